What follows belongs to an exercise in optimizing a design on an open flow for a short achievable clock period and few clock cycles; a production flow would make more cautious choices. The RTL was checked by simulation tests, not by an equivalence proof against the original design. The runs stand in the order in which they began. Some may have run side by side, so a run need not build on the results above it, and the first need not be the original design. The series may have gaps, and a smaller design here may also do less where the tests do not look. Power and IR drop assume default switching activity.

===== config.mk =====
export PLATFORM = sky130hd
export DESIGN_NAME = pipelineCpu
export DESIGN_NICKNAME = pipelineCpu
export VERILOG_FILES = /design/flow/design.v
export SDC_FILE = /design/flow/constraint.sdc
export NUM_CORES = 4
export LEC_CHECK = 0
export CAP_MARGIN = 20
export CORE_MARGIN = 2
export CORE_UTILIZATION = 40
export SLEW_MARGIN = 20

===== constraint.sdc =====
create_clock -name core_clock -period 8.0 [get_ports {clk}]
set_input_delay 1.6000 -clock core_clock [delete_from_list [all_inputs] [get_ports {clk}]]
set_output_delay 1.6000 -clock core_clock [all_outputs]
set_load 0.01 [all_outputs]

===== design.v =====
package cpuPkg;
	typedef logic [31:0] wordT;     
	typedef logic [31:0] instrT;    
	typedef logic [4:0]  regAddrT;  
	localparam int regCount = 32;
	typedef enum logic [5:0] {
		opRType = 6'h00,
		opBeq   = 6'h04,
		opAddi  = 6'h08,
		opLw    = 6'h23,
		opSw    = 6'h2b
	} opcodeT;
	typedef enum logic [5:0] {
		fnSll = 6'h00,
		fnAdd = 6'h20,
		fnSub = 6'h22,
		fnAnd = 6'h24,
		fnOr  = 6'h25,
		fnSlt = 6'h2a
	} functT;
	typedef enum logic [3:0] {
		aluAnd = 4'h0,
		aluOr  = 4'h1,
		aluAdd = 4'h2,
		aluSub = 4'h6,
		aluSlt = 4'h7,
		aluSll = 4'h8
	} aluOpT;
	typedef enum logic [1:0] {
		fwdNone = 2'd0,  
		fwdMem  = 2'd1,  
		fwdWb   = 2'd2   
	} fwdSelT;
	localparam int opHi    = 31;
	localparam int opLo    = 26;
	localparam int rsHi    = 25;
	localparam int rsLo    = 21;
	localparam int rtHi    = 20;
	localparam int rtLo    = 16;
	localparam int rdHi    = 15;
	localparam int rdLo    = 11;
	localparam int shamtHi = 10;
	localparam int shamtLo = 6;
	localparam int functHi = 5;
	localparam int functLo = 0;
	localparam int immHi   = 15;
	localparam int immLo   = 0;
endpackage
`timescale 1ns/1ps
module fetchStage #(
	parameter cpuPkg::wordT resetPc = '0
) (
	input  logic          clk,
	input  logic          reset,
	input  cpuPkg::instrT instr,         
	input  logic          stall,
	input  logic          freeze,
	input  logic          branchTaken,
	input  cpuPkg::wordT  branchTarget,
	output cpuPkg::wordT  instrAddr,
	output cpuPkg::instrT ifInstr,
	output cpuPkg::wordT  ifPcPlus4
);
	cpuPkg::wordT pc;
	cpuPkg::wordT pcPlus4;
	assign instrAddr = pc;
	assign pcPlus4   = pc + 32'd4;  
	always_ff @(posedge clk)
	begin
		if (reset)
		begin
			pc      <= resetPc;
			ifInstr <= '0;  
		end
		else if (!freeze)
		begin
			if (branchTaken)
			begin
				pc      <= branchTarget;
				ifInstr <= '0;  
			end
			else if (!stall)
			begin
				pc      <= pcPlus4;
				ifInstr <= instr;
			end
		end
	end
	always_ff @(posedge clk)
	begin
		if (!freeze && !stall)
			ifPcPlus4 <= pcPlus4;
	end
endmodule
`timescale 1ns/1ps
module decodeStage (
	input  logic            clk,
	input  logic            reset,
	input  cpuPkg::instrT   ifInstr,
	input  cpuPkg::wordT    ifPcPlus4,
	input  logic            stall,
	input  logic            freeze,
	input  logic            branchTaken,
	input  cpuPkg::wordT    rsData,
	input  cpuPkg::wordT    rtData,
	output cpuPkg::regAddrT rsAddr,
	output cpuPkg::regAddrT rtAddr,
	output cpuPkg::regAddrT idRs,
	output cpuPkg::regAddrT idRt,
	output cpuPkg::regAddrT idDest,
	output cpuPkg::wordT    idA,
	output cpuPkg::wordT    idB,
	output cpuPkg::wordT    idImm,
	output cpuPkg::wordT    idPcPlus4,
	output cpuPkg::aluOpT   idAluOp,
	output logic [4:0]      idShamt,
	output logic            idAluSrc,
	output logic            idRegWrite,
	output logic            idMemRead,
	output logic            idMemWrite,
	output logic            idBranch
);
	cpuPkg::opcodeT  opcode;
	cpuPkg::functT   funct;
	cpuPkg::regAddrT rdAddr;
	cpuPkg::regAddrT dest;
	cpuPkg::wordT    imm;
	cpuPkg::aluOpT   aluOp;
	logic            aluSrc;
	logic            regWrite;
	logic            memRead;
	logic            memWrite;
	logic            branch;
	assign opcode = cpuPkg::opcodeT'(ifInstr[cpuPkg::opHi:cpuPkg::opLo]);
	assign funct  = cpuPkg::functT'(ifInstr[cpuPkg::functHi:cpuPkg::functLo]);
	assign rsAddr = ifInstr[cpuPkg::rsHi:cpuPkg::rsLo];  
	assign rtAddr = ifInstr[cpuPkg::rtHi:cpuPkg::rtLo];
	assign rdAddr = ifInstr[cpuPkg::rdHi:cpuPkg::rdLo];
	assign imm    = {{16{ifInstr[cpuPkg::immHi]}}, ifInstr[cpuPkg::immHi:cpuPkg::immLo]};
	assign dest   = (opcode == cpuPkg::opRType) ? rdAddr : rtAddr;
	always_comb
	begin
		aluOp    = cpuPkg::aluAdd;
		aluSrc   = 1'b0;
		regWrite = 1'b0;
		memRead  = 1'b0;
		memWrite = 1'b0;
		branch   = 1'b0;
		case (opcode)
			cpuPkg::opRType:
			begin
				regWrite = 1'b1;
				case (funct)
					cpuPkg::fnAdd: aluOp = cpuPkg::aluAdd;
					cpuPkg::fnSub: aluOp = cpuPkg::aluSub;
					cpuPkg::fnAnd: aluOp = cpuPkg::aluAnd;
					cpuPkg::fnOr:  aluOp = cpuPkg::aluOr;
					cpuPkg::fnSlt: aluOp = cpuPkg::aluSlt;
					cpuPkg::fnSll: aluOp = cpuPkg::aluSll;
					default:       regWrite = 1'b0;  
				endcase
			end
			cpuPkg::opAddi:
			begin
				regWrite = 1'b1;
				aluSrc   = 1'b1;
			end
			cpuPkg::opLw:
			begin
				regWrite = 1'b1;
				memRead  = 1'b1;
				aluSrc   = 1'b1;  
			end
			cpuPkg::opSw:
			begin
				memWrite = 1'b1;
				aluSrc   = 1'b1;
			end
			cpuPkg::opBeq: branch = 1'b1;  
			default: ;                     
		endcase
	end
	always_ff @(posedge clk)
	begin
		if (reset)
		begin
			idRegWrite <= 1'b0;
			idMemRead  <= 1'b0;
			idMemWrite <= 1'b0;
			idBranch   <= 1'b0;
		end
		else if (!freeze)
		begin
			if (stall || branchTaken)
			begin
				idRegWrite <= 1'b0;
				idMemRead  <= 1'b0;
				idMemWrite <= 1'b0;
				idBranch   <= 1'b0;
			end
			else
			begin
				idRegWrite <= regWrite && (dest != '0);  
				idMemRead  <= memRead;
				idMemWrite <= memWrite;
				idBranch   <= branch;
			end
		end
	end
	always_ff @(posedge clk)
	begin
		if (!freeze)
		begin
			idRs      <= rsAddr;
			idRt      <= rtAddr;
			idDest    <= dest;
			idA       <= rsData;
			idB       <= rtData;
			idImm     <= imm;
			idPcPlus4 <= ifPcPlus4;
			idAluOp   <= aluOp;
			idShamt   <= ifInstr[cpuPkg::shamtHi:cpuPkg::shamtLo];
			idAluSrc  <= aluSrc;
		end
	end
endmodule
`timescale 1ns/1ps
module registerFile (
	input  logic            clk,
	input  cpuPkg::regAddrT rsAddr,
	input  cpuPkg::regAddrT rtAddr,
	input  logic            wbRegWrite,
	input  cpuPkg::regAddrT wbDest,
	input  cpuPkg::wordT    wbData,
	output cpuPkg::wordT    rsData,
	output cpuPkg::wordT    rtData
);
	cpuPkg::wordT regs [cpuPkg::regCount];
	assign rsData = (rsAddr == '0) ? '0 :
		(wbRegWrite && (wbDest == rsAddr)) ? wbData : regs[rsAddr];
	assign rtData = (rtAddr == '0) ? '0 :
		(wbRegWrite && (wbDest == rtAddr)) ? wbData : regs[rtAddr];
	always_ff @(posedge clk)
	begin
		if (wbRegWrite && (wbDest != '0))
			regs[wbDest] <= wbData;  
	end
endmodule
`timescale 1ns/1ps
module hazardUnit (
	input  cpuPkg::regAddrT rsAddr,      
	input  cpuPkg::regAddrT rtAddr,
	input  cpuPkg::regAddrT idRs,        
	input  cpuPkg::regAddrT idRt,
	input  logic            idMemRead,
	input  cpuPkg::regAddrT idDest,
	input  logic            exRegWrite,
	input  cpuPkg::regAddrT exDest,
	input  logic            wbRegWrite,
	input  cpuPkg::regAddrT wbDest,
	output cpuPkg::fwdSelT  fwdA,
	output cpuPkg::fwdSelT  fwdB,
	output logic            stall
);
	function automatic logic [1:0] pickFwd(logic [4:0] src);
		if (src == '0)
			pickFwd = cpuPkg::fwdNone;  
		else if (exRegWrite && (exDest == src))
			pickFwd = cpuPkg::fwdMem;
		else if (wbRegWrite && (wbDest == src))
			pickFwd = cpuPkg::fwdWb;
		else
			pickFwd = cpuPkg::fwdNone;
	endfunction
	assign fwdA = cpuPkg::fwdSelT'(pickFwd(idRs));
	assign fwdB = cpuPkg::fwdSelT'(pickFwd(idRt));
	assign stall = idMemRead && (idDest != '0) &&
		((idDest == rsAddr) || (idDest == rtAddr));
endmodule
`timescale 1ns/1ps
module executeStage (
	input  logic            clk,
	input  logic            reset,
	input  cpuPkg::wordT    idA,
	input  cpuPkg::wordT    idB,
	input  cpuPkg::wordT    idImm,
	input  cpuPkg::wordT    idPcPlus4,
	input  cpuPkg::regAddrT idDest,
	input  cpuPkg::aluOpT   idAluOp,
	input  logic [4:0]      idShamt,
	input  logic            idAluSrc,
	input  logic            idRegWrite,
	input  logic            idMemRead,
	input  logic            idMemWrite,
	input  logic            idBranch,
	input  cpuPkg::fwdSelT  fwdA,
	input  cpuPkg::fwdSelT  fwdB,
	input  cpuPkg::wordT    wbData,
	input  logic            freeze,
	output cpuPkg::wordT    exAluOut,
	output cpuPkg::wordT    exStoreData,
	output cpuPkg::regAddrT exDest,
	output logic            exRegWrite,
	output logic            exMemRead,
	output logic            exMemWrite,
	output logic            branchTaken,
	output cpuPkg::wordT    branchTarget
);
	cpuPkg::wordT opA;
	cpuPkg::wordT rtVal;
	cpuPkg::wordT opB;
	cpuPkg::wordT aluResult;
	function automatic logic [31:0] fwdMux(logic [1:0] sel, logic [31:0] regVal);
		case (sel)
			cpuPkg::fwdMem: fwdMux = exAluOut;  
			cpuPkg::fwdWb:  fwdMux = wbData;
			default:        fwdMux = regVal;
		endcase
	endfunction
	assign opA   = fwdMux(fwdA, idA);
	assign rtVal = fwdMux(fwdB, idB);  
	assign opB   = idAluSrc ? idImm : rtVal;
	always_comb
	begin
		case (idAluOp)
			cpuPkg::aluAdd: aluResult = opA + opB;
			cpuPkg::aluSub: aluResult = opA - opB;
			cpuPkg::aluAnd: aluResult = opA & opB;
			cpuPkg::aluOr:  aluResult = opA | opB;
			cpuPkg::aluSlt: aluResult = ($signed(opA) < $signed(opB)) ? 32'd1 : 32'd0;
			cpuPkg::aluSll: aluResult = opB << idShamt;  
			default:        aluResult = opA + opB;
		endcase
	end
	assign branchTaken  = idBranch && (opA == rtVal);
	assign branchTarget = idPcPlus4 + {idImm[29:0], 2'b00};
	always_ff @(posedge clk)
	begin
		if (reset)
		begin
			exRegWrite <= 1'b0;
			exMemRead  <= 1'b0;
			exMemWrite <= 1'b0;
		end
		else if (!freeze)
		begin
			exRegWrite <= idRegWrite;
			exMemRead  <= idMemRead;
			exMemWrite <= idMemWrite;
		end
	end
	always_ff @(posedge clk)
	begin
		if (!freeze)
		begin
			exAluOut    <= aluResult;
			exStoreData <= rtVal;
			exDest      <= idDest;
		end
	end
endmodule
`timescale 1ns/1ps
module memoryStage (
	input  logic            clk,
	input  logic            reset,
	input  cpuPkg::wordT    exAluOut,
	input  cpuPkg::wordT    exStoreData,
	input  cpuPkg::regAddrT exDest,
	input  logic            exRegWrite,
	input  logic            exMemRead,
	input  logic            exMemWrite,
	input  cpuPkg::wordT    wbDatI,
	input  logic            wbAck,
	output logic            wbCyc,
	output logic            wbStb,
	output logic            wbWe,
	output cpuPkg::wordT    wbAdr,
	output cpuPkg::wordT    wbDatO,
	output logic            freeze,
	output logic            wbRegWrite,
	output cpuPkg::regAddrT wbDest,
	output cpuPkg::wordT    wbData
);
	logic         memAccess;
	logic         acked;      
	logic         wbIsLoad;
	cpuPkg::wordT wbAluOut;
	cpuPkg::wordT wbLoadData;
	assign memAccess = exMemRead || exMemWrite;
	assign wbStb     = memAccess && !acked;  
	assign wbCyc     = wbStb;
	assign wbWe      = exMemWrite;
	assign wbAdr     = {exAluOut[31:2], 2'b00};  
	assign wbDatO    = exStoreData;
	assign freeze = memAccess && !(wbStb && wbAck);
	always_ff @(posedge clk)
	begin
		if (reset)
			acked <= 1'b0;
		else
			acked <= wbStb && wbAck;
	end
	always_ff @(posedge clk)
	begin
		if (reset)
			wbRegWrite <= 1'b0;
		else if (!freeze)
			wbRegWrite <= exRegWrite;
	end
	always_ff @(posedge clk)
	begin
		if (!freeze)
		begin
			wbDest     <= exDest;
			wbIsLoad   <= exMemRead;
			wbAluOut   <= exAluOut;
			wbLoadData <= wbDatI;  
		end
	end
	assign wbData = wbIsLoad ? wbLoadData : wbAluOut;
endmodule
`timescale 1ns/1ps
module pipelineCpu #(
	parameter cpuPkg::wordT resetPc = '0
) (
	input  logic          clk,
	input  logic          reset,
	input  cpuPkg::instrT instr,
	input  cpuPkg::wordT  wbDatI,
	input  logic          wbAck,
	output cpuPkg::wordT  instrAddr,
	output logic          wbCyc,
	output logic          wbStb,
	output logic          wbWe,
	output cpuPkg::wordT  wbAdr,
	output cpuPkg::wordT  wbDatO
);
	cpuPkg::instrT   ifInstr;
	cpuPkg::wordT    ifPcPlus4;
	cpuPkg::regAddrT rsAddr, rtAddr, idRs, idRt, idDest, exDest, wbDest;
	cpuPkg::wordT    rsData, rtData, idA, idB, idImm, idPcPlus4;
	cpuPkg::aluOpT   idAluOp;
	logic [4:0]      idShamt;
	logic            idAluSrc, idRegWrite, idMemRead, idMemWrite, idBranch;
	cpuPkg::fwdSelT  fwdA, fwdB;
	logic            stall, freeze, branchTaken;
	cpuPkg::wordT    branchTarget, exAluOut, exStoreData, wbData;
	logic            exRegWrite, exMemRead, exMemWrite, wbRegWrite;
	fetchStage #(.resetPc(resetPc)) fetch (.*);
	decodeStage decode (.*);
	registerFile regFile (.*);
	hazardUnit hazard (.*);
	executeStage execute (.*);
	memoryStage memory (.*);
endmodule

===== run.sh =====
#!/bin/bash
# synth_recipe.tcl (not shown) runs the flow's synth.tcl, then flattens the netlist and writes it again
# the make line also repeats each setting of config.mk as NAME=value (left out here)
make -C /OpenROAD-flow-scripts/flow DESIGN_CONFIG=/design/flow/config.mk WORK_HOME=/design/flow/orfs CLKGATE_MAP_FILE= SYNTH_SCRIPT=/design/flow/synth_recipe.tcl finish

==> results of run 1 <==
worst max-delay path, cell delays in order, from the launching register on:
cell	delay, ns
edfxtp_1	0.45
xor2_1	0.16
nor4_1	0.07
and3_1	0.17
nor4_1	0.66
ha_2	0.42
nand2b_1	0.42
buf_4	0.31
o221ai_1	0.70
mux2i_1	0.36
inv_1	0.12
ha_1	0.33
nor2_1	0.15
nor4_1	0.23
o21ai_0	0.11
a31o_2	0.29
a21oi_1	0.57
o21ai_0	0.32
o41ai_1	0.35
buf_4	0.20
o221a_2	0.18
o211ai_1	0.11
layout make-up:
class                           count  area (µm²)
Fill cell                       15400       97200
Sequential cell                  1400       41300
Multi-Input combinational cell   2938       29000
Clock buffer                      186        3970
Tap cell                         2355        2950
Timing Repair Buffer              308        2890
Clock inverter                     79         767
Inverter                          140         529
Antenna cell                        4        10.0
placed cells by master, fill, tap and decap left out, types with 59 or more instances in the layout:
cell	count
o21ai_0	129
clkbuf_16	152
nor2_1	320
a211oi_1	109
a21oi_1	230
clkdlybuf4s50_1	162
inv_1	130
dfxtp_1	63
ha_1	130
xnor2_1	80
edfxtp_1	1327
buf_4	131
a22oi_1	59
mux4_2	550
nand2_1	196
mux2i_1	194
per-stage QoR:
stage	setup slack [ns]	util (%)	area, µm²
2_1_floorplan	0.772	-	72200
3_3_place_gp	1.13	42.9	76700
3_5_place_dp	1.16	42.9	76700
4_1_cts	1.19	45.6	81400
5_1_grt	0.519	45.6	81400
6_report	1.02	45.6	81500
path summary, 6_finish.rpt:
kind / from / to / slack (ns)
worst min register to register: fetch.ifPcPlus4[5] / decode.idPcPlus4[5] / 0.42
worst max register to register: execute.exDest[2] / execute.exAluOut[29] / 1.02
worst max-delay path: execute.exDest[2] / execute.exAluOut[29] / 1.02
worst min-delay path: fetch.ifPcPlus4[5] / decode.idPcPlus4[5] / 0.42
routing by layer:
layer | up-vias | wire [µm]
met1 | 24600 | 94200
met5 | - | 35
met3 | 540 | 21800
met4 | 6 | 12200
met2 | 2687 | 116000
li1 | 19700 | -
power breakdown:
part	total, mW	internal (mW)	switching [mW]	leakage (nW)
clock network	6.82	3.83	2.99	2.31
logic	4.31	1.42	2.90	11.4
registers	9.74	9.27	0.476	13.2
flip-flops by register name, summed over array words and instances (netlist names), 12 cells and up:
register	count
decode.idPcPlus4	32
decode.idB	32
memory.wbLoadData	32
fetch.ifPcPlus4	32
fetch.ifInstr	32
regFile.regs	1024
memory.wbAluOut	32
decode.idA	32
execute.exAluOut	32
fetch.pc	32
execute.exStoreData	32
decode.idImm	12
kinds of logic after synthesis:
kind of cell | after synthesis | share of synthesized area (%)
XOR/XNOR | 130 | 1.58
AND/OR/NAND/NOR | 877 | 5.68
adder cells (fa/ha/maj) | 134 | 2.36
flip-flops | 1400 | 57.4
other | 1 | 0.00521
AO/OA/AOI/OAI | 956 | 9.10
multiplexers | 807 | 20.9
buffers and inverters | 525 | 3.03
==> impl_summary.log, run 1 <==
[metrics] setup clock skew after layout: 0.0313 ns
[metrics] # Post-CTS Setup Buffers: 0
[metrics] global-route layer with the greatest usage: met2
[metrics] Wirelength per Cell: 33.0 µm
[metrics] Yosys top cell area share: 55.3%
[metrics] Relative slew margins: 12.7%
[metrics] CTS H-tree depth: 4
[metrics] die area: 183000 µm²
[metrics] vertical die dimension: 428 µm
[metrics] Syn Area/Cell: 14.9 µm²
[metrics] crit path launch type: flop
[metrics] count of mapped cells out of synthesis: 4830
[metrics] worst endpoint required time: 8.52 ns
[metrics] path category of the worst min-delay check: flop to flop
[metrics] insertion delay of the later-clocked pin in the worst-skew pair: 0.81 ns
[metrics] met2 Resource Use GR: 42.6%
[metrics] Iteration-0 DRC Markers: 6149
[metrics] HPWL after detailed placement: 153000 µm
[metrics] Arr. time, crit path: 7.49 ns
[metrics] number of flops mapped to enable cells by yosys: 1327
[metrics] Final Critical Period: 6.98 ns
[metrics] Root Buffer: clkbuf_16
[metrics] final layout net count: 5139
[metrics] met3 usage: 5.02%
[metrics] highest clock rate: 0.143 GHz
[metrics] DRC: 0
[metrics] Final Slew Violations: 0
[metrics] met1 Use GR: 34.6%
[metrics] total number of placement rows: 155
[metrics] via count of the first global-routing pass: 47100
[metrics] Syn-to-layout area delta: 13.1%
[metrics] number of antenna violations at the first check in global routing: 10
[metrics] count of input and output buffers: 163
[metrics] Main synth FF type: edfxtp_1
[metrics] post-cts resize count: 0
[metrics] cell with the most instances after synthesis: edfxtp_1
[metrics] path depth of the worst reg2reg path: 21
[metrics] clock buffers created by TritonCTS: 150
[metrics] most instantiated cells after synthesis: edfxtp_1 (1327), mux4_2 (550), nor2_1 (352), clkbuf_1 (240), a21oi_1 (230)
[metrics] maximum clock insertion buffer count: 3
[metrics] count of final hold-check violations: 0
[metrics] Critical Path Sink Type: flop
[metrics] pin count of the biggest net entering global routing: 154
[metrics] grt ovf: 0
[metrics] cell types occupying the most area after synthesis: edfxtp_1 (55%), mux4_2 (17%), mux2i_1 (2.7%), ha_1 (2.3%), dfxtp_1 (2.0%)
[metrics] number of detailed-route iterations in the first pass: 7
[metrics] period utilization: 87.2%
[metrics] Final Setup Violations: 0
[metrics] total power density per cell area: 256 nW/µm²
[metrics] final weighted congestion in routability-driven placement: 1.02
[metrics] Worst Path Class, Setup: flop to flop
[metrics] floorplan die width: 428 µm
[metrics] clock-pin transition on the worst setup and hold timing paths: 0.06 ns
[metrics] first-pass GRT wire length: 348000 µm
[metrics] Total Neg Setup Slack: 0 ns
[metrics] Leak Pwr: 27.0 nW
[metrics] core area: 179000 µm²
[metrics] total wirelength of the detailed-routed design: 245000 µm
[metrics] global-route usage over all layers: 26.3%
[metrics] count of clock tree sinks: 1400
[metrics] final hold slack: 0.417 ns
[metrics] Async SR Flop Fraction: 0%
[metrics] Maximum Capacitance Violations: 0
[metrics] fraction of layout cells with a size suffix above 1: 20.8%
[metrics] Initial Util: 40.3%
[metrics] Top-Level Pins: 166
[metrics] maximum resistive drop on vdd: 0.000223 V
[metrics] CTS tree: done
[metrics] number of standard cells in the final layout excluding fillers: 7410
[metrics] Post-DRT Antenna Nets: 0
[metrics] number of vias per cell: 6.42
[metrics] number of cells in the design after placement: 7140
[metrics] routed via count: 47500
[metrics] largest fanout on the critical path: 10
[metrics] largest area contributor in the netlist: edfxtp_1
[metrics] number of warnings issued by yosys: 6
[metrics] synthesized area: 72000 µm²
[metrics] Seq/Total Area, Yosys: 57.4%
[metrics] power after layout: 20.9 mW
[metrics] actual transition at the worst max-transition pin: 1.30 ns
[metrics] flop and latch count out of synthesis: 1400
[metrics] Yosys cell types: 82
[metrics] worst hold path cell count: 0
[metrics] unrepaired setup endpoints after global routing: false
[metrics] status: timing/DRC/antenna clean
[metrics] quantity of hold-fixing buffers added after cts: 0
Testbench counts, summed over its fixed seeds: cycles 35,750.
==> run 2, diff against run 1 <==
==> design.v (replaced) <==
package cpuPkg;
	typedef logic [31:0] wordT;     
	typedef logic [31:0] instrT;    
	typedef logic [4:0]  regAddrT;  
	localparam int regCount = 32;
	typedef enum logic [5:0] {
		opRType = 6'h00,
		opBeq   = 6'h04,
		opAddi  = 6'h08,
		opLw    = 6'h23,
		opSw    = 6'h2b
	} opcodeT;
	typedef enum logic [5:0] {
		fnSll = 6'h00,
		fnAdd = 6'h20,
		fnSub = 6'h22,
		fnAnd = 6'h24,
		fnOr  = 6'h25,
		fnSlt = 6'h2a
	} functT;
	typedef enum logic [3:0] {
		aluAnd = 4'h0,
		aluOr  = 4'h1,
		aluAdd = 4'h2,
		aluSub = 4'h6,
		aluSlt = 4'h7,
		aluSll = 4'h8
	} aluOpT;
	typedef enum logic [1:0] {
		fwdNone = 2'd0,  
		fwdMem  = 2'd1,  
		fwdWb   = 2'd2   
	} fwdSelT;
	localparam int opHi    = 31;
	localparam int opLo    = 26;
	localparam int rsHi    = 25;
	localparam int rsLo    = 21;
	localparam int rtHi    = 20;
	localparam int rtLo    = 16;
	localparam int rdHi    = 15;
	localparam int rdLo    = 11;
	localparam int shamtHi = 10;
	localparam int shamtLo = 6;
	localparam int functHi = 5;
	localparam int functLo = 0;
	localparam int immHi   = 15;
	localparam int immLo   = 0;
endpackage
`timescale 1ns/1ps
module registerFile (
	input  logic        clk,
	input  logic [31:1] rsHot,
	input  logic [31:1] rtHot,
	input  logic        aWe,
	input  logic [4:0]  aAddr,
	input  logic [31:0] aData,
	input  logic        lWe,
	input  logic [4:0]  lAddr,
	input  logic [31:0] lData,
	output logic [31:0] rsData,
	output logic [31:0] rtData
);
	logic [31:1][31:0] regs;
	always_comb
	begin
		rsData = '0;
		rtData = '0;
		for (int i = 1; i < 32; i++)
		begin
			rsData = rsData | ({32{rsHot[i]}} & regs[i]);
			rtData = rtData | ({32{rtHot[i]}} & regs[i]);
		end
	end
	always_ff @(posedge clk)
	begin
		for (int i = 1; i < 32; i++)
		begin
			if (aWe && (aAddr == 5'(i)))
				regs[i] <= aData;
			else if (lWe && (lAddr == 5'(i)))
				regs[i] <= lData;
		end
	end
endmodule
`timescale 1ns/1ps
module pipelineCpu (
	input  logic        clk,
	input  logic        reset,
	input  logic [31:0] instr,
	input  logic [31:0] wbDatI,
	input  logic        wbAck,
	output logic [31:0] instrAddr,
	output logic        wbCyc,
	output logic        wbStb,
	output logic        wbWe,
	output logic [31:0] wbAdr,
	output logic [31:0] wbDatO
);
	logic [31:2] pc;
	logic        dValid;
	logic [31:0] dInstr;
	logic [31:1] dRsHot, dRtHot;  
	logic [31:2] dPc4;
	logic [31:0] eA, eB, eOpB;    
	logic [31:0] eOpBn;           
	logic [4:0]  eShamt, eRs, eRt, eDest;
	logic        eAdd, eSub, eAnd, eOr, eSlt, eSll, eUseImm;
	logic        eWrite, eLoad, eStore, eBranch;
	logic        eWaitA, eWaitB;
	logic [31:2] eTarget;
	logic [31:0] wRes;
	logic [4:0]  wDest;
	logic        wWrite;
	logic        q0v, q0we, q1v, q1we;
	logic [31:2] q0adr, q1adr;
	logic [31:0] q0dat, q1dat;
	logic [4:0]  q0dest, q1dest;
	logic        ldValid;
	logic [4:0]  ldDest;
	logic [31:0] ldData;
	logic [31:1] pend;
	logic        exHold, exRedirect, idRedirect, stallF;
	logic [31:2] dTarget;
	logic        pop, ackLd, push, kill;
	logic [31:0] aluRes, sum, dif, logicRes;
	logic        fTake;
	logic [8:0]  fLo;
	logic [31:2] fTarget, pcInc;
	assign instrAddr = {pc, 2'b00};
	assign pcInc     = pc + 30'd1;
	assign fLo   = {1'b0, pcInc[9:2]} + {1'b0, instr[7:0]};
	assign fTake = (instr[31:26] == 6'h04) && (instr[25:21] == instr[20:16]) &&
		((instr[15:7] == 9'h000) || (instr[15:7] == 9'h1ff)) &&
		(fLo[8] == instr[15]);
	assign fTarget = {pcInc[31:10], fLo[7:0]};
	always_ff @(posedge clk)
	begin
		if (reset)
			pc <= '0;
		else if (exRedirect)
			pc <= eTarget;
		else if (idRedirect)
			pc <= dTarget;
		else if (!stallF)
			pc <= fTake ? fTarget : pcInc;
	end
	always_ff @(posedge clk)
	begin
		if (reset || exRedirect || idRedirect)
			dValid <= 1'b0;
		else if (!stallF)
			dValid <= !fTake;  
	end
	always_ff @(posedge clk)
	begin
		if (!stallF)
		begin
			dInstr <= instr;
			dPc4   <= pcInc;
			for (int i = 1; i < 32; i++)
			begin
				dRsHot[i] <= (instr[25:21] == 5'(i));
				dRtHot[i] <= (instr[20:16] == 5'(i));
			end
		end
	end
	logic [5:0]  dOp, dFn;
	logic [4:0]  dRs, dRt, dRd, dDest;
	logic        dR, dFAdd, dFSub, dFAnd, dFOr, dFSlt, dFSll, dRKnown;
	logic        dAddi, dLw, dSw, dBeq;
	logic        dWr, dUseRs, dUseRt, idGo;
	logic [31:0] rfA, rfB, rdA, rdB, nxA, nxB;
	logic        pendRs, pendRt, exLdRs, exLdRt, fwdA, fwdB, ackRs, ackRt;
	assign dOp   = dInstr[31:26];
	assign dFn   = dInstr[5:0];
	assign dRs   = dInstr[25:21];
	assign dRt   = dInstr[20:16];
	assign dRd   = dInstr[15:11];
	assign dR    = (dOp == 6'h00);
	assign dFAdd = dR && (dFn == 6'h20);
	assign dFSub = dR && (dFn == 6'h22);
	assign dFAnd = dR && (dFn == 6'h24);
	assign dFOr  = dR && (dFn == 6'h25);
	assign dFSlt = dR && (dFn == 6'h2a);
	assign dFSll = dR && (dFn == 6'h00);
	assign dRKnown = dFAdd || dFSub || dFAnd || dFOr || dFSlt || dFSll;
	assign dAddi = (dOp == 6'h08);
	assign dLw   = (dOp == 6'h23);
	assign dSw   = (dOp == 6'h2b);
	assign dBeq  = (dOp == 6'h04);
	assign dDest = dR ? dRd : dRt;
	assign dWr    = (dRKnown || dAddi) && (dDest != 5'd0);
	assign dUseRs = (dRKnown && !dFSll) || dAddi || dLw || dSw || dBeq;
	assign dUseRt = dRKnown || dSw || dBeq;
	assign idGo   = dValid && !exRedirect;
	logic idEarly, addZero, subZero;
	assign addZero = &(~(eA ^ eOpB ^ {eA[30:0] | eOpB[30:0], 1'b0}));
	assign subZero = (eA == eOpB);
	assign idEarly = dBeq && (((dRs == 5'd0) && fwdB) || ((dRt == 5'd0) && fwdA)) &&
		(eAdd || eSub);
	assign idRedirect = idGo && !exHold && idEarly && (eAdd ? addZero : subZero);
	assign dTarget = dPc4 + {{14{dInstr[15]}}, dInstr[15:0]};
	assign stallF = dValid && exHold;
	registerFile regFile (
		.clk(clk), .rsHot(dRsHot), .rtHot(dRtHot),
		.aWe(wWrite), .aAddr(wDest), .aData(wRes),
		.lWe(ldValid), .lAddr(ldDest), .lData(ldData),
		.rsData(rfA), .rtData(rfB)
	);
	assign rdA = (wWrite && (wDest == dRs)) ? wRes :
		(ldValid && (ldDest == dRs)) ? ldData : rfA;
	assign rdB = (wWrite && (wDest == dRt)) ? wRes :
		(ldValid && (ldDest == dRt)) ? ldData : rfB;
	assign pendRs = |(pend & dRsHot);
	assign pendRt = |(pend & dRtHot);
	assign fwdA   = eWrite && (eDest == dRs);
	assign fwdB   = eWrite && (eDest == dRt);
	assign exLdRs = eLoad && (eDest == dRs) && (dRs != 5'd0);
	assign exLdRt = eLoad && (eDest == dRt) && (dRt != 5'd0);
	assign ackRs  = ackLd && (q0dest == dRs) && pendRs && !fwdA && !exLdRs;
	assign ackRt  = ackLd && (q0dest == dRt) && pendRt && !fwdB && !exLdRt;
	assign nxA    = (fwdA && eAdd) ? sum : (fwdA && eSub) ? dif : fwdA ? logicRes :
		ackRs ? wbDatI : rdA;
	assign nxB    = (fwdB && eAdd) ? sum : (fwdB && eSub) ? dif : fwdB ? logicRes :
		ackRt ? wbDatI : rdB;
	always_ff @(posedge clk)
	begin
		if (reset)
		begin
			eWrite  <= 1'b0;
			eLoad   <= 1'b0;
			eStore  <= 1'b0;
			eBranch <= 1'b0;
			eWaitA  <= 1'b0;
			eWaitB  <= 1'b0;
		end
		else if (!exHold)
		begin
			eWrite  <= idGo && dWr;
			eLoad   <= idGo && dLw;
			eStore  <= idGo && dSw;
			eBranch <= idGo && dBeq && !idEarly;
			eWaitA  <= idGo && dUseRs && !fwdA && (exLdRs || (pendRs && !ackRs));
			eWaitB  <= idGo && dUseRt && !fwdB && (exLdRt || (pendRt && !ackRt));
		end
		else
		begin
			if (ackLd && (q0dest == eRs))
				eWaitA <= 1'b0;
			if (ackLd && (q0dest == eRt))
				eWaitB <= 1'b0;
		end
	end
	always_ff @(posedge clk)
	begin
		if (!exHold)
		begin
			eA      <= nxA;
			eB      <= nxB;
			eOpB    <= (dAddi || dLw || dSw) ? {{16{dInstr[15]}}, dInstr[15:0]} : nxB;
			eOpBn   <= (dAddi || dLw || dSw) ? ~{{16{dInstr[15]}}, dInstr[15:0]} : ~nxB;
			eShamt  <= dInstr[10:6];
			eRs     <= dRs;
			eRt     <= dRt;
			eDest   <= dDest;
			eAdd    <= dFAdd || dAddi || dLw || dSw;
			eSub    <= dFSub;
			eAnd    <= dFAnd;
			eOr     <= dFOr;
			eSlt    <= dFSlt;
			eSll    <= dFSll;
			eUseImm <= dAddi || dLw || dSw;
			eTarget <= dTarget;
		end
		else
		begin
			if (eWaitA && ackLd && (q0dest == eRs))
				eA <= wbDatI;
			if (eWaitB && ackLd && (q0dest == eRt))
			begin
				eB <= wbDatI;
				if (!eUseImm)
				begin
					eOpB  <= wbDatI;
					eOpBn <= ~wbDatI;
				end
			end
		end
	end
	logic [32:0] difWide;
	logic [31:0] shl;
	logic        lt;
	assign sum     = eA + eOpB;
	assign difWide = {eA, 1'b1} + {eOpBn, 1'b1};
	assign dif     = difWide[32:1];
	assign lt      = (eA[31] != eOpB[31]) ? eA[31] : dif[31];
	assign shl     = eOpB << eShamt;
	assign logicRes = ({32{eAnd}} & (eA & eOpB)) | ({32{eOr}} & (eA | eOpB)) |
		({32{eSlt}} & {31'd0, lt}) | ({32{eSll}} & shl);
	assign aluRes   = eAdd ? sum : eSub ? dif : logicRes;
	assign exHold     = eWaitA || eWaitB || ((eLoad || eStore) && q1v);
	assign exRedirect = eBranch && !eWaitA && !eWaitB && (eA == eB);
	assign kill = !exHold && (eWrite || (eLoad && (eDest != 5'd0)));
	always_ff @(posedge clk)
	begin
		if (reset)
			wWrite <= 1'b0;
		else
			wWrite <= eWrite && !exHold;
	end
	always_ff @(posedge clk)
	begin
		if (!exHold)
		begin
			wRes  <= aluRes;
			wDest <= eDest;
		end
	end
	assign pop   = q0v && wbAck;
	assign ackLd = pop && !q0we;
	assign push  = (eLoad || eStore) && !exHold;
	assign wbStb  = q0v;
	assign wbCyc  = q0v;
	assign wbWe   = q0we;
	assign wbAdr  = {q0adr, 2'b00};
	assign wbDatO = q0dat;
	always_ff @(posedge clk)
	begin
		if (reset)
		begin
			q0v <= 1'b0;
			q1v <= 1'b0;
		end
		else if (pop)
		begin
			q0v <= q1v || push;
			q1v <= 1'b0;
		end
		else if (!q0v)
			q0v <= push;
		else
			q1v <= q1v || push;
	end
	function automatic logic [4:0] keepDest(logic [4:0] d);
		keepDest = (kill && (d == eDest)) ? 5'd0 : d;
	endfunction
	always_ff @(posedge clk)
	begin
		if (pop && q1v)
		begin
			q0we   <= q1we;
			q0adr  <= q1adr;
			q0dat  <= q1dat;
			q0dest <= keepDest(q1dest);
		end
		else if (pop || !q0v)
		begin
			q0we   <= eStore;
			q0adr  <= sum[31:2];
			q0dat  <= eB;
			q0dest <= eDest;
		end
		else
			q0dest <= keepDest(q0dest);
	end
	always_ff @(posedge clk)
	begin
		if (!q1v)
		begin
			q1we   <= eStore;
			q1adr  <= sum[31:2];
			q1dat  <= eB;
			q1dest <= eDest;
		end
		else
			q1dest <= keepDest(q1dest);
	end
	always_ff @(posedge clk)
	begin
		if (reset)
			ldValid <= 1'b0;
		else
			ldValid <= ackLd && (q0dest != 5'd0);
	end
	always_ff @(posedge clk)
	begin
		if (ackLd)
		begin
			ldData <= wbDatI;
			ldDest <= q0dest;
		end
	end
	always_ff @(posedge clk)
	begin
		if (reset)
			pend <= '0;
		else
		begin
			for (int i = 1; i < 32; i++)
			begin
				if (push && eLoad && (eDest == 5'(i)))
					pend[i] <= 1'b1;
				else if ((ackLd && (q0dest == 5'(i))) || (kill && (eDest == 5'(i))))
					pend[i] <= 1'b0;
			end
		end
	end
endmodule
==> flow/run.sh (new file) <==
#!/bin/bash
# The standard layout (standard.sh, unchanged), with one synthesis setting:
# an empty ADDER_MAP_FILE skips the step that packs adder logic into full and
# half adder cells, so abc maps the whole datapath for delay. Registers are
# unchanged. The make output goes to standard_run.log, ORFS's own logs stay
# under orfs/logs.
cp standard.sh standard_sh.txt
export ADDER_MAP_FILE=
bash standard.sh > standard_run.log 2>&1
==> standard.sh (new file) <==
#!/bin/bash
# synth_recipe.tcl (not shown) runs the flow's synth.tcl, then flattens the netlist and writes it again
# the make line also repeats each setting of config.mk as NAME=value (left out here)
make -C /OpenROAD-flow-scripts/flow DESIGN_CONFIG=/design/flow/config.mk WORK_HOME=/design/flow/orfs CLKGATE_MAP_FILE= SYNTH_SCRIPT=/design/flow/synth_recipe.tcl "${@:-finish}"
--- a/config.mk
+++ b/config.mk
@@ -7,5 +7,7 @@
 export LEC_CHECK = 0
 export CAP_MARGIN = 20
 export CORE_MARGIN = 2
-export CORE_UTILIZATION = 40
+export CORE_UTILIZATION = 35
+export SETUP_SLACK_MARGIN = 5
 export SLEW_MARGIN = 20
+export TNS_END_PERCENT = 100
removed: run.sh
==> run 2 against run 1 <==
Effect of this change:
- critical path depth down 8
- clock skew grew 0.040 ns
- combinational power fell by 4%
- fmax grew 82%
- cell count increased by 53%
- still clean on timing, DRC and antenna
==> impl_summary.log, run 2 <==
[metrics] status: timing/DRC/antenna clean
[metrics] crit path launch type: flop
[metrics] insertion delay of the later-clocked pin in the worst-skew pair: 0.92 ns (+0.11 ns)
[metrics] CTS H-tree depth: 4 (unchanged)
[metrics] complex-gate fraction of the synthesized area: 16.7% (+7.6 points)
[metrics] Relative slew margins: 14.2% (+1.6 points)
[metrics] Post-Route Utilization: 44.1% (-1.5 points)
[metrics] Final Slew Violations: 0 (unchanged)
[metrics] die area: 254000 µm² (+39%)
[metrics] pin count of the biggest net entering global routing: 73 (-53%)
[metrics] highest clock rate: 0.261 GHz (+82%)
[metrics] combinational family with the most area after synthesis: compound AO/OA/AOI/OAI gates
[metrics] fraction of the mapped netlist area in simple logic gates: 8.30% (+2.6 points)
[metrics] post-synthesis share of cell area spent on full adders, half adders and majority gates: 0.572% (-1.8 points)
[metrics] Wirelength per Cell: 41.9 µm (+27%)
[metrics] via count of the first global-routing pass: 73700 (+57%)
[metrics] count of mapped cells out of synthesis: 7380 (+53%)
[metrics] largest area contributor in the netlist: edfxtp_1
[metrics] flop and latch count out of synthesis: 1583 (+13%)
[metrics] Main synth FF type: edfxtp_1
[metrics] Worst Path Class, Setup: flop to flop
[metrics] worst endpoint required time: 8.56 ns (+0.04 ns)
[metrics] vertical die dimension: 504 µm (+18%)
[metrics] worst hold path cell count: 2 (+2)
[metrics] synthesized area: 87600 µm² (+22%)
[metrics] Top-Level Pins: 166 (unchanged)
[metrics] routed via count: 81300 (+71%)
[metrics] path depth of the worst reg2reg path: 13 (-38%)
[metrics] total power density per cell area: 207 nW/µm² (-19%)
[metrics] Final Setup Violations: 0 (unchanged)
[metrics] Total Neg Setup Slack: 0 ns (unchanged)
[metrics] core area: 249000 µm² (+39%)
[metrics] number of flip-flops under the largest register name: 992 (-3.1%)
[metrics] area taken by flip-flops and latches: 46900 µm² (+13%)
[metrics] Syn Area/Cell: 11.9 µm² (-20%)
[metrics] clock-pin transition on the worst setup and hold timing paths: 0.06 ns (about the same)
[metrics] final weighted congestion in routability-driven placement: 1.00 (-1.6%)
[metrics] most instantiated cells after synthesis: edfxtp_1 (1506), mux2_2 (1011), clkbuf_1 (668), nand2_1 (473), nor2_1 (439)
[metrics] path category of the worst min-delay check: flop to flop
[metrics] Arr. time, crit path: 4.40 ns (-3.09 ns)
[metrics] HPWL after detailed placement: 256000 µm (+68%)
[metrics] DRC: 0 (unchanged)
[metrics] register name with the most flops: regFile.regs
[metrics] clock buffers created by TritonCTS: 174 (+16%)
[metrics] post-synthesis mux area share: 14.1% (-6.8 points)
[metrics] number of standard cells in the final layout excluding fillers: 11300 (+53%)
[metrics] area of combinational cells with multiple inputs: 42400 µm² (+46%)
[metrics] Seq/Total Area, Yosys: 53.4% (-4.0 points)
[metrics] top library cells by usage in the layout, fill and taps aside: edfxtp_1 (1506), mux2_2 (1005), buf_4 (563)
[metrics] cell with the most instances after synthesis: edfxtp_1
[metrics] final hold slack: 0.495 ns (+0.0782 ns)
[metrics] global-route usage over all layers: 35.1% (+8.7 points)
[metrics] Yosys cell types: 92 (+12%)
[metrics] Async SR Flop Fraction: 0% (unchanged)
[metrics] count of final hold-check violations: 0 (unchanged)
[metrics] Iteration-0 DRC Markers: 18200 (+200%)
[metrics] setup clock skew after layout: 0.0714 ns (+0.0401 ns)
[metrics] fraction of layout cells with a size suffix above 1: 38.0% (+17 points)
[metrics] floorplan die width: 504 µm (+18%)
[metrics] Yosys top cell area share: 51.6% (-3.7 points)
[metrics] largest fanout on the critical path: 6 (-4)
[metrics] grt ovf: 0 (unchanged)
[metrics] count of clock tree sinks: 1583 (+13%)
[metrics] Maximum Capacitance Violations: 0 (unchanged)
[metrics] count of input and output buffers: 161 (-1.2%)
[metrics] Final Critical Period: 3.84 ns (-3.14 ns)
[metrics] first-pass GRT wire length: 623000 µm (+79%)
[metrics] Leak Pwr: 38.1 nW (+41%)
[metrics] actual transition at the worst max-transition pin: 1.29 ns (-0.0102 ns)
[metrics] period utilization: 48.0% (-39 points)
[metrics] number of warnings issued by yosys: 2 (-4)
[metrics] Root Buffer: clkbuf_16
[metrics] parity-gate share of the synthesized area counting xor and xnor cells: 3.17% (+1.6 points)
[metrics] final layout net count: 7860 (+53%)
[metrics] Syn-to-layout area delta: 25.4%
[metrics] total wirelength of the detailed-routed design: 473000 µm (+94%)
[metrics] number of cells in the design after placement: 10300 (+45%)
[metrics] cell types occupying the most area after synthesis: edfxtp_1 (52%), mux2_2 (13%), a221oi_1 (3.8%), a22o_1 (3.6%), clkbuf_1 (2.9%)
[metrics] commonest non-fill, non-tap cell in the layout: edfxtp_1
[metrics] maximum clock insertion buffer count: 3 (unchanged)
[metrics] maximum resistive drop on vdd: 0.000234 V (+4.8%)
[metrics] Critical Path Sink Type: flop
[metrics] number of flops mapped to enable cells by yosys: 1506 (+13%)
[metrics] Post-DRT Antenna Nets: 0 (unchanged)
[metrics] unrepaired setup endpoints after global routing: true
[metrics] number of fillers in the final layout: 22400 (+45%)
[metrics] number of vias per cell: 7.19 (+12%)
[metrics] number of antenna violations at the first check in global routing: 52 (+42)
[metrics] power after layout: 22.7 mW (+8.8%)
[metrics] number of detailed-route iterations in the first pass: 19 (+12)
[metrics] Initial Util: 35.2% (-5.1 points)
[metrics] CTS tree: done
[metrics] total number of placement rows: 183 (+18%)
==> run 2: kinds of logic after synthesis <==
kind of cell / after synthesis
compound gates: 1916
xor+xnor: 317
fa+ha+maj: 49
simple gates: 1558
other cells: 1
mux: 1081
flops: 1583
buf+inv: 875
==> run 2: area by class of cell <==
cell class                      count  share of cell area [%]
Tap cell                         3330                    3.79
Sequential cell                  1583                    42.7
Timing Repair inverter              4                  0.0421
Antenna cell                       37                  0.0843
Multi-Input combinational cell   4933                    38.6
Clock inverter                    121                    1.43
Timing Repair Buffer             1017                    8.95
Inverter                           80                   0.327
Clock buffer                      202                    4.10
==> run 2: through the flow <==
| stage | instance area, µm² | worst slack, ns |
|---|---|---|
| 2_1_floorplan | 88300 | 3.69 |
| 3_3_place_gp | 93500 | 2.92 |
| 3_5_place_dp | 93500 | 2.85 |
| 4_1_cts | 106000 | 4.14 |
| 5_1_grt | 110000 | 4.08 |
| 6_report | 110000 | 4.16 |
==> run 2: path summary, 6_finish.rpt <==
check | from | slack (ns) | end
setup reg to reg | eA[6] | 4.16 | eOpBn[29]
setup / recovery | eA[6] | 4.16 | eOpBn[29]
hold reg to reg | eWaitA | 0.49 | eWaitA
hold / removal | eWaitA | 0.49 | eWaitA
==> run 2: repair_timing <==
item	4_1_cts	5_1_grt
gates cloned	24	8
setup endpoints to repair	1363	622
endpoints found under the hold margin	0	0
pin swaps	179	213
setup buffers	348	210
gates resized for setup	1104	504
hold buffers	0	0
==> run 2: layer usage <==
layer	track usage (%)	part of all wire (%)	vias up	routed length [µm]
li1	-	-	30000	-
met1	40.4	32	39300	152000
met2	48.1	39	8876	186000
met3	17.8	17	3083	80900
met4	28.7	11	42	52800
met5	2.06	0.23	-	1070
==> run 2: where the power goes <==
group | total (mW) | leakage (nW) | internal [mW] | switching, mW
Combinational | 4.13 | 20.0 | 1.67 | 2.45
Sequential | 9.82 | 15.2 | 9.44 | 0.377
Clock | 8.77 | 2.94 | 5.01 | 3.75
Total | 22.7 | 38.1 | 16.1 | 6.58
==> run 2: worst max-delay path, stage by stage, from the launching register on <==
cell,delay [ns]
edfxtp_1,0.43
buf_12,0.16
a21o_4,0.22
a2111oi_4,0.38
nor4_4,0.11
a22o_4,0.31
or2_4,0.29
a211o_4,0.37
and3_4,0.18
or3_4,0.33
a311oi_4,0.36
a211oi_2,0.15
nand2_1,0.13
a21boi_1,0.07
Testbench counts for the RTL of run 2, summed over its fixed seeds: cycles 27,010.
==> run 3, diff against run 2 <==
==> design.v (replaced) <==
package cpuPkg;
	typedef logic [31:0] wordT;     
	typedef logic [31:0] instrT;    
	typedef logic [4:0]  regAddrT;  
	localparam int regCount = 32;
	typedef enum logic [5:0] {
		opRType = 6'h00,
		opBeq   = 6'h04,
		opAddi  = 6'h08,
		opLw    = 6'h23,
		opSw    = 6'h2b
	} opcodeT;
	typedef enum logic [5:0] {
		fnSll = 6'h00,
		fnAdd = 6'h20,
		fnSub = 6'h22,
		fnAnd = 6'h24,
		fnOr  = 6'h25,
		fnSlt = 6'h2a
	} functT;
	typedef enum logic [3:0] {
		aluAnd = 4'h0,
		aluOr  = 4'h1,
		aluAdd = 4'h2,
		aluSub = 4'h6,
		aluSlt = 4'h7,
		aluSll = 4'h8
	} aluOpT;
	typedef enum logic [1:0] {
		fwdNone = 2'd0,  
		fwdMem  = 2'd1,  
		fwdWb   = 2'd2   
	} fwdSelT;
	localparam int opHi    = 31;
	localparam int opLo    = 26;
	localparam int rsHi    = 25;
	localparam int rsLo    = 21;
	localparam int rtHi    = 20;
	localparam int rtLo    = 16;
	localparam int rdHi    = 15;
	localparam int rdLo    = 11;
	localparam int shamtHi = 10;
	localparam int shamtLo = 6;
	localparam int functHi = 5;
	localparam int functLo = 0;
	localparam int immHi   = 15;
	localparam int immLo   = 0;
endpackage
`timescale 1ns/1ps
module registerFile (
	input  logic        clk,
	input  logic [31:1] rsHot,
	input  logic [31:1] rtHot,
	input  logic [31:1] aHot,     
	input  logic [31:0] aData,
	input  logic [31:1] lHot,     
	input  logic [31:0] lData,
	output logic [31:0] rsData,
	output logic [31:0] rtData
);
	logic [31:1][31:0] regs;
	always_comb
	begin
		rsData = '0;
		rtData = '0;
		for (int i = 1; i < 32; i++)
		begin
			rsData = rsData | ({32{rsHot[i]}} & regs[i]);
			rtData = rtData | ({32{rtHot[i]}} & regs[i]);
		end
	end
	always_ff @(posedge clk)
	begin
		for (int i = 1; i < 32; i++)
		begin
			if (aHot[i])
				regs[i] <= aData;
			else if (lHot[i])
				regs[i] <= lData;
		end
	end
endmodule
`timescale 1ns/1ps
module pipelineCpu (
	input  logic        clk,
	input  logic        reset,
	input  logic [31:0] instr,
	input  logic [31:0] wbDatI,
	input  logic        wbAck,
	output logic [31:0] instrAddr,
	output logic        wbCyc,
	output logic        wbStb,
	output logic        wbWe,
	output logic [31:0] wbAdr,
	output logic [31:0] wbDatO
);
	logic [31:2] pc;
	logic        dValid;
	logic [31:0] dInstr;
	logic [31:1] dRsHot, dRtHot;  
	logic [31:2] dPc4;
	logic [31:0] eA, eB;          
	logic [31:0] eOpB, eOpBn;     
	logic [4:0]  eShamt, eDest;
	logic        eAdd, eSub, eAnd, eOr, eSlt, eSll;
	logic        eWrite, eLoad, eStore, eBranch;
	logic [31:2] eTarget;
	logic [31:0] wRes;
	logic [4:0]  wDest;
	logic        wWrite;
	logic [31:1] wHot;            
	localparam int qDepth = 3;
	logic [qDepth-1:0] qv, qwe;
	logic [31:2] qadr  [qDepth];
	logic [31:0] qdat  [qDepth];
	logic [4:0]  qdest [qDepth];
	logic        ldValid;
	logic [4:0]  ldDest;
	logic [31:0] ldData;
	logic [31:1] ldHot;           
	logic [31:1] pend;
	logic        stallD, stallF, exRedirect, idRedirect;
	logic [31:2] dTarget;
	logic        pop, ackLd, eMem, kill;
	logic [31:0] aluRes, sum, dif, logicRes;
	logic        fTake;
	logic [8:0]  fLo;
	logic [31:2] fTarget, pcInc;
	assign instrAddr = {pc, 2'b00};
	assign pcInc     = pc + 30'd1;
	assign fLo   = {1'b0, pcInc[9:2]} + {1'b0, instr[7:0]};
	assign fTake = (instr[31:26] == 6'h04) && (instr[25:21] == instr[20:16]) &&
		((instr[15:7] == 9'h000) || (instr[15:7] == 9'h1ff)) &&
		(fLo[8] == instr[15]);
	assign fTarget = {pcInc[31:10], fLo[7:0]};
	logic [31:2] pcNext;
	assign pcNext = exRedirect ? eTarget : idRedirect ? dTarget : fTake ? fTarget : pcInc;
	always_ff @(posedge clk)
	begin
		if (reset)
			pc <= '0;
		else if (exRedirect || !stallF)
			pc <= pcNext;
	end
	always_ff @(posedge clk)
	begin
		if (reset || exRedirect || idRedirect)
			dValid <= 1'b0;
		else if (!stallF)
			dValid <= !fTake;  
	end
	always_ff @(posedge clk)
	begin
		if (!stallF)
		begin
			dInstr <= instr;
			dPc4   <= pcInc;
			for (int i = 1; i < 32; i++)
			begin
				dRsHot[i] <= (instr[25:21] == 5'(i));
				dRtHot[i] <= (instr[20:16] == 5'(i));
			end
		end
	end
	logic [5:0]  dOp, dFn;
	logic [4:0]  dRs, dRt, dRd, dDest;
	logic        dR, dFAdd, dFSub, dFAnd, dFOr, dFSlt, dFSll, dRKnown;
	logic        dAddi, dLw, dSw, dBeq, dMem;
	logic        dWr, dUseRs, dUseRt, idGo, qFull;
	logic [31:0] rfA, rfB, rdA, rdB, nxA, nxB, dImm;
	logic        pendRs, pendRt, exLdRs, exLdRt, fwdA, fwdB, ackRs, ackRt;
	logic        waitRs, waitRt;
	assign dOp   = dInstr[31:26];
	assign dFn   = dInstr[5:0];
	assign dRs   = dInstr[25:21];
	assign dRt   = dInstr[20:16];
	assign dRd   = dInstr[15:11];
	assign dR    = (dOp == 6'h00);
	assign dFAdd = dR && (dFn == 6'h20);
	assign dFSub = dR && (dFn == 6'h22);
	assign dFAnd = dR && (dFn == 6'h24);
	assign dFOr  = dR && (dFn == 6'h25);
	assign dFSlt = dR && (dFn == 6'h2a);
	assign dFSll = dR && (dFn == 6'h00);
	assign dRKnown = dFAdd || dFSub || dFAnd || dFOr || dFSlt || dFSll;
	assign dAddi = (dOp == 6'h08);
	assign dLw   = (dOp == 6'h23);
	assign dSw   = (dOp == 6'h2b);
	assign dBeq  = (dOp == 6'h04);
	assign dMem  = dLw || dSw;
	assign dDest = dR ? dRd : dRt;
	assign dImm  = {{16{dInstr[15]}}, dInstr[15:0]};
	assign dWr    = (dRKnown || dAddi) && (dDest != 5'd0);
	assign dUseRs = (dRKnown && !dFSll) || dAddi || dLw || dSw || dBeq;
	assign dUseRt = dRKnown || dSw || dBeq;
	registerFile regFile (
		.clk(clk), .rsHot(dRsHot), .rtHot(dRtHot),
		.aHot(wHot), .aData(wRes),
		.lHot(ldHot), .lData(ldData),
		.rsData(rfA), .rtData(rfB)
	);
	assign rdA = (wWrite && (wDest == dRs)) ? wRes :
		(ldValid && (ldDest == dRs)) ? ldData : rfA;
	assign rdB = (wWrite && (wDest == dRt)) ? wRes :
		(ldValid && (ldDest == dRt)) ? ldData : rfB;
	assign pendRs = |(pend & dRsHot);
	assign pendRt = |(pend & dRtHot);
	assign fwdA   = eWrite && (eDest == dRs);
	assign fwdB   = eWrite && (eDest == dRt);
	assign exLdRs = eLoad && (eDest == dRs) && (dRs != 5'd0);
	assign exLdRt = eLoad && (eDest == dRt) && (dRt != 5'd0);
	logic qLd, hitRs, hitRt, waitAck, waitNoAck;
	assign qLd    = qv[0] && !qwe[0];
	assign hitRs  = qLd && (qdest[0] == dRs) && pendRs && !fwdA && !exLdRs;
	assign hitRt  = qLd && (qdest[0] == dRt) && pendRt && !fwdB && !exLdRt;
	assign ackRs  = wbAck && hitRs;
	assign ackRt  = wbAck && hitRt;
	assign waitRs = dUseRs && !fwdA && (exLdRs || pendRs);
	assign waitRt = dUseRt && !fwdB && (exLdRt || pendRt);
	assign waitNoAck = waitRs || waitRt;
	assign waitAck   = (waitRs && !hitRs) || (waitRt && !hitRt);
	assign nxA = (fwdA && eAdd) ? sum : (fwdA && eSub) ? dif : fwdA ? logicRes :
		ackRs ? wbDatI : rdA;
	assign nxB = (fwdB && eAdd) ? sum : (fwdB && eSub) ? dif : fwdB ? logicRes :
		ackRt ? wbDatI : rdB;
	assign qFull  = qv[2] || (qv[1] && eMem);
	assign stallD = dValid && ((dMem && qFull) || (wbAck ? waitAck : waitNoAck));
	assign idGo   = dValid && !stallD && !exRedirect;
	assign stallF = dValid && stallD;
	logic idEarly, addZero, subZero;
	assign addZero = &(~(eA ^ eOpB ^ {eA[30:0] | eOpB[30:0], 1'b0}));
	assign subZero = (eA == eOpB);
	assign idEarly = dBeq && (((dRs == 5'd0) && fwdB) || ((dRt == 5'd0) && fwdA)) &&
		(eAdd || eSub);
	assign idRedirect = idGo && idEarly && (eAdd ? addZero : subZero);
	assign dTarget = dPc4 + {{14{dInstr[15]}}, dInstr[15:0]};
	always_ff @(posedge clk)
	begin
		if (reset)
		begin
			eWrite  <= 1'b0;
			eLoad   <= 1'b0;
			eStore  <= 1'b0;
			eBranch <= 1'b0;
		end
		else
		begin
			eWrite  <= idGo && dWr;
			eLoad   <= idGo && dLw;
			eStore  <= idGo && dSw;
			eBranch <= idGo && dBeq && !idEarly;
		end
	end
	always_ff @(posedge clk)
	begin
		eA      <= nxA;
		eB      <= nxB;
		eOpB    <= (dAddi || dMem) ? dImm : nxB;
		eOpBn   <= (dAddi || dMem) ? ~dImm : ~nxB;
		eShamt  <= dInstr[10:6];
		eDest   <= dDest;
		eAdd    <= dFAdd || dAddi || dMem;
		eSub    <= dFSub;
		eAnd    <= dFAnd;
		eOr     <= dFOr;
		eSlt    <= dFSlt;
		eSll    <= dFSll;
		eTarget <= dTarget;
	end
	logic [32:0] difWide;
	logic [31:0] shl;
	logic        lt;
	assign sum     = eA + eOpB;
	assign difWide = {eA, 1'b1} + {eOpBn, 1'b1};
	assign dif     = difWide[32:1];
	assign lt      = (eA[31] != eOpB[31]) ? eA[31] : dif[31];
	assign shl     = eOpB << eShamt;
	assign logicRes = ({32{eAnd}} & (eA & eOpB)) | ({32{eOr}} & (eA | eOpB)) |
		({32{eSlt}} & {31'd0, lt}) | ({32{eSll}} & shl);
	assign aluRes   = eAdd ? sum : eSub ? dif : logicRes;
	assign eMem       = eLoad || eStore;
	assign exRedirect = eBranch && (eA == eB);
	assign kill = eWrite || (eLoad && (eDest != 5'd0));
	always_ff @(posedge clk)
	begin
		if (reset)
			wWrite <= 1'b0;
		else
			wWrite <= eWrite;
	end
	always_ff @(posedge clk)
	begin
		wRes  <= aluRes;
		wDest <= eDest;
	end
	always_ff @(posedge clk)
	begin
		if (reset)
			wHot <= '0;
		else
			for (int i = 1; i < 32; i++)
				wHot[i] <= eWrite && (eDest == 5'(i));
	end
	assign pop   = qv[0] && wbAck;
	assign ackLd = pop && !qwe[0];
	assign wbStb  = qv[0];
	assign wbCyc  = qv[0];
	assign wbWe   = qwe[0];
	assign wbAdr  = {qadr[0], 2'b00};
	assign wbDatO = qdat[0];
	function automatic logic [4:0] keepDest(logic [4:0] d);
		keepDest = (kill && (d == eDest)) ? 5'd0 : d;
	endfunction
	always_ff @(posedge clk)
	begin
		if (reset)
			qv <= '0;
		else
		begin
			for (int i = 0; i < qDepth; i++)
			begin
				if (pop)
					qv[i] <= (i < qDepth - 1 && qv[i + 1]) || (eMem && qv[i]);
				else
					qv[i] <= qv[i] || (eMem && (i == 0 || qv[i - 1]));
			end
		end
	end
	always_ff @(posedge clk)
	begin
		for (int i = 0; i < qDepth; i++)
		begin
			if (pop && i < qDepth - 1 && qv[i + 1])
			begin
				qwe[i]   <= qwe[i + 1];
				qadr[i]  <= qadr[i + 1];
				qdat[i]  <= qdat[i + 1];
				qdest[i] <= keepDest(qdest[i + 1]);
			end
			else if (pop ? qv[i] : (!qv[i] && (i == 0 || qv[i - 1])))
			begin
				qwe[i]   <= eStore;
				qadr[i]  <= sum[31:2];
				qdat[i]  <= eB;
				qdest[i] <= eDest;
			end
			else
				qdest[i] <= keepDest(qdest[i]);
		end
	end
	always_ff @(posedge clk)
	begin
		if (reset)
			ldValid <= 1'b0;
		else
			ldValid <= ackLd && (qdest[0] != 5'd0);
	end
	always_ff @(posedge clk)
	begin
		if (ackLd)
		begin
			ldData <= wbDatI;
			ldDest <= qdest[0];
		end
	end
	always_ff @(posedge clk)
	begin
		if (reset)
			ldHot <= '0;
		else
			for (int i = 1; i < 32; i++)
				ldHot[i] <= ackLd && (qdest[0] == 5'(i));
	end
	always_ff @(posedge clk)
	begin
		if (reset)
			pend <= '0;
		else
		begin
			for (int i = 1; i < 32; i++)
			begin
				if (eLoad && (eDest == 5'(i)))
					pend[i] <= 1'b1;
				else if ((ackLd && (qdest[0] == 5'(i))) || (kill && (eDest == 5'(i))))
					pend[i] <= 1'b0;
			end
		end
	end
endmodule
==> flow/run.sh (replaced) <==
#!/bin/bash
# The standard layout (standard.sh), with two synthesis settings:
# - an empty ADDER_MAP_FILE skips the step that packs adder logic into full
#   and half adder cells, so abc maps the whole datapath for delay;
# - DONT_USE_CELLS (flow/dont_use.txt) is the platform's list plus slow
#   multi-stage cells (4-input or/nor, a2111*, maj3, or3, a211o ...), so abc
#   and the resizer build the paths from faster gates.
# Registers are not touched. make's output goes to standard_run.log, the
# tools' own logs stay under orfs/logs.
cp standard.sh standard_sh.txt
export ADDER_MAP_FILE=
bash standard.sh "DONT_USE_CELLS=$(cat flow/dont_use.txt)" finish > standard_run.log 2>&1
==> flow/dont_use.txt (new file) <==
sky130_fd_sc_hd__probe_p_8 sky130_fd_sc_hd__probec_p_8 sky130_fd_sc_hd__lpflow_bleeder_1 sky130_fd_sc_hd__lpflow_clkbufkapwr_1 sky130_fd_sc_hd__lpflow_clkbufkapwr_16 sky130_fd_sc_hd__lpflow_clkbufkapwr_2 sky130_fd_sc_hd__lpflow_clkbufkapwr_4 sky130_fd_sc_hd__lpflow_clkbufkapwr_8 sky130_fd_sc_hd__lpflow_clkinvkapwr_1 sky130_fd_sc_hd__lpflow_clkinvkapwr_16 sky130_fd_sc_hd__lpflow_clkinvkapwr_2 sky130_fd_sc_hd__lpflow_clkinvkapwr_4 sky130_fd_sc_hd__lpflow_clkinvkapwr_8 sky130_fd_sc_hd__lpflow_decapkapwr_12 sky130_fd_sc_hd__lpflow_decapkapwr_3 sky130_fd_sc_hd__lpflow_decapkapwr_4 sky130_fd_sc_hd__lpflow_decapkapwr_6 sky130_fd_sc_hd__lpflow_decapkapwr_8 sky130_fd_sc_hd__lpflow_inputiso0n_1 sky130_fd_sc_hd__lpflow_inputiso0p_1 sky130_fd_sc_hd__lpflow_inputiso1n_1 sky130_fd_sc_hd__lpflow_inputiso1p_1 sky130_fd_sc_hd__lpflow_inputisolatch_1 sky130_fd_sc_hd__lpflow_isobufsrc_1 sky130_fd_sc_hd__lpflow_isobufsrc_16 sky130_fd_sc_hd__lpflow_isobufsrc_2 sky130_fd_sc_hd__lpflow_isobufsrc_4 sky130_fd_sc_hd__lpflow_isobufsrc_8 sky130_fd_sc_hd__lpflow_isobufsrckapwr_16 sky130_fd_sc_hd__lpflow_lsbuf_lh_hl_isowell_tap_1 sky130_fd_sc_hd__lpflow_lsbuf_lh_hl_isowell_tap_2 sky130_fd_sc_hd__lpflow_lsbuf_lh_hl_isowell_tap_4 sky130_fd_sc_hd__lpflow_lsbuf_lh_isowell_4 sky130_fd_sc_hd__lpflow_lsbuf_lh_isowell_tap_1 sky130_fd_sc_hd__lpflow_lsbuf_lh_isowell_tap_2 sky130_fd_sc_hd__lpflow_lsbuf_lh_isowell_tap_4 sky130_fd_sc_hd__a2111o_1 sky130_fd_sc_hd__a2111o_2 sky130_fd_sc_hd__a2111o_4 sky130_fd_sc_hd__a2111oi_0 sky130_fd_sc_hd__a2111oi_1 sky130_fd_sc_hd__a2111oi_2 sky130_fd_sc_hd__a2111oi_4 sky130_fd_sc_hd__a222oi_1 sky130_fd_sc_hd__a311o_1 sky130_fd_sc_hd__a311o_2 sky130_fd_sc_hd__a311o_4 sky130_fd_sc_hd__a311oi_1 sky130_fd_sc_hd__a311oi_2 sky130_fd_sc_hd__a311oi_4 sky130_fd_sc_hd__a32o_1 sky130_fd_sc_hd__a32o_2 sky130_fd_sc_hd__a32o_4 sky130_fd_sc_hd__a32oi_1 sky130_fd_sc_hd__a32oi_2 sky130_fd_sc_hd__a32oi_4 sky130_fd_sc_hd__a41o_1 sky130_fd_sc_hd__a41o_2 sky130_fd_sc_hd__a41o_4 sky130_fd_sc_hd__a41oi_1 sky130_fd_sc_hd__a41oi_2 sky130_fd_sc_hd__a41oi_4 sky130_fd_sc_hd__maj3_1 sky130_fd_sc_hd__maj3_2 sky130_fd_sc_hd__maj3_4 sky130_fd_sc_hd__mux4_1 sky130_fd_sc_hd__mux4_2 sky130_fd_sc_hd__mux4_4 sky130_fd_sc_hd__nor4_1 sky130_fd_sc_hd__nor4_2 sky130_fd_sc_hd__nor4_4 sky130_fd_sc_hd__nor4b_1 sky130_fd_sc_hd__nor4b_2 sky130_fd_sc_hd__nor4b_4 sky130_fd_sc_hd__nor4bb_1 sky130_fd_sc_hd__nor4bb_2 sky130_fd_sc_hd__nor4bb_4 sky130_fd_sc_hd__o2111a_1 sky130_fd_sc_hd__o2111a_2 sky130_fd_sc_hd__o2111a_4 sky130_fd_sc_hd__o2111ai_1 sky130_fd_sc_hd__o2111ai_2 sky130_fd_sc_hd__o2111ai_4 sky130_fd_sc_hd__o311a_1 sky130_fd_sc_hd__o311a_2 sky130_fd_sc_hd__o311a_4 sky130_fd_sc_hd__o311ai_0 sky130_fd_sc_hd__o311ai_1 sky130_fd_sc_hd__o311ai_2 sky130_fd_sc_hd__o311ai_4 sky130_fd_sc_hd__o32a_1 sky130_fd_sc_hd__o32a_2 sky130_fd_sc_hd__o32a_4 sky130_fd_sc_hd__o32ai_1 sky130_fd_sc_hd__o32ai_2 sky130_fd_sc_hd__o32ai_4 sky130_fd_sc_hd__o41a_1 sky130_fd_sc_hd__o41a_2 sky130_fd_sc_hd__o41a_4 sky130_fd_sc_hd__o41ai_1 sky130_fd_sc_hd__o41ai_2 sky130_fd_sc_hd__o41ai_4 sky130_fd_sc_hd__or4_1 sky130_fd_sc_hd__or4_2 sky130_fd_sc_hd__or4_4 sky130_fd_sc_hd__or4b_1 sky130_fd_sc_hd__or4b_2 sky130_fd_sc_hd__or4b_4 sky130_fd_sc_hd__or4bb_1 sky130_fd_sc_hd__or4bb_2 sky130_fd_sc_hd__or4bb_4 sky130_fd_sc_hd__xnor3_1 sky130_fd_sc_hd__xnor3_2 sky130_fd_sc_hd__xnor3_4 sky130_fd_sc_hd__xor3_1 sky130_fd_sc_hd__xor3_2 sky130_fd_sc_hd__xor3_4  sky130_fd_sc_hd__a211o_1 sky130_fd_sc_hd__a211o_2 sky130_fd_sc_hd__a211o_4 sky130_fd_sc_hd__a221o_1 sky130_fd_sc_hd__a221o_2 sky130_fd_sc_hd__a221o_4 sky130_fd_sc_hd__a2bb2o_1 sky130_fd_sc_hd__a2bb2o_2 sky130_fd_sc_hd__a2bb2o_4 sky130_fd_sc_hd__a31o_1 sky130_fd_sc_hd__a31o_2 sky130_fd_sc_hd__a31o_4 sky130_fd_sc_hd__and4_1 sky130_fd_sc_hd__and4_2 sky130_fd_sc_hd__and4_4 sky130_fd_sc_hd__and4b_1 sky130_fd_sc_hd__and4b_2 sky130_fd_sc_hd__and4b_4 sky130_fd_sc_hd__and4bb_1 sky130_fd_sc_hd__and4bb_2 sky130_fd_sc_hd__and4bb_4 sky130_fd_sc_hd__nand4b_1 sky130_fd_sc_hd__nand4b_2 sky130_fd_sc_hd__nand4b_4 sky130_fd_sc_hd__nand4bb_1 sky130_fd_sc_hd__nand4bb_2 sky130_fd_sc_hd__nand4bb_4 sky130_fd_sc_hd__o211a_1 sky130_fd_sc_hd__o211a_2 sky130_fd_sc_hd__o211a_4 sky130_fd_sc_hd__o221a_1 sky130_fd_sc_hd__o221a_2 sky130_fd_sc_hd__o221a_4 sky130_fd_sc_hd__o2bb2a_1 sky130_fd_sc_hd__o2bb2a_2 sky130_fd_sc_hd__o2bb2a_4 sky130_fd_sc_hd__o31a_1 sky130_fd_sc_hd__o31a_2 sky130_fd_sc_hd__o31a_4 sky130_fd_sc_hd__or3_1 sky130_fd_sc_hd__or3_2 sky130_fd_sc_hd__or3_4 sky130_fd_sc_hd__or3b_1 sky130_fd_sc_hd__or3b_2 sky130_fd_sc_hd__or3b_4  sky130_fd_sc_hd__a21boi_0 sky130_fd_sc_hd__and2_0 sky130_fd_sc_hd__o21ai_0 sky130_fd_sc_hd__or2_0
==> run 3 against run 2 <==
Effect of this change:
- fmax grew 15%
- global-route usage shrank 2.1 points
- setup slack gained 0.50 ns
- synthesized area grew 2.6%
- flip-flop and latch count grew 118
- largest power group unchanged
- cell count grew 3.3%
- register-to-register slack gained 0.50 ns
- combinational power shrank 4%
==> impl_summary.log, run 3 <==
[metrics] reg-to-reg slack, setup: 4.66 ns (+0.50 ns)
[metrics] cell-by-cell listing of the critical path: buf_4 > buf_6 > a22o_1 > a221oi_1 > nand4_1 > nor3_4 > nand2_1 > o21ai_1 > o211ai_1 > o21ai_1 > o21ai_1
[metrics] total power density per cell area: 215 nW/µm² (+4.0%)
[metrics] path depth of the worst reg2reg path: 11 (-2)
[metrics] length of routed wiring on met1: 159000 µm (+4.6%)
[metrics] Arr. time, crit path: 4.06 ns (-0.34 ns)
[metrics] CP max stage delay: 0.66 ns (+0.23 ns)
[metrics] Worst Path Class, Setup: flop to flop
[metrics] endpoint of the worst-slack reg-to-reg timing path: eA[11]
[metrics] Post-DRT Antenna Nets: 0 (unchanged)
[metrics] die area: 261000 µm² (+2.6%)
[metrics] fraction of power consumed by sequential logic: 44.4% (+1.2 points)
[metrics] first-pass GRT wire length: 606000 µm (-2.7%)
[metrics] Initial Util: 35.1% (-0.12 points)
[metrics] synthesized area: 89900 µm² (+2.6%)
[metrics] core area: 256000 µm² (+2.9%)
[metrics] Relative slew margins: 12.3% (-1.9 points)
[metrics] fraction of the mapped netlist area in simple logic gates: 9.50% (+1.2 points)
[metrics] top library cells by usage in the layout, fill and taps aside: edfxtp_1 (1347), mux2_2 (1020), nand2_1 (652)
[metrics] biggest regs: regFile.regs x992, qdat x96, qadr x90
[metrics] clock-pin transition on the worst setup and hold timing paths: 0.06 ns (about the same)
[metrics] maximum resistive drop on vdd: 0.000178 V (-24%)
[metrics] floorplan die width: 511 µm (+1.3%)
[metrics] number of fillers in the final layout: 23700 (+6.1%)
[metrics] switching power share of the total: 29.5% (+0.52 points)
[metrics] vertical die dimension: 511 µm (+1.3%)
[metrics] quantity of hold-fixing buffers added after cts: 0 (unchanged)
[metrics] share of total power in combinational logic: 17.0% (-1.2 points)
[metrics] number of detailed-route iterations in the first pass: 20 (+1)
[metrics] Top-Level Pins: 166 (unchanged)
[metrics] count of input and output buffers: 161 (unchanged)
[metrics] Final Critical Period: 3.34 ns (-0.502 ns)
[metrics] Total Neg Setup Slack: 0 ns (unchanged)
[metrics] Yosys cell types: 79 (-14%)
[metrics] Wirelength per Cell: 39.1 µm (-6.6%)
[metrics] worst endpoint required time: 8.73 ns (+0.17 ns)
[metrics] actual transition at the worst max-transition pin: 1.32 ns (+0.0290 ns)
[metrics] CTS H-tree depth: 4 (unchanged)
[metrics] Seq/Total Area, Yosys: 52.9% (-0.49 points)
[metrics] routed via count: 81600 (+0.37%)
[metrics] via count of the first global-routing pass: 74000 (+0.36%)
[metrics] Final Setup Violations: 0 (unchanged)
[metrics] startpoint of the worst hold path: eDest[4]
[metrics] Routed met3 length: 79200 µm (-2.1%)
[metrics] Final Slew Violations: 0 (unchanged)
[metrics] Yosys top cell area share: 45.0% (-6.6 points)
[metrics] setup clock skew after layout: 0.0554 ns (-0.0160 ns)
[metrics] flop and latch count out of synthesis: 1701 (+7.5%)
[metrics] parity-gate share of the synthesized area counting xor and xnor cells: 3.06% (-0.11 points)
[metrics] highest clock rate: 0.300 GHz (+15%)
[metrics] unrepaired setup endpoints after global routing: true
[metrics] period utilization: 41.7% (-6.3 points)
[metrics] Setup crit start: dRsHot[8]
[metrics] RR Startpoint: dRsHot[8]
[metrics] maximum clock insertion buffer count: 3 (unchanged)
[metrics] cell types occupying the most area after synthesis: edfxtp_1 (45%), mux2_2 (13%), dfxtp_1 (7.9%), a22oi_1 (4.0%), clkbuf_1 (2.8%)
[metrics] length of routed met2 wiring: 176000 µm (-5.4%)
[metrics] Syn-to-layout area delta: 20.4%
[metrics] pin count of the biggest net entering global routing: 71 (-2.7%)
[metrics] Critical Path Sink Type: flop
[metrics] post-synthesis share of cell area spent on full adders, half adders and majority gates: 0% (-0.57 points)
[metrics] crit path launch type: flop
[metrics] total number of placement rows: 186 (+1.6%)
[metrics] grt ovf: 0 (unchanged)
[metrics] critical-path cell with the highest stage delay: nor3_4
[metrics] count of buffering cells on the critical path with inverters included: 2 (+1)
[metrics] clock buffers created by TritonCTS: 185 (+6.3%)
[metrics] hold endpoint: wDest[4]
[metrics] reported net switching power: 6.86 mW (+4.2%)
[metrics] largest area contributor in the netlist: edfxtp_1
[metrics] largest fanout on the critical path: 23 (+17)
[metrics] number of flip-flops under the largest register name: 992 (unchanged)
[metrics] worst hold path cell count: 0 (-2)
[metrics] insertion delay of the later-clocked pin in the worst-skew pair: 0.90 ns (-0.02 ns)
[metrics] clock power share: 38.6% (about the same)
[metrics] total wirelength of the detailed-routed design: 457000 µm (-3.5%)
[metrics] Power Internal: 16.4 mW (+1.7%)
[metrics] number of antenna violations at the first check in global routing: 34 (-35%)
[metrics] count of mapped cells out of synthesis: 7975 (+8.1%)
[metrics] final layout net count: 8160 (+3.8%)
[metrics] commonest non-fill, non-tap cell in the layout: edfxtp_1
[metrics] most instantiated cells after synthesis: edfxtp_1 (1347), mux2_2 (1023), clkbuf_1 (677), nand2_1 (675), nor2_1 (486)
[metrics] final hold slack: 0.484 ns (-0.0111 ns)
[metrics] Main synth FF type: edfxtp_1
[metrics] post-synthesis mux area share: 13.5% (-0.61 points)
[metrics] path category of the worst min-delay check: flop to flop
[metrics] Root Buffer: clkbuf_16
[metrics] Iteration-0 DRC Markers: 18300 (+0.35%)
[metrics] status: timing/DRC/antenna clean
[metrics] Syn Area/Cell: 11.3 µm² (-5.1%)
[metrics] register name with the most flops: regFile.regs
[metrics] Post-Route Utilization: 42.2% (-1.9 points)
[metrics] Async SR Flop Fraction: 0% (unchanged)
[metrics] area taken by flip-flops and latches: 47900 µm² (+2.2%)
[metrics] fraction of layout cells with a size suffix above 1: 33.5% (-4.5 points)
[metrics] count of final hold-check violations: 0 (unchanged)
[metrics] count of clock tree sinks: 1701 (+7.5%)
[metrics] Leak Pwr: 36.9 nW (-3.2%)
[metrics] global-route usage over all layers: 32.9% (-2.1 points)
[metrics] area of combinational cells with multiple inputs: 42200 µm² (-0.48%)
[metrics] final weighted congestion in routability-driven placement: 1.01 (+1.1%)
[metrics] CTS tree: done
[metrics] highest metal layer used by the detailed router: met5
[metrics] number of warnings issued by yosys: 10 (+8)
[metrics] number of vias per cell: 6.99 (-2.8%)
[metrics] kind of cell adding the most delay to the critical path: simple AND/OR/NAND/NOR gates
[metrics] complex-gate fraction of the synthesized area: 16.8% (+0.14 points)
[metrics] most frequent cell on the critical path: o21ai_1
[metrics] combinational family with the most area after synthesis: compound AO/OA/AOI/OAI gates
[metrics] HPWL after detailed placement: 252000 µm (-1.9%)
[metrics] Maximum Capacitance Violations: 0 (unchanged)
[metrics] number of flops mapped to enable cells by yosys: 1347 (-11%)
[metrics] DRC: 0 (unchanged)
[metrics] cell with the most instances after synthesis: edfxtp_1
-- run 3: changes by cell type after synthesis, moves of 47 or more --
cell and change:
dfxtp_1 +277, o21ai_1 +243, a22oi_1 +241, nand2_1 +202, o21ai_0 -166, edfxtp_1 -159
a22o_1 -98, a221oi_1 -97, a21oi_1 +93, nand4_1 +86, a222oi_1 -72, o22ai_1 -62
o211ai_1 +52, nor2_1 +47
-- run 3: worst max path at each step --
stage | to | slack [ns] | cells after the start
floorplan | pc[13] | 4.08 | 15
global placement | pc[20] | 2.68 | 12
detailed placement | pc[20] | 2.59 | 12
CTS | dValid | 4.83 | 16
global route | dValid | 4.59 | 16
finish | eA[11] | 4.66 | 11
-- run 3: final cells by class --
type                            instances  share of cell area [%]
Sequential cell                      1701                    44.3
Tap cell                             3384                    3.91
Antenna cell                           39                  0.0902
Timing Repair Buffer                  752                    6.48
Timing Repair inverter                  1                 0.00694
Multi-Input combinational cell       5327                    39.0
Inverter                              125                   0.445
Clock inverter                        102                    1.06
Clock buffer                          247                    4.71
-- run 3: logic make-up after synthesis --
kind of cell | after synthesis
flops | 1701
compound gates | 2078
xor+xnor | 313
simple gates | 1845
other cells | 1
mux | 1085
buf+inv | 952
-- run 3: routing by layer --
metal / vias up / track usage [%]
met4: 63 / 21.5
met5: - / 1.94
li1: 30800 / -
met3: 2745 / 16.4
met1: 39500 / 41.2
met2: 8500 / 44.0
-- run 3: power by group through the flow --
stage,clock network [mW],registers (mW),logic [mW]
2_1_floorplan,0,10.2,1.90
3_3_place_gp,0,10.5,2.93
3_5_place_dp,0,10.5,2.94
4_1_cts,8.96,10.3,3.32
5_1_grt,9.29,10.4,4.08
6_report,8.98,10.3,3.95
-- run 3: worst register-to-register path: stages, from the launching register on --
cell and delay [ns]:
edfxtp_1 0.35, buf_4 0.28, buf_6 0.37, a22o_1 0.34
a221oi_1 0.32, nand4_1 0.31, nor3_4 0.66, nand2_1 0.15
o21ai_1 0.13, o211ai_1 0.10, o21ai_1 0.13, o21ai_1 0.08
-- run 3: repair_timing --
item,CTS,global route
endpoints found under the setup margin,612,368
gates cloned,5,10
resized for setup,991,463
setup buffers,191,137
pin swaps,120,187
-- run 3: through the flow --
step / std cells / total power [mW] / setup slack (ns) / instance area, µm²
6_report: 11700 / 23.3 / 4.66 / 108000
3_5_place_dp: 10900 / 13.4 / 2.59 / 94700
3_3_place_gp: 10900 / 13.4 / 2.68 / 94700
5_1_grt: 11600 / 23.7 / 4.59 / 108000
4_1_cts: 11500 / 22.6 / 4.83 / 105000
2_1_floorplan: 7978 / 12.1 / 4.08 / 90500
Testbench counts for the RTL of run 3, summed over its fixed seeds: cycles 26,973.
==> run 4, diff against run 3 <==
--- a/design.v
+++ b/design.v
@@ -105,6 +105,8 @@
 	logic        eAdd, eSub, eAnd, eOr, eSlt, eSll;
 	logic        eWrite, eLoad, eStore, eBranch;
 	logic [31:2] eTarget;
+	logic        redirPend;
+	logic [31:2] redirTarget;
 	logic [31:0] wRes;
 	logic [4:0]  wDest;
 	logic        wWrite;
@@ -118,7 +120,8 @@
 	logic [4:0]  ldDest;
 	logic [31:0] ldData;
 	logic [31:1] ldHot;           
-	logic [31:1] pend;
+	logic [31:1] pend, pendNext;
+	logic        dPendRs, dPendRt;  
 	logic        stallD, stallF, exRedirect, idRedirect;
 	logic [31:2] dTarget;
 	logic        pop, ackLd, eMem, kill;
@@ -133,33 +136,68 @@
 		((instr[15:7] == 9'h000) || (instr[15:7] == 9'h1ff)) &&
 		(fLo[8] == instr[15]);
 	assign fTarget = {pcInc[31:10], fLo[7:0]};
-	logic [31:2] pcNext;
-	assign pcNext = exRedirect ? eTarget : idRedirect ? dTarget : fTake ? fTarget : pcInc;
+	logic [31:2] pcNext, pcSeq;
+	logic        redirect;
+	assign redirect = redirPend || idRedirect;
+	assign pcSeq    = redirPend ? redirTarget : idRedirect ? dTarget : pcInc;
+	assign pcNext   = (fTake && !redirect) ? fTarget : pcSeq;
 	always_ff @(posedge clk)
 	begin
 		if (reset)
 			pc <= '0;
-		else if (exRedirect || !stallF)
+		else if (redirPend || !stallF)
 			pc <= pcNext;
 	end
 	always_ff @(posedge clk)
 	begin
-		if (reset || exRedirect || idRedirect)
+		if (reset)
+			redirPend <= 1'b0;
+		else
+			redirPend <= exRedirect;
+		redirTarget <= eTarget;
+	end
+	always_ff @(posedge clk)
+	begin
+		if (reset || exRedirect || redirPend || idRedirect)
 			dValid <= 1'b0;
 		else if (!stallF)
 			dValid <= !fTake;  
 	end
+	logic [31:1] fRsHot, fRtHot;
+	always_comb
+	begin
+		for (int i = 1; i < 32; i++)
+		begin
+			fRsHot[i] = (instr[25:21] == 5'(i));
+			fRtHot[i] = (instr[20:16] == 5'(i));
+		end
+	end
 	always_ff @(posedge clk)
 	begin
 		if (!stallF)
 		begin
 			dInstr <= instr;
 			dPc4   <= pcInc;
-			for (int i = 1; i < 32; i++)
-			begin
-				dRsHot[i] <= (instr[25:21] == 5'(i));
-				dRtHot[i] <= (instr[20:16] == 5'(i));
-			end
+			dRsHot <= fRsHot;
+			dRtHot <= fRtHot;
+		end
+	end
+	always_ff @(posedge clk)
+	begin
+		if (reset)
+		begin
+			dPendRs <= 1'b0;
+			dPendRt <= 1'b0;
+		end
+		else if (!stallF)
+		begin
+			dPendRs <= |(pendNext & fRsHot);
+			dPendRt <= |(pendNext & fRtHot);
+		end
+		else
+		begin
+			dPendRs <= |(pendNext & dRsHot);
+			dPendRt <= |(pendNext & dRtHot);
 		end
 	end
 	logic [5:0]  dOp, dFn;
@@ -203,8 +241,8 @@
 		(ldValid && (ldDest == dRs)) ? ldData : rfA;
 	assign rdB = (wWrite && (wDest == dRt)) ? wRes :
 		(ldValid && (ldDest == dRt)) ? ldData : rfB;
-	assign pendRs = |(pend & dRsHot);
-	assign pendRt = |(pend & dRtHot);
+	assign pendRs = dPendRs;
+	assign pendRt = dPendRt;
 	assign fwdA   = eWrite && (eDest == dRs);
 	assign fwdB   = eWrite && (eDest == dRt);
 	assign exLdRs = eLoad && (eDest == dRs) && (dRs != 5'd0);
@@ -232,7 +270,7 @@
 	assign subZero = (eA == eOpB);
 	assign idEarly = dBeq && (((dRs == 5'd0) && fwdB) || ((dRt == 5'd0) && fwdA)) &&
 		(eAdd || eSub);
-	assign idRedirect = idGo && idEarly && (eAdd ? addZero : subZero);
+	assign idRedirect = dValid && idEarly && (eAdd ? addZero : subZero);
 	assign dTarget = dPc4 + {{14{dInstr[15]}}, dInstr[15:0]};
 	always_ff @(posedge clk)
 	begin
@@ -347,6 +385,12 @@
 			else
 				qdest[i] <= keepDest(qdest[i]);
 		end
+		if (reset)
+		begin
+			qwe[0]  <= 1'b0;
+			qadr[0] <= '0;
+			qdat[0] <= '0;
+		end
 	end
 	always_ff @(posedge clk)
 	begin
@@ -371,19 +415,17 @@
 			for (int i = 1; i < 32; i++)
 				ldHot[i] <= ackLd && (qdest[0] == 5'(i));
 	end
+	always_comb
+	begin
+		for (int i = 1; i < 32; i++)
+			pendNext[i] = (eLoad && (eDest == 5'(i))) || (pend[i] &&
+				!((ackLd && (qdest[0] == 5'(i))) || (kill && (eDest == 5'(i)))));
+	end
 	always_ff @(posedge clk)
 	begin
 		if (reset)
 			pend <= '0;
 		else
-		begin
-			for (int i = 1; i < 32; i++)
-			begin
-				if (eLoad && (eDest == 5'(i)))
-					pend[i] <= 1'b1;
-				else if ((ackLd && (qdest[0] == 5'(i))) || (kill && (eDest == 5'(i))))
-					pend[i] <= 1'b0;
-			end
-		end
+			pend <= pendNext;
 	end
 endmodule
==> run 4 against run 3 <==
Effect of this change:
- wire length is 6.1% higher
- critical path depth is 6 higher
- largest power group unchanged
- die area is 4.1% higher
- synthesized cell count is 6.3% higher
- power is 2.3% higher
==> impl_summary.log, run 4 <==
[metrics] status: timing/DRC/antenna clean
[metrics] fraction of the mapped netlist area in simple logic gates: 10.1% (+0.56 points)
[metrics] number of flops mapped to enable cells by yosys: 1284 (-4.7%)
[metrics] Leak Pwr: 39.4 nW (+6.8%)
[metrics] via count of the first global-routing pass: 77700 (+5.1%)
[metrics] total wirelength of the detailed-routed design: 484000 µm (+6.1%)
[metrics] CTS tree: done
[metrics] highest clock rate: 0.307 GHz (+2.6%)
[metrics] Syn-to-layout area delta: 21.3%
[metrics] post-synthesis share of cell area spent on full adders, half adders and majority gates: 0% (unchanged)
[metrics] Async SR Flop Fraction: 0% (unchanged)
[metrics] routed via count: 86600 (+6.2%)
[metrics] final weighted congestion in routability-driven placement: 0.993 (-2.0%)
[metrics] Final Setup Violations: 0 (unchanged)
[metrics] cell with the most instances after synthesis: edfxtp_1
[metrics] Post-Route Utilization: 42.8% (+0.52 points)
[metrics] cell types occupying the most area after synthesis: edfxtp_1 (41%), mux2_2 (12%), dfxtp_1 (9.6%), a22oi_1 (4.0%), a221oi_1 (2.9%)
[metrics] fraction of layout cells with a size suffix above 1: 32.7% (-0.81 points)
[metrics] largest area contributor in the netlist: edfxtp_1
[metrics] number of flip-flops under the largest register name: 992 (unchanged)
[metrics] RR Startpoint: eOpB[13]
[metrics] unrepaired setup endpoints after global routing: true
[metrics] maximum clock insertion buffer count: 3 (unchanged)
[metrics] maximum resistive drop on vdd: 0.000241 V (+35%)
[metrics] reg-to-reg slack, setup: 4.88 ns (+0.22 ns)
[metrics] total number of placement rows: 189 (+1.6%)
[metrics] worst endpoint required time: 8.77 ns (+0.04 ns)
[metrics] combinational family with the most area after synthesis: compound AO/OA/AOI/OAI gates
[metrics] register name with the most flops: regFile.regs
[metrics] flop and latch count out of synthesis: 1734 (+1.9%)
[metrics] vertical die dimension: 521 µm (+2.0%)
[metrics] final layout net count: 8680 (+6.4%)
[metrics] Yosys cell types: 79 (unchanged)
[metrics] path category of the worst min-delay check: flop to flop
[metrics] kind of cell adding the most delay to the critical path: compound AO/OA/AOI/OAI gates
[metrics] biggest regs: regFile.regs x992, qdat x96, qadr x90
[metrics] parity-gate share of the synthesized area counting xor and xnor cells: 3.07% (+0.012 points)
[metrics] Syn Area/Cell: 11.0 µm² (-2.0%)
[metrics] endpoint of the worst-slack reg-to-reg timing path: pc[4]
[metrics] Final Slew Violations: 0 (unchanged)
[metrics] Arr. time, crit path: 4.03 ns (-0.03 ns)
[metrics] insertion delay of the later-clocked pin in the worst-skew pair: 0.89 ns (about the same)
[metrics] number of detailed-route iterations in the first pass: 12 (-40%)
[metrics] largest fanout on the critical path: 7 (-70%)
[metrics] count of clock tree sinks: 1734 (+1.9%)
[metrics] most frequent cell on the critical path: buf_6
[metrics] count of final hold-check violations: 0 (unchanged)
[metrics] number of vias per cell: 7.02 (+0.43%)
[metrics] crit path launch type: input pin
[metrics] Critical Path Sink Type: flop
[metrics] number of antenna violations at the first check in global routing: 32 (-5.9%)
[metrics] cell-by-cell listing of the critical path: buf_8 > buf_12 > and3b_4 > buf_6 > buf_6 > nand4_1 > o21ai_2 > a211oi_2 > a21boi_4 > o21ai_4 > buf_12 > buf_16 > buf_6 > nor2_4 > o21ai_1 > a21o_1 > o21ai_1
[metrics] global-route usage over all layers: 33.3% (+0.33 points)
[metrics] Wirelength per Cell: 39.2 µm (+0.31%)
[metrics] Relative slew margins: 10.0% (-2.3 points)
[metrics] Main synth FF type: edfxtp_1
[metrics] path depth of the worst reg2reg path: 15 (+4)
[metrics] Setup crit start: wbAck
[metrics] total power density per cell area: 209 nW/µm² (-2.6%)
[metrics] number of warnings issued by yosys: 10 (unchanged)
[metrics] most instantiated cells after synthesis: edfxtp_1 (1284), mux2_2 (1037), clkbuf_1 (692), nand2_1 (571), nor2_1 (532)
[metrics] HPWL after detailed placement: 274000 µm (+8.7%)
[metrics] end point of the critical path: pc[21]
[metrics] Maximum Capacitance Violations: 0 (unchanged)
[metrics] setup clock skew after layout: 0.0583 ns (+0.00294 ns)
[metrics] post-synthesis mux area share: 14.2% (+0.74 points)
[metrics] Final Critical Period: 3.25 ns (-0.0829 ns)
[metrics] Top-Level Pins: 166 (unchanged)
[metrics] actual transition at the worst max-transition pin: 1.35 ns (+0.0345 ns)
[metrics] Worst Path Class, Setup: input pin to flop
[metrics] Total Neg Setup Slack: 0 ns (unchanged)
[metrics] clock-pin transition on the worst setup and hold timing paths: 0.06 ns (about the same)
[metrics] top library cells by usage in the layout, fill and taps aside: edfxtp_1 (1284), mux2_2 (1029), nand2_1 (549)
[metrics] clock buffers created by TritonCTS: 191 (+3.2%)
[metrics] Iteration-0 DRC Markers: 18600 (+1.9%)
[metrics] first-pass GRT wire length: 636000 µm (+4.9%)
[metrics] pin count of the biggest net entering global routing: 84 (+18%)
[metrics] Seq/Total Area, Yosys: 50.8% (-2.1 points)
[metrics] complex-gate fraction of the synthesized area: 17.6% (+0.74 points)
[metrics] number of stages on the worst setup path: 17 (+6)
[metrics] count of input and output buffers: 161 (unchanged)
[metrics] CP max stage delay: 0.25 ns (-0.41 ns)
[metrics] count of buffering cells on the critical path with inverters included: 7 (+5)
[metrics] Initial Util: 35.2% (+0.15 points)
[metrics] Post-DRT Antenna Nets: 0 (unchanged)
[metrics] commonest non-fill, non-tap cell in the layout: edfxtp_1
[metrics] number of fillers in the final layout: 24500 (+3.4%)
[metrics] grt ovf: 0 (unchanged)
[metrics] Root Buffer: clkbuf_16
[metrics] Yosys top cell area share: 41.2% (-3.8 points)
[metrics] count of mapped cells out of synthesis: 8478 (+6.3%)
[metrics] synthesized area: 93700 µm² (+4.2%)
[metrics] quantity of hold-fixing buffers added after cts: 0 (unchanged)
[metrics] CTS H-tree depth: 4 (unchanged)
[metrics] core area: 266000 µm² (+3.7%)
[metrics] DRC: 0 (unchanged)
[metrics] period utilization: 40.7% (-1.0 points)
[metrics] critical-path cell with the highest stage delay: a21boi_4
[metrics] die area: 272000 µm² (+4.1%)
[metrics] floorplan die width: 521 µm (+2.0%)
run 4: cell types whose count changed in the layout (fill, tap and decap cells not counted), moves of 46 or more:
cell,previous run,this run
nand2_1,652,549
dfxtp_1,197,291
mux2i_1,43,134
nor2_1,443,516
edfxtp_1,1347,1284
a211oi_1,62,108
run 4: cell families after synthesis:
group           count (synthesis)
xor+xnor                      312
simple gates                 1978
mux                          1201
buf+inv                       994
compound gates               2258
other cells                     1
flops                        1734
run 4: worst min path at each step:
stage / from / endpoint / slack (ns) / depth (start not counted)
6_report: eTarget[20] / redirTarget[20] / 0.32 / 0
3_3_place_gp: eTarget[7] / redirTarget[7] / 0.31 / 0
5_1_grt: eTarget[20] / redirTarget[20] / 0.33 / 0
4_1_cts: eTarget[27] / redirTarget[27] / 0.32 / 0
2_1_floorplan: eTarget[10] / redirTarget[10] / 0.31 / 0
3_5_place_dp: eTarget[6] / redirTarget[6] / 0.31 / 0
run 4: area by class of cell:
cell class              count  area, µm²  area share (%)
diodes                     39       97.6          0.0859
multi-input cells        5759      45600            40.2
well taps                3533       4420            3.89
clock buffers             270       5430            4.78
flip-flops and latches   1734      47900            42.2
inverters                 100        395           0.348
clock inverters            89        951           0.837
repair buffers            827       8810            7.75
run 4: timing repair:
| action | in CTS | in global routing |
|---|---|---|
| setup buffers | 169 | 148 |
| gates resized for setup | 1036 | 488 |
| pin swaps | 80 | 155 |
| setup endpoints to repair | 729 | 370 |
| cloned | 25 | 27 |
| hold endpoints to repair | 0 | 0 |
run 4: per-layer routing:
layer  part of all wire, %  vias up  track usage, %  wire length, µm
met3                    16     2910            15.3            79700
met1                    34    41800            39.9           165000
li1                      -    32900               -                -
met2                    39     9036            46.3           191000
met5                  0.13        -           0.527              621
met4                    10       38            24.6            48300
run 4: where the power goes:
part | leakage, nW | switching [mW] | internal (mW)
registers | 15.7 | 0.517 | 9.88
clock network | 3.11 | 3.98 | 5.15
logic | 20.6 | 2.65 | 1.61
run 4: per-stage QoR:
stage	hold WS [ns]	setup WS (ns)	instances	area, µm²	total power, mW
3_5_place_dp	0.312	2.23	11600	98800	14.0
5_1_grt	0.326	4.76	12300	114000	24.3
4_1_cts	0.324	4.91	12100	109000	23.2
2_1_floorplan	0.310	4.41	8481	94200	12.5
3_3_place_gp	0.310	2.23	11600	98700	13.9
6_report	0.321	4.75	12400	114000	23.8
Testbench counts for the RTL of run 4, summed over its fixed seeds: cycles 26,994.
==> run 5, diff against run 4 <==
==> flow/run.sh (replaced) <==
#!/bin/bash
# The standard layout (standard.sh), with two synthesis settings:
# - an empty ADDER_MAP_FILE skips the step that packs adder logic into full
#   and half adder cells, so abc maps the whole datapath for delay;
# - DONT_USE_CELLS is the platform's list plus slow multi-stage cells
#   (4-input or/nor, a2111*, maj3, or3, a211o ...; all sizes, found in the
#   platform's liberty file below), so abc and the resizer build the paths
#   from faster gates.
# Registers are not touched. The cell list goes to dont_use.txt, make's output
# to standard_run.log; the tools' own logs stay under orfs/logs.
set -euo pipefail
cp standard.sh standard_sh.txt
export ADDER_MAP_FILE=

lib="$FLOW_HOME/platforms/sky130hd/lib/sky130_fd_sc_hd__tt_025C_1v80.lib"
slow='or4|or4b|or4bb|nor4|nor4b|nor4bb|a2111o|a2111oi|o2111a|o2111ai|a311o|a311oi|o311a|o311ai|a41o|a41oi|o41a|o41ai|maj3|xor3|xnor3|mux4|a222oi|a32o|a32oi|o32a|o32ai'
slow="$slow|or3|or3b|a211o|o211a|a31o|o31a|a221o|o221a|and4|and4b|and4bb|a2bb2o|o2bb2a|nand4bb|nand4b"
base=$(make -s -C "$FLOW_HOME" DESIGN_CONFIG="$PWD/config.mk" WORK_HOME="$PWD/orfs" print-DONT_USE_CELLS \
	| sed -n 's/^DONT_USE_CELLS: //p')
extra=$(grep -o 'cell ("sky130_fd_sc_hd__[a-z0-9]*_[0-9]*")' "$lib" | sed 's/cell ("//; s/")//' \
	| grep -E "__($slow)_[0-9]+\$" | tr '\n' ' ')
weak='sky130_fd_sc_hd__a21boi_0 sky130_fd_sc_hd__and2_0 sky130_fd_sc_hd__o21ai_0 sky130_fd_sc_hd__or2_0'
echo "$base $extra $weak" > dont_use.txt

bash standard.sh "DONT_USE_CELLS=$(cat dont_use.txt)" finish > standard_run.log 2>&1
removed: flow/dont_use.txt
==> run 5 against run 4 <==
Effect of this change:
- via count unchanged
- critical path type unchanged
- still clean on timing, DRC and antenna
- core utilization unchanged
- sequential share of layout area unchanged
- count of clock-buffer cells in the layout unchanged
- critical path depth unchanged
- flip-flop and latch count unchanged
- power unchanged
- worst hold slack unchanged
- cell area unchanged
- fmax unchanged
==> impl_summary.log, run 5 <==
[metrics] status: timing/DRC/antenna clean
[metrics] Post-DRT Antenna Nets: 0 (unchanged)
[metrics] Syn Area/Cell: 11.0 µm² (unchanged)
[metrics] crit path launch type: input pin
[metrics] number of standard cells in the final layout excluding fillers: 12400 (unchanged)
[metrics] fraction of layout cells with a size suffix above 1: 32.7% (unchanged)
[metrics] insertion delay of the later-clocked pin in the worst-skew pair: 0.89 ns (about the same)
[metrics] pin count of the biggest net entering global routing: 84 (unchanged)
[metrics] Arr. time, crit path: 4.03 ns (about the same)
[metrics] Final Setup Violations: 0 (unchanged)
[metrics] top library cells by usage in the layout, fill and taps aside: edfxtp_1 (1284), mux2_2 (1029), nand2_1 (549)
[metrics] Total Neg Setup Slack: 0 ns (unchanged)
[metrics] Syn-to-layout area delta: 21.3% (unchanged)
[metrics] final weighted congestion in routability-driven placement: 0.993 (unchanged)
[metrics] largest fanout on the critical path: 7 (unchanged)
[metrics] Final Critical Period: 3.25 ns (unchanged)
[metrics] count of final hold-check violations: 0 (unchanged)
[metrics] register name with the most flops: regFile.regs
[metrics] Wirelength per Cell: 39.2 µm (unchanged)
[metrics] Top-Level Pins: 166 (unchanged)
[metrics] clock-pin transition on the worst setup and hold timing paths: 0.06 ns (about the same)
[metrics] actual transition at the worst max-transition pin: 1.35 ns (unchanged)
[metrics] flop and latch count out of synthesis: 1734 (unchanged)
[metrics] first-pass GRT wire length: 636000 µm (unchanged)
[metrics] total wirelength of the detailed-routed design: 484000 µm (unchanged)
[metrics] Relative slew margins: 10.0% (unchanged)
[metrics] largest area contributor in the netlist: edfxtp_1
[metrics] HPWL after detailed placement: 274000 µm (unchanged)
[metrics] clock buffers created by TritonCTS: 191 (unchanged)
[metrics] biggest regs: regFile.regs x992, qdat x96, qadr x90
[metrics] Async SR Flop Fraction: 0% (unchanged)
[metrics] maximum clock insertion buffer count: 3 (unchanged)
[metrics] CTS tree: done
[metrics] vertical die dimension: 521 µm (unchanged)
[metrics] via count of the first global-routing pass: 77700 (unchanged)
[metrics] core area: 266000 µm² (unchanged)
[metrics] synthesized area: 93700 µm² (unchanged)
[metrics] count of input and output buffers: 161 (unchanged)
[metrics] Initial Util: 35.2% (unchanged)
[metrics] total power density per cell area: 209 nW/µm² (unchanged)
[metrics] number of flops mapped to enable cells by yosys: 1284 (unchanged)
[metrics] number of detailed-route iterations in the first pass: 12 (unchanged)
[metrics] Final Slew Violations: 0 (unchanged)
[metrics] Critical Path Sink Type: flop
[metrics] Iteration-0 DRC Markers: 18600 (unchanged)
[metrics] number of antenna violations at the first check in global routing: 32 (unchanged)
[metrics] Maximum Capacitance Violations: 0 (unchanged)
[metrics] Worst Path Class, Setup: input pin to flop
[metrics] Yosys cell types: 79 (unchanged)
[metrics] commonest non-fill, non-tap cell in the layout: edfxtp_1
[metrics] worst endpoint required time: 8.77 ns (about the same)
[metrics] Yosys top cell area share: 41.2% (unchanged)
[metrics] maximum resistive drop on vdd: 0.000241 V (unchanged)
[metrics] CTS H-tree depth: 4 (unchanged)
[metrics] number of flip-flops under the largest register name: 992 (unchanged)
[metrics] number of fillers in the final layout: 24500 (unchanged)
[metrics] Leak Pwr: 39.4 nW (unchanged)
[metrics] period utilization: 40.7% (unchanged)
[metrics] count of mapped cells out of synthesis: 8478 (unchanged)
[metrics] cell with the most instances after synthesis: edfxtp_1
[metrics] Seq/Total Area, Yosys: 50.8% (unchanged)
[metrics] total number of placement rows: 189 (unchanged)
[metrics] setup clock skew after layout: 0.0583 ns (unchanged)
[metrics] Main synth FF type: edfxtp_1
[metrics] cell types occupying the most area after synthesis: edfxtp_1 (41%), mux2_2 (12%), dfxtp_1 (9.6%), a22oi_1 (4.0%), a221oi_1 (2.9%)
[metrics] most instantiated cells after synthesis: edfxtp_1 (1284), mux2_2 (1037), clkbuf_1 (692), nand2_1 (571), nor2_1 (532)
[metrics] DRC: 0 (unchanged)
[metrics] number of cells in the design after placement: 11600 (unchanged)
[metrics] routed via count: 86600 (unchanged)
[metrics] floorplan die width: 521 µm (unchanged)
[metrics] Root Buffer: clkbuf_16
[metrics] path category of the worst min-delay check: flop to flop
[metrics] number of warnings issued by yosys: 10 (unchanged)
[metrics] count of clock tree sinks: 1734 (unchanged)
[metrics] global-route usage over all layers: 33.3% (unchanged)
[metrics] die area: 272000 µm² (unchanged)
[metrics] grt ovf: 0 (unchanged)
[metrics] unrepaired setup endpoints after global routing: true
[metrics] final layout net count: 8680 (unchanged)
[metrics] number of vias per cell: 7.02 (unchanged)
[metrics] highest clock rate: 0.307 GHz (unchanged)
-- run 5: cell counts after synthesis --
No cell type changed its count.
-- run 5: kinds of logic after synthesis --
| family | after synthesis | synth area share [%] |
|---|---|---|
| compound gates | 2258 | 17.6 |
| xor+xnor | 312 | 3.07 |
| buf+inv | 994 | 4.30 |
| flops | 1734 | 50.8 |
| mux | 1201 | 14.2 |
| other cells | 1 | 0.00400 |
| simple gates | 1978 | 10.1 |
-- run 5: path summary, 6_finish.rpt --
| kind | cells past startpoint | to | from | slack, ns |
|---|---|---|---|---|
| min reg2reg | 0 | redirTarget[20] | eTarget[20] | 0.32 |
| max | 17 | pc[21] | wbAck | 4.75 |
| max reg2reg | 15 | pc[4] | eOpB[13] | 4.88 |
| min | 0 | redirTarget[20] | eTarget[20] | 0.32 |
-- run 5: cell type report --
type / instances / area, µm² / share of cell area (%)
Antenna cell: 39 / 97.6 / 0.0859
Clock buffer: 270 / 5430 / 4.78
Clock inverter: 89 / 951 / 0.837
Inverter: 100 / 395 / 0.348
Multi-Input combinational cell: 5759 / 45600 / 40.2
Sequential cell: 1734 / 47900 / 42.2
Tap cell: 3533 / 4420 / 3.89
Timing Repair Buffer: 827 / 8810 / 7.75
-- run 5: per-stage QoR --
stage          utilization, %  setup slack, ns  hold slack, ns  instance area (µm²)  power, mW
3_3_place_gp             37.1             2.23           0.310                98700       13.9
5_1_grt                  42.7             4.76           0.326               114000       24.3
3_5_place_dp             37.2             2.23           0.312                98800       14.0
2_1_floorplan               -             4.41           0.310                94200       12.5
4_1_cts                  41.1             4.91           0.324               109000       23.2
6_report                 42.8             4.75           0.321               114000       23.8
-- run 5: what timing repair did --
| item | in CTS | in global routing |
|---|---|---|
| endpoints found under the setup margin | 729 | 370 |
| setup buffers | 169 | 148 |
| hold buffers | 0 | 0 |
| cloned | 25 | 27 |
| resized for setup | 1036 | 488 |
| pin swaps | 80 | 155 |
-- run 5: critical path: stages --
cell,delay [ns]
buf_8,0.10
buf_12,0.12
and3b_4,0.20
buf_6,0.13
buf_6,0.11
nand4_1,0.11
o21ai_2,0.10
a211oi_2,0.22
a21boi_4,0.25
o21ai_4,0.09
buf_12,0.20
buf_16,0.16
buf_6,0.12
nor2_4,0.16
o21ai_1,0.10
a21o_1,0.15
o21ai_1,0.07
-- run 5: metal layers --
metal,track usage [%],up-vias,part of all wire (%)
met1,39.9,41800,34
met5,0.527,-,0.13
met4,24.6,38,10
met2,46.3,9036,39
met3,15.3,2910,16
li1,-,32900,-
-- run 5: power breakdown --
part	total, mW	internal (mW)	switching (mW)
clock	9.13	5.15	3.98
sequential	10.4	9.88	0.517
combinational	4.27	1.61	2.65
total	23.8	16.6	7.15
==> run 6, diff against run 5 <==
--- a/design.v
+++ b/design.v
@@ -162,6 +162,8 @@
 			dValid <= 1'b0;
 		else if (!stallF)
 			dValid <= !fTake;  
+		else if (!stallD)
+			dValid <= 1'b0;    
 	end
 	logic [31:1] fRsHot, fRtHot;
 	always_comb
@@ -264,7 +266,7 @@
 	assign qFull  = qv[2] || (qv[1] && eMem);
 	assign stallD = dValid && ((dMem && qFull) || (wbAck ? waitAck : waitNoAck));
 	assign idGo   = dValid && !stallD && !exRedirect;
-	assign stallF = dValid && stallD;
+	assign stallF = dValid && ((dMem && qFull) || waitNoAck);
 	logic idEarly, addZero, subZero;
 	assign addZero = &(~(eA ^ eOpB ^ {eA[30:0] | eOpB[30:0], 1'b0}));
 	assign subZero = (eA == eOpB);
==> run 6 against run 5 <==
Effect of this change:
- synthesized area shrank 2.3%
- still clean on timing, DRC and antenna
- cell count shrank 3.2%
- flip-flop and latch count is the same
- critical path type is now flop to flop
- power shrank 2.3%
- non-clock buffer count shrank 26
==> impl_summary.log, run 6 <==
[metrics] floorplan die width: 515 µm (-1.2%)
[metrics] insertion delay of the later-clocked pin in the worst-skew pair: 0.91 ns (+0.02 ns)
[metrics] flop and latch count out of synthesis: 1734 (unchanged)
[metrics] Arr. time, crit path: 3.92 ns (-0.11 ns)
[metrics] Root Buffer: clkbuf_16
[metrics] biggest regs: regFile.regs x992, qdat x96, qadr x90
[metrics] Final Critical Period: 3.17 ns (-0.0841 ns)
[metrics] DRC: 0 (unchanged)
[metrics] crit path launch type: flop
[metrics] Syn Area/Cell: 11.1 µm² (+0.62%)
[metrics] Yosys top cell area share: 42.1% (+0.97 points)
[metrics] top library cells by usage in the layout, fill and taps aside: edfxtp_1 (1284), mux2_2 (1029), nand2_1 (550)
[metrics] worst endpoint required time: 8.75 ns (-0.02 ns)
[metrics] total number of placement rows: 187 (-1.1%)
[metrics] Wirelength per Cell: 41.2 µm (+5.1%)
[metrics] clock buffers created by TritonCTS: 179 (-6.3%)
[metrics] number of flops mapped to enable cells by yosys: 1284 (unchanged)
[metrics] Syn-to-layout area delta: 20.4%
[metrics] HPWL after detailed placement: 274000 µm (+0.30%)
[metrics] core area: 260000 µm² (-2.3%)
[metrics] Yosys cell types: 72 (-8.9%)
[metrics] via count of the first global-routing pass: 76400 (-1.8%)
[metrics] final layout net count: 8431 (-2.9%)
[metrics] cell types occupying the most area after synthesis: edfxtp_1 (42%), mux2_2 (13%), dfxtp_1 (9.8%), a22oi_1 (3.9%), a221oi_1 (2.9%)
[metrics] Main synth FF type: edfxtp_1
[metrics] Initial Util: 35.2% (about the same)
[metrics] Relative slew margins: 12.0% (+1.9 points)
[metrics] period utilization: 39.6% (-1.1 points)
[metrics] count of input and output buffers: 161 (unchanged)
[metrics] grt ovf: 0 (unchanged)
[metrics] number of vias per cell: 7.10 (+1.2%)
[metrics] clock-pin transition on the worst setup and hold timing paths: 0.07 ns (about the same)
[metrics] path category of the worst min-delay check: flop to flop
[metrics] commonest non-fill, non-tap cell in the layout: edfxtp_1
[metrics] combinational family with the most area after synthesis: compound AO/OA/AOI/OAI gates
[metrics] global-route usage over all layers: 35.0% (+1.8 points)
[metrics] complex-gate fraction of the synthesized area: 17.5% (-0.090 points)
[metrics] cell with the most instances after synthesis: edfxtp_1
[metrics] number of warnings issued by yosys: 10 (unchanged)
[metrics] largest fanout on the critical path: 18 (+11)
[metrics] fraction of layout cells with a size suffix above 1: 32.3% (-0.34 points)
[metrics] Leak Pwr: 37.7 nW (-4.5%)
[metrics] setup clock skew after layout: 0.0670 ns (+0.00866 ns)
[metrics] post-synthesis mux area share: 13.8% (-0.45 points)
[metrics] count of mapped cells out of synthesis: 8231 (-2.9%)
[metrics] vertical die dimension: 515 µm (-1.2%)
[metrics] total wirelength of the detailed-routed design: 493000 µm (+1.7%)
[metrics] parity-gate share of the synthesized area counting xor and xnor cells: 3.11% (+0.036 points)
[metrics] Top-Level Pins: 166 (unchanged)
[metrics] fraction of the mapped netlist area in simple logic gates: 9.50% (-0.55 points)
[metrics] Final Setup Violations: 0 (unchanged)
[metrics] number of detailed-route iterations in the first pass: 17 (+5)
[metrics] maximum resistive drop on vdd: 0.000239 V (-0.80%)
[metrics] final weighted congestion in routability-driven placement: 0.996 (+0.30%)
[metrics] Seq/Total Area, Yosys: 52.0% (+1.2 points)
[metrics] Post-DRT Antenna Nets: 0 (unchanged)
[metrics] Iteration-0 DRC Markers: 18700 (+0.16%)
[metrics] count of clock tree sinks: 1734 (unchanged)
[metrics] Critical Path Sink Type: flop
[metrics] first-pass GRT wire length: 645000 µm (+1.5%)
[metrics] Final Slew Violations: 0 (unchanged)
[metrics] count of final hold-check violations: 0 (unchanged)
[metrics] maximum clock insertion buffer count: 3 (unchanged)
[metrics] actual transition at the worst max-transition pin: 1.32 ns (-0.0292 ns)
[metrics] Total Neg Setup Slack: 0 ns (unchanged)
[metrics] CTS tree: done
[metrics] total power density per cell area: 211 nW/µm² (+0.79%)
[metrics] status: timing/DRC/antenna clean
[metrics] Async SR Flop Fraction: 0% (unchanged)
[metrics] most instantiated cells after synthesis: edfxtp_1 (1284), mux2_2 (1029), clkbuf_1 (706), nand2_1 (565), nor2_1 (543)
[metrics] register name with the most flops: regFile.regs
[metrics] largest area contributor in the netlist: edfxtp_1
[metrics] number of flip-flops under the largest register name: 992 (unchanged)
[metrics] routed via count: 84900 (-2.0%)
[metrics] post-synthesis share of cell area spent on full adders, half adders and majority gates: 0% (unchanged)
[metrics] unrepaired setup endpoints after global routing: true
[metrics] synthesized area: 91500 µm² (-2.3%)
[metrics] number of antenna violations at the first check in global routing: 38 (+19%)
[metrics] quantity of hold-fixing buffers added after cts: 0 (unchanged)
[metrics] pin count of the biggest net entering global routing: 92 (+9.5%)
[metrics] highest clock rate: 0.316 GHz (+2.7%)
[metrics] Maximum Capacitance Violations: 0 (unchanged)
[metrics] Worst Path Class, Setup: flop to flop
[metrics] CTS H-tree depth: 4 (unchanged)
[metrics] power after layout: 23.2 mW (-2.3%)
[metrics] die area: 266000 µm² (-2.3%)
run 6: changes by cell type in the layout (fill, tap and decap cells not counted), sizes merged, moves of 19 or more:
cell,before,now
a31oi,83,59
nand4,272,251
xor2,112,93
nor2b,31,52
mux2i,159,104
a21oi,283,340
xnor2,200,225
clkbuf,295,250
a22oi,496,475
nand3,104,82
and2,71,26
or2,73,52
run 6: kinds of logic (layout without fill, tap and decap cells):
kind of cell	Yosys count	in the layout
buffers and inverters	963	1240
and+or+nand+nor	1862	1870
muxes	1133	1133
xor gates and xnor gates	318	318
AOI/OAI and AO/OA	2220	2220
other	1	40
DFF	1734	1734
run 6: worst paths after layout:
kind | depth (start not counted) | end | start | slack, ns
worst max register to register | 11 | eA[16] | dRsHot[7] | 4.83
worst max-delay path | 11 | eA[16] | dRsHot[7] | 4.83
worst min register to register | 0 | redirTarget[29] | eTarget[29] | 0.32
worst min-delay path | 0 | redirTarget[29] | eTarget[29] | 0.32
run 6: layout make-up:
cell class / count / area [µm²]
inverters: 100 / 409
repair inverters: 3 / 28.8
multi-input cells: 5545 / 43500
diodes: 36 / 90.1
well taps: 3402 / 4260
clock inverters: 102 / 1080
clock buffers: 234 / 4880
flip-flops and latches: 1734 / 48000
fillers: 24000 / 150000
repair buffers: 801 / 8010
run 6: stage by stage:
stage	setup slack (ns)	hold slack [ns]	instance area, µm²	std cells	util [%]
after floorplan	4.40	0.310	91700	8234	-
after global routing	4.83	0.326	110000	11900	42.4
after CTS	4.77	0.326	106000	11700	40.8
after detailed placement	2.40	0.312	96200	11200	37.0
after global placement	2.41	0.310	96200	11200	37.0
final	4.83	0.318	110000	12000	42.4
run 6: what timing repair did:
item                       4_1_cts  5_1_grt
setup buffers                  173      174
cloned                          17       17
setup endpoints to repair      691      338
pin swaps                       64      140
gates resized for setup       1032      452
run 6: critical path, cell delays in order, from the launching register on:
cell	delay, ns
edfxtp_1	0.51
buf_6	0.31
buf_6	0.33
a22o_1	0.26
a221oi_1	0.27
nand4_1	0.21
nor3_4	0.41
nand2_1	0.13
o21ai_2	0.15
o211ai_1	0.16
o211ai_1	0.15
o21ai_1	0.09
run 6: power breakdown:
group / switching [mW] / leakage, nW / internal (mW)
combinational: 2.47 / 19.1 / 1.57
clock: 3.97 / 2.90 / 4.77
sequential: 0.557 / 15.7 / 9.90
total: 7.00 / 37.7 / 16.2
run 6: per-layer routing:
metal / track usage [%] / vias up / share of wire, %
met5: 0.548 / - / 0.11
met2: 48.9 / 9202 / 40
met1: 40.6 / 40800 / 33
met4: 27.1 / 40 / 11
li1: - / 31900 / -
met3: 17.3 / 3061 / 17
Testbench counts for the RTL of run 6, summed over its fixed seeds: cycles 27,734.

-- afterwards: timing with drivers on the ports --
No port has a modelled driver above. Below, the same layouts with a new extraction and two added sets of constraints. Step 1 (the two cells are an assumption about what drives the block):
set clk [get_ports {clk}]
set_driving_cell -lib_cell sky130_fd_sc_hd__clkbuf_16 $clk
set_driving_cell -lib_cell sky130_fd_sc_hd__buf_2 [delete_from_list [all_inputs] $clk]
Step 2 times the ports against the registers' clock, not the clock port: input delays grow and output delays shrink by t, the midpoint of the rising clock arrivals with the driver on. Three values: ideal, step 1, step 2; two values: the first two.
run | t (ns) | setup WS [ns] | cell pins on the clock port's net
run 1 | 0.879 | 1.025 / 1.025 / 1.025 | 1
run 2 | 0.988 | 4.163 / 4.163 / 3.450 | 1
run 3 | 0.949 | 4.665 / 4.665 / 3.757 | 1
run 4 | 0.962 | 4.748 / 4.801 / 3.839 | 1
run 5 | 0.962 | 4.748 / 4.801 / 3.839 | 1
run 6 | 0.993 | 4.832 / 4.792 / 4.035 | 1
After both steps setup and hold are still met in every run listed.
